This design comes from an exercise in tuning for small area on the open sky130 flow, not from production work. Only simulation tests tie the RTL to the original design; equivalence was not proved. Order is by start time. A run may have started before the one above it ended, and the first run may already hold edits. Some runs may be left out. An edit can pass the tests and still lose a function that they never use. Power and IR drop assume default switching activity.

==> flow/config.mk <==
export PLATFORM = sky130hd
export DESIGN_NAME = haar_database_scheduler
export DESIGN_NICKNAME = haar_database_scheduler
export VERILOG_FILES = /design/flow/design.v
export SDC_FILE = /design/flow/constraint.sdc
export NUM_CORES = 4
export LEC_CHECK = 0
export CAP_MARGIN = 20
export CORE_MARGIN = 2
export CORE_UTILIZATION = 40
export SLEW_MARGIN = 20
==> flow/constraint.sdc <==
create_clock -name core_clock -period 10.0 [get_ports {clk_fpga}]
set_input_delay 2.0000 -clock core_clock [delete_from_list [all_inputs] [get_ports {clk_fpga}]]
set_output_delay 2.0000 -clock core_clock [all_outputs]
set_load 0.01 [all_outputs]
==> flow/design.v <==
module haar_database_scheduler #(
    parameter int DATA_WIDTH_12            = 12,
    parameter int NUM_STAGES               = 24,
    parameter int NUM_PARAM_PER_CLASSIFIER = 18
) (
    input  logic                     clk_fpga,
    input  logic                     reset_fpga,
    input  logic                     i_restart,
    input  logic [NUM_STAGES-1:0]    i_req,
    input  logic [NUM_STAGES*DATA_WIDTH_12-1:0] i_stage_base,
    input  logic [NUM_STAGES*DATA_WIDTH_12-1:0] i_num_classifier,
    output logic                     o_rom_en,
    output logic [DATA_WIDTH_12-1:0] o_rom_addr,
    input  logic [DATA_WIDTH_12-1:0] i_rom_data,
    output logic [DATA_WIDTH_12-1:0] o_data,
    output logic                     o_data_valid,
    output logic [DATA_WIDTH_12-1:0] o_data_stage,
    output logic [DATA_WIDTH_12-1:0] o_data_index,
    output logic [NUM_STAGES-1:0]    o_grant,
    output logic [NUM_STAGES-1:0]    o_end_single_classifier,
    output logic [NUM_STAGES-1:0]    o_end_all_classifier,
    output logic                     o_busy
);
    localparam int SW = (NUM_STAGES > 1) ? $clog2(NUM_STAGES) : 1;
    localparam logic [DATA_WIDTH_12-1:0] ONE        = DATA_WIDTH_12'(1);
    localparam logic [DATA_WIDTH_12-1:0] LAST_WORD  = DATA_WIDTH_12'(NUM_PARAM_PER_CLASSIFIER - 1);
    localparam logic [DATA_WIDTH_12-1:0] BLOCK_LEN  = DATA_WIDTH_12'(NUM_PARAM_PER_CLASSIFIER);
    localparam logic [SW-1:0]            LAST_STAGE = SW'(NUM_STAGES - 1);
    typedef enum logic [1:0] {IDLE, FETCH, DRAIN} state_t;
    state_t                   state;
    logic [SW-1:0]            g;
    logic [SW-1:0]            last_grant;
    logic [DATA_WIDTH_12-1:0] word;
    logic [DATA_WIDTH_12-1:0] ptr [NUM_STAGES];
    logic [DATA_WIDTH_12-1:0] cnt [NUM_STAGES];
    logic                     init_load;
    logic                     restart_eff;
    logic [DATA_WIDTH_12-1:0] stage_base [NUM_STAGES];
    logic [DATA_WIDTH_12-1:0] num_classifier [NUM_STAGES];
    for (genvar gs = 0; gs < NUM_STAGES; gs++) begin : g_unpack
        assign stage_base[gs]     = i_stage_base[gs*DATA_WIDTH_12 +: DATA_WIDTH_12];
        assign num_classifier[gs] = i_num_classifier[gs*DATA_WIDTH_12 +: DATA_WIDTH_12];
    end
    logic [SW-1:0]            sel;
    logic [NUM_STAGES-1:0]    sel_oh;
    logic                     sel_found;
    assign restart_eff = i_restart | init_load;
    assign o_data      = i_rom_data;
    always_comb begin
        int            t;
        logic [SW-1:0] idx;
        sel       = '0;
        sel_oh    = '0;
        sel_found = 1'b0;
        t         = 0;
        idx       = '0;
        for (int i = 0; i < NUM_STAGES; i++) begin
            t = int'(last_grant) + 1 + i;
            if (t >= NUM_STAGES) t = t - NUM_STAGES;
            idx = SW'(t);
            if (!sel_found && i_req[idx]) begin
                sel         = idx;
                sel_oh[idx] = 1'b1;
                sel_found   = 1'b1;
            end
        end
    end
    always_ff @(posedge clk_fpga or negedge reset_fpga) begin
        if (!reset_fpga) begin
            state                   <= IDLE;
            g                       <= '0;
            last_grant              <= LAST_STAGE;
            word                    <= '0;
            init_load               <= 1'b1;
            o_rom_en                <= 1'b0;
            o_rom_addr              <= '0;
            o_data_valid            <= 1'b0;
            o_data_stage            <= '0;
            o_data_index            <= '0;
            o_grant                 <= '0;
            o_end_single_classifier <= '0;
            o_end_all_classifier    <= '0;
            o_busy                  <= 1'b0;
            for (int s = 0; s < NUM_STAGES; s++) begin
                ptr[s] <= '0;
                cnt[s] <= '0;
            end
        end else begin
            o_end_single_classifier <= '0;
            o_end_all_classifier    <= '0;
            o_data_valid            <= o_rom_en;
            o_data_stage            <= DATA_WIDTH_12'(g);
            o_data_index            <= word;
            init_load               <= 1'b0;
            if (restart_eff) begin
                state    <= IDLE;
                o_grant  <= '0;
                o_rom_en <= 1'b0;
                o_busy   <= 1'b0;
                for (int s = 0; s < NUM_STAGES; s++) begin
                    cnt[s] <= '0;
                    ptr[s] <= stage_base[s];
                end
            end else begin
                case (state)
                    IDLE: begin
                        if (sel_found) begin
                            g          <= sel;
                            last_grant <= sel;
                            o_grant    <= sel_oh;
                            word       <= '0;
                            o_rom_en   <= 1'b1;
                            o_rom_addr <= ptr[sel];
                            o_busy     <= 1'b1;
                            state      <= FETCH;
                        end
                    end
                    FETCH: begin
                        if (word == LAST_WORD) begin
                            o_rom_en <= 1'b0;
                            state    <= DRAIN;
                        end else begin
                            word       <= word + ONE;
                            o_rom_addr <= ptr[g] + word + ONE;
                        end
                    end
                    DRAIN: begin
                        o_end_single_classifier[g] <= 1'b1;
                        o_grant                    <= '0;
                        o_busy                     <= 1'b0;
                        state                      <= IDLE;
                        if (cnt[g] + ONE == num_classifier[g]) begin
                            o_end_all_classifier[g] <= 1'b1;
                            cnt[g]                  <= '0;
                            ptr[g]                  <= stage_base[g];
                        end else begin
                            cnt[g] <= cnt[g] + ONE;
                            ptr[g] <= ptr[g] + BLOCK_LEN;
                        end
                    end
                    default: state <= IDLE;
                endcase
            end
        end
    end
endmodule
==> flow/run.sh <==
#!/bin/bash
# synth_recipe.tcl (not shown) runs the flow's synth.tcl, then flattens the netlist and writes it again
# the make line also repeats each setting of config.mk as NAME=value (left out here)
make -C /OpenROAD-flow-scripts/flow DESIGN_CONFIG=/design/flow/config.mk WORK_HOME=/design/flow/orfs CLKGATE_MAP_FILE= SYNTH_SCRIPT=/design/flow/synth_recipe.tcl finish
==> results.txt, run 1 <==
----------------------------------------------------
[Logic synthesis]
  Sequential fraction of the synthesis area ... 0.353
  Post-synth design cell area ... 50000 um^2
  Synth top area cells ... sky130_fd_sc_hd__dfrtp_1 35%, sky130_fd_sc_hd__a22oi_1 5.8%, sky130_fd_sc_hd__o21ai_0 5.3%
  Area share of the largest cell type after synthesis ... 0.350
  Most frequently used flop master after synthesis ... sky130_fd_sc_hd__dfrtp_1
  Share of synthesized registers carrying an async set or reset ... 1.00
  Synthesized instance count ... 5908
  Most area-hungry cell type in the Yosys netlist ... sky130_fd_sc_hd__dfrtp_1
  Dominant cell by count in the synthesized netlist ... sky130_fd_sc_hd__dfrtp_1
  Count of distinct cell types in the synthesized netlist ... 113
  Count of state elements after synthesis ... 704
  Synth Warn # ... 5
  Most used standard cells in the synthesized netlist ... 699 x sky130_fd_sc_hd__dfrtp_1, 534 x sky130_fd_sc_hd__o21ai_0, 432 x sky130_fd_sc_hd__clkbuf_1
  Count of flip-flops with a built-in enable after synthesis ... 0
  Mean area per synthesized cell ... 8.46 um^2

[Drt]
  Antenna violation net count after detailed routing ... 0
  Length of the first detailed-routing pass in iterations ... 12
  Via count normalized by instance count ... 7.48
  Total length of routed wires ... 331000 um
  Average wire per cell in the routed design ... 40.9 um
  DRC viols ... 0
  Number of DRC markers after the initial detailed-route iteration ... 10655
  Routed vias ... 60589

[Clock tree]
  CTS-repair resized insts ... 0
  Number of buffers created by CTS ... 82
  Post-CTS setup repair buffer count ... 0
  Clk Tree Root Cell ... sky130_fd_sc_hd__clkbuf_16
  Clock buffer depth ... 3
  Depth of the CTS H-tree ... 3
  Worst-Skew Late Latency ... 0.73 ns
  Clock slew at the register clock pins of the worst setup and hold paths ... 0.06 ns
  Clock tree from TritonCTS ... done
  TritonCTS sink count ... 704
  Quantity of hold-fixing buffers added after cts ... 0

[Critical path]
  Last element of the critical path ... o_rom_addr[4]$_DFFE_PN0P_
  Worst setup path start ... last_grant[0]$_DFFE_PN1P_
  Slowest cell delay on critical path ... 0.87 ns
  Reg2Reg Capture Point ... o_rom_addr[4]$_DFFE_PN0P_
  Startpoint of the worst register-to-register path ... last_grant[0]$_DFFE_PN1P_
  Biggest fanout along the worst timing path ... 21
  Critical path data arrival time ... 10.14 ns
  Worst-case register-to-register setup slack ... 0.46 ns
  Required time of the worst setup path ... 10.60 ns
  Setup crit start kind ... flop
  Path type of the worst setup path ... reg -> reg
  Highest-delay cell along the critical path ... sky130_fd_sc_hd__nor2_1
  Kind of capture point of the worst setup path ... flop
  Depth of the worst register-to-register path ... 27

[Place]
  Port Buffer Count ... 706
  Final Wtd Congestion ... 1.10
  Total half-perimeter wirelength after legalization and detailed placement ... 237000 um

[Layout]
  Share of final-layout standard cells stronger than drive strength 1 ... 0.0943
  Area occupied by registers ... 17600 um^2
  Multi-input gate area in the final layout ... 30100 um^2
  Layout fillers ... 11761
  Net total in the final layout ... 7054
  Area overhead of the layout relative to synthesis ... 23.9%

[Timing]
  Maximum frequency from static timing analysis ... 105 MHz
  Total negative slack for setup checks ... 0 ns
  Final-report setup violation count ... 0
  Time the final worst path needs with I/O delays and setup ... 9.54 ns
  Worst-Margin Slew ... 1.27 ns
  Worst slew slack as a fraction of its limit ... 0.150
  Clock Skew ... 0.0586 ns
  RSZ-0062 raised after global routing ... false
  Final number of hold-violating endpoints ... 0
  Share of the cycle needed by the critical path after routing ... 0.954
  Hold WS ... 0.476 ns
  Slew Limit Fails ... 0

[Floorplanning]
  Full die area ... 128000 um^2
  Std-Cell Core Area ... 124000 um^2
  Total number of placement rows ... 129
  Effective utilization at floorplan ... 0.404
  Die height ... 358 um
  Count of boundary I/O pins ... 738
  DIE WIDTH ... 358 um

[GRT]
  Global route total overflow ... 0
  Total GRT Usage ... 0.501
  Number of global-route vias before repair ... 56843
  Maximum number of pins on one net before global-route repair ... 213
  First-pass GRT wire length ... 452000 um
  Antenna violations before repair ... 36

[Run]
  Max-cap check violation count ... 0

[Outcome]
  Outcome ... timing/DRC/antenna clean

[Worst hold path]
  Type of the most critical hold path ... reg -> reg

----------------------------------------------------
[layout make-up]
class / count / area share
Antenna cell: 27 / 0.00109
Clock buffer: 115 / 0.0387
Clock inverter: 35 / 0.00709
Inverter: 82 / 0.00501
Multi-Input combinational cell: 4552 / 0.485
Sequential cell: 704 / 0.285
Tap cell: 1637 / 0.0331
Timing Repair Buffer: 951 / 0.145
[metrics by stage]
stage	util	cells	worst slack, ns	instance area [um^2]
floorplan	-	5915	2.00	50000
CTS	0.499	8075	0.869	61800
finish	0.500	8103	0.460	61900
global route	0.500	8093	0.177	61900
detailed placement	0.477	7925	0.909	59000
global placement	0.476	7925	0.961	59000
[worst max-delay path, delay by kind of cell (launching register included)]
family | cells | cell delay [ns]
compound gates | 9 | 2.21
xor+xnor | 1 | 0.20
fa+ha+maj | 3 | 0.80
buf+inv | 4 | 1.10
flops | 1 | 0.84
simple gates | 10 | 4.28
[layout by cell type (no fill, tap or decap), types with 23 or more instances in the layout]
master / instances
sky130_fd_sc_hd__nor4_1: 28
sky130_fd_sc_hd__a32oi_1: 23
sky130_fd_sc_hd__a22oi_1: 385
sky130_fd_sc_hd__nand2b_1: 31
sky130_fd_sc_hd__mux2i_1: 95
sky130_fd_sc_hd__a211oi_1: 40
sky130_fd_sc_hd__clkbuf_16: 84
sky130_fd_sc_hd__and3_1: 45
sky130_fd_sc_hd__xnor2_1: 72
sky130_fd_sc_hd__nor2_1: 367
sky130_fd_sc_hd__ha_1: 63
sky130_fd_sc_hd__nand2_1: 374
sky130_fd_sc_hd__xor2_1: 32
sky130_fd_sc_hd__and2_1: 44
sky130_fd_sc_hd__mux2_2: 46
sky130_fd_sc_hd__a221oi_1: 139
sky130_fd_sc_hd__or3_1: 34
sky130_fd_sc_hd__diode_2: 27
sky130_fd_sc_hd__a31oi_1: 71
sky130_fd_sc_hd__a22o_1: 111
sky130_fd_sc_hd__a21o_1: 25
sky130_fd_sc_hd__buf_4: 239
sky130_fd_sc_hd__o221ai_1: 37
sky130_fd_sc_hd__nand3_1: 428
sky130_fd_sc_hd__a21oi_1: 165
sky130_fd_sc_hd__o211ai_1: 38
sky130_fd_sc_hd__nor2b_1: 36
sky130_fd_sc_hd__o21ai_0: 531
sky130_fd_sc_hd__dfrtp_1: 697
sky130_fd_sc_hd__clkdlybuf4s50_1: 705
sky130_fd_sc_hd__a221o_1: 226
sky130_fd_sc_hd__nand4_1: 121
sky130_fd_sc_hd__nor3_1: 348
sky130_fd_sc_hd__a222oi_1: 43
sky130_fd_sc_hd__inv_1: 73
sky130_fd_sc_hd__o22ai_1: 74
[logic make-up after synthesis]
kind of cell             after synthesis  share of synthesized area
AO/OA/AOI/OAI                       2203                      0.321
AND/OR/NAND/NOR                     1997                      0.196
flip-flops                           704                      0.353
buffers and inverters                659                     0.0539
multiplexers                         165                     0.0387
XOR/XNOR                             113                     0.0211
adder cells (fa/ha/maj)               66                     0.0167
other                                  1                  0.0000750
[how the worst min path moves through the flow]
stage / cells after the start / slack, ns / to / start
after floorplan: 0 / 0.38 / o_data_stage[4]$_DFF_PN0_ / g[4]$_DFFE_PN0P_
after global placement: 2 / 0.46 / o_busy$_DFFE_PN0P_ / o_busy$_DFFE_PN0P_
after detailed placement: 2 / 0.47 / o_busy$_DFFE_PN0P_ / o_busy$_DFFE_PN0P_
after CTS: 2 / 0.48 / o_busy$_DFFE_PN0P_ / o_busy$_DFFE_PN0P_
after global routing: 2 / 0.50 / o_busy$_DFFE_PN0P_ / o_busy$_DFFE_PN0P_
final: 2 / 0.48 / o_busy$_DFFE_PN0P_ / o_busy$_DFFE_PN0P_
[layer usage]
metal	wire, um	track usage	vias to the layer above	share of wire
met4	36500	0.448	8	0.11
met3	43600	0.171	1657	0.13
li1	-	-	24085	-
met5	183	0	-	0.00055
met1	113000	0.586	29225	0.34
met2	138000	0.726	5614	0.42
[flip-flops by register name, indices dropped and copies added, names as in the netlist]
register / cells
init_load: 1
o_rom_addr: 12
ptr: 288
o_data_index: 12
o_rom_en: 1
state: 2
cnt: 288
last_grant: 5
word: 12
o_end_all_classifier: 24
g: 4
o_busy: 1
o_grant: 24
o_data_valid: 1
o_end_single_classifier: 24
o_data_stage: 5
Power of run 1 is left out: the tool's default activity adds up to more than one toggle a clock period on the data nets, which glitch-free logic cannot reach.
==> run 2: changes to the inputs <==
==> flow/design.v (replaced) <==
module haar_database_scheduler #(
    parameter int DATA_WIDTH_12            = 12,
    parameter int NUM_STAGES               = 24,
    parameter int NUM_PARAM_PER_CLASSIFIER = 18
) (
    input  logic                     clk_fpga,
    input  logic                     reset_fpga,
    input  logic                     i_restart,
    input  logic [NUM_STAGES-1:0]    i_req,
    input  logic [NUM_STAGES*DATA_WIDTH_12-1:0] i_stage_base,
    input  logic [NUM_STAGES*DATA_WIDTH_12-1:0] i_num_classifier,
    output logic                     o_rom_en,
    output logic [DATA_WIDTH_12-1:0] o_rom_addr,
    input  logic [DATA_WIDTH_12-1:0] i_rom_data,
    output logic [DATA_WIDTH_12-1:0] o_data,
    output logic                     o_data_valid,
    output logic [DATA_WIDTH_12-1:0] o_data_stage,
    output logic [DATA_WIDTH_12-1:0] o_data_index,
    output logic [NUM_STAGES-1:0]    o_grant,
    output logic [NUM_STAGES-1:0]    o_end_single_classifier,
    output logic [NUM_STAGES-1:0]    o_end_all_classifier,
    output logic                     o_busy
);
    localparam int SW = (NUM_STAGES > 1) ? $clog2(NUM_STAGES) : 1;
    localparam int WW = $clog2(NUM_PARAM_PER_CLASSIFIER);
    localparam int DW = DATA_WIDTH_12;
    localparam logic [WW-1:0] LAST_IDX = WW'(NUM_PARAM_PER_CLASSIFIER - 2);
    logic [SW-1:0] g;           
    logic [SW-1:0] dstage;      
    logic [WW-1:0] didx;        
    logic          nogrant;     
    logic          init_load;
    logic          busy;
    logic          endp;        
    logic          lastblk;     
    logic [DW-1:0] cnt [NUM_STAGES];
    logic restart_eff;
    assign restart_eff = i_restart | init_load;
    assign o_data       = i_rom_data;
    assign o_busy       = busy;
    assign o_data_stage = DW'(dstage);
    assign o_data_index = DW'(didx);
    logic          first;
    logic [WW-1:0] word;
    logic          last_word;
    assign first     = o_rom_en & ~o_data_valid;
    assign word      = o_rom_en ? (first ? '0 : didx + 1'b1) : didx;
    assign last_word = o_rom_en & ~first & (didx == LAST_IDX);
    logic [NUM_STAGES-1:0] mask, mreq, sel_oh;
    logic                  found;
    always_comb begin
        logic seen_m, seen_r;
        for (int i = 0; i < NUM_STAGES; i++) mask[i] = ~nogrant & (SW'(i) > g);
        mreq   = i_req & mask;
        seen_m = 1'b0;
        seen_r = |mreq;
        for (int i = 0; i < NUM_STAGES; i++) begin
            sel_oh[i] = mask[i] ? (mreq[i] & ~seen_m) : (i_req[i] & ~seen_r);
            seen_m    = seen_m | mreq[i];
            seen_r    = seen_r | i_req[i];
        end
        found = |i_req;
    end
    logic [SW-1:0] sel;
    always_comb begin
        sel = '0;
        for (int i = 0; i < NUM_STAGES; i++) if (sel_oh[i]) sel = sel | SW'(i);
    end
    logic [DW-1:0] cm, bm, nm;
    always_comb begin
        cm = '0;
        bm = '0;
        nm = '0;
        for (int s = 0; s < NUM_STAGES; s++) begin
            cm = cm | (cnt[s] & {DW{sel_oh[s]}});
            bm = bm | (i_stage_base[s*DW +: DW] & {DW{sel_oh[s]}});
            nm = nm | (i_num_classifier[s*DW +: DW] & {DW{sel_oh[s]}});
        end
    end
    logic [DW-1:0] inc, ptr, wdata;
    logic          eq;
    assign inc   = cm + 1'b1;
    assign eq    = (inc == nm);
    assign ptr   = bm + {cm[DW-5:0], 4'b0} + {cm[DW-2:0], 1'b0};
    assign wdata = (restart_eff | eq) ? '0 : inc;
    logic grant_now;
    assign grant_now = ~restart_eff & ~busy & found;
    always_ff @(posedge clk_fpga) begin
        for (int s = 0; s < NUM_STAGES; s++)
            if (restart_eff | (~busy & sel_oh[s])) cnt[s] <= wdata;
    end
    always_ff @(posedge clk_fpga or negedge reset_fpga) begin
        if (!reset_fpga) begin
            g            <= '0;
            dstage       <= '0;
            didx         <= '0;
            nogrant      <= 1'b1;
            init_load    <= 1'b1;
            busy         <= 1'b0;
            endp         <= 1'b0;
            lastblk      <= 1'b0;
            o_rom_en     <= 1'b0;
            o_rom_addr   <= '0;
            o_data_valid <= 1'b0;
        end else begin
            o_data_valid <= o_rom_en;
            dstage       <= g;
            didx         <= word;
            init_load    <= 1'b0;
            endp         <= ~restart_eff & busy & ~o_rom_en;
            if (restart_eff) begin
                o_rom_en <= 1'b0;
                busy     <= 1'b0;
            end else if (grant_now) begin
                g          <= sel;
                nogrant    <= 1'b0;
                lastblk    <= eq;
                busy       <= 1'b1;
                o_rom_en   <= 1'b1;
                o_rom_addr <= ptr;
            end else if (o_rom_en) begin
                if (last_word) o_rom_en <= 1'b0;
                else           o_rom_addr <= o_rom_addr + 1'b1;
            end else if (busy) begin
                busy <= 1'b0;
            end
        end
    end
    always_comb begin
        for (int s = 0; s < NUM_STAGES; s++) begin
            o_grant[s]                 = busy & (g == SW'(s));
            o_end_single_classifier[s] = endp & (g == SW'(s));
            o_end_all_classifier[s]    = endp & lastblk & (g == SW'(s));
        end
    end
endmodule
==> run 2 against run 1 <==
  * Clock skew fell by 0.021 ns
  * Routed wire length fell by 55%
  * Die area fell by 60%
  * Synthesized cell count fell by 68%
  * Cell area fell by 53%
  * First-iteration DRC count fell by 45%
  * Still clean on timing, DRC and antenna
  * Sequential cell count fell by 382
==> results.txt, run 2 <==
----------------------------------------------------
[Timing]
  Total negative slack for setup checks ... 0 ns (unchanged)
  RSZ-0062 raised after global routing ... false
  Hold WS ... 0.550 ns (+0.0737 ns)
  Worst slew slack as a fraction of its limit ... 0.158 (+0.00732)
  Worst-Margin Slew ... 1.26 ns (-0.00815 ns)
  Slew Limit Fails ... 0 (unchanged)
  Maximum frequency from static timing analysis ... 112 MHz (+7.1%)
  Final-report setup violation count ... 0 (unchanged)
  Share of the cycle needed by the critical path after routing ... 0.890 (-0.0635)
  Clock Skew ... 0.0375 ns (-0.0211 ns)
  Time the final worst path needs with I/O delays and setup ... 8.90 ns (-0.635 ns)
  Final number of hold-violating endpoints ... 0 (unchanged)

[Clock tree]
  CTS-repair resized insts ... 0 (unchanged)
  Number of buffers created by CTS ... 34 (-59%)
  Clock buffer depth ... 3 (unchanged)
  Post-CTS setup repair buffer count ... 0 (unchanged)
  Clk Tree Root Cell ... sky130_fd_sc_hd__clkbuf_16
  Quantity of hold-fixing buffers added after cts ... 0 (unchanged)
  Clock slew at the register clock pins of the worst setup and hold paths ... 0.06 ns (about the same)
  Clock tree from TritonCTS ... done
  Worst-Skew Late Latency ... 0.54 ns (-0.19 ns)
  TritonCTS sink count ... 322 (-54%)
  Depth of the CTS H-tree ... 2 (-1)

[Logic synthesis]
  Synth top area cells ... sky130_fd_sc_hd__edfxtp_1 44%, sky130_fd_sc_hd__a22oi_1 5.2%, sky130_fd_sc_hd__a222oi_1 4.4%
  Simple-gate area share of the yosys netlist ... 0.181 (-0.0148)
  Most frequently used flop master after synthesis ... sky130_fd_sc_hd__edfxtp_1
  Count of distinct cell types in the synthesized netlist ... 92 (-19%)
  Mean area per synthesized cell ... 10.4 um^2 (+22%)
  Count of state elements after synthesis ... 322 (-54%)
  Adder and majority cell fraction of the synthesized area ... 0.0184 (+0.00176)
  Area share of the largest cell type after synthesis ... 0.442 (+0.0925)
  Most used standard cells in the synthesized netlist ... 288 x sky130_fd_sc_hd__edfxtp_1, 177 x sky130_fd_sc_hd__nand2_1, 136 x sky130_fd_sc_hd__a22oi_1
  Share of synthesized registers carrying an async set or reset ... 0.106 (-0.894)
  Multiplexer area fraction after synthesis ... 0.00160 (-0.0371)
  Dominant cell by count in the synthesized netlist ... sky130_fd_sc_hd__edfxtp_1
  Synthesized instance count ... 1886 (-68%)
  Area fraction in compound gates after synthesis ... 0.240 (-0.0811)
  Xor and xnor area share after synthesis ... 0.0166 (-0.00441)
  Sequential fraction of the synthesis area ... 0.486 (+0.134)
  Main combinational cell family by area after synthesis ... compound AO/OA/AOI/OAI gates
  Count of flip-flops with a built-in enable after synthesis ... 288 (+288)
  Post-synth design cell area ... 19500 um^2 (-61%)
  Synth Warn # ... 2 (-3)
  Most area-hungry cell type in the Yosys netlist ... sky130_fd_sc_hd__edfxtp_1

[Layout]
  Layout fillers ... 3975 (-66%)
  Most common cell after layout, fill and taps aside ... sky130_fd_sc_hd__clkdlybuf4s50_1
  Highest-count cells in the layout ignoring fill and taps ... 698 x sky130_fd_sc_hd__clkdlybuf4s50_1, 288 x sky130_fd_sc_hd__edfxtp_1, 177 x sky130_fd_sc_hd__nand2_1, 140 x sky130_fd_sc_hd__buf_4, 136 x sky130_fd_sc_hd__a22oi_1
  Multi-input gate area in the final layout ... 9190 um^2 (-69%)
  Share of final-layout standard cells stronger than drive strength 1 ... 0.102 (+0.00764)
  Largest registers ranked by flip-flop count ... cnt: 288 flops, o_rom_addr: 12 flops
  Final Instance Count excl. Fillers ... 3254 (-60%)
  Net total in the final layout ... 3233 (-54%)
  Utilization after layout ... 0.595 (+0.0951)
  Area overhead of the layout relative to synthesis ... 47.8%
  Most flops, register ... cnt
  Number of flip-flops under the largest register name ... 288
  Area occupied by registers ... 9500 um^2 (-46%)

[GRT]
  Maximum number of pins on one net before global-route repair ... 50 (-77%)
  Number of global-route vias before repair ... 21536 (-62%)
  Total GRT Usage ... 0.567 (+0.0657)
  Global route total overflow ... 0 (unchanged)
  First-pass GRT wire length ... 191000 um (-58%)
  Antenna violations before repair ... 32 (-11%)

[Power]
  Leak pwr ... 0.0104 uW
  Register share of total power ... 0.267
  Clock power frac ... 0.150
  Psw ... 4030 uW
  Power per unit of standard cell area ... 290 nW/um^2
  Highest ir drop seen on vdd ... 218 uV
  Internal ... 4360 uW
  Comb power frac ... 0.583
  Fraction of power spent switching nets ... 0.481

[Critical path]
  Slowest cell delay on critical path ... 0.83 ns (-0.04 ns)
  Highest-delay cell along the critical path ... sky130_fd_sc_hd__or4_1
  CP cell instances ... clkdlybuf4s50_1 -> or4_1 -> or4_1 -> a21oi_1 -> nand2_1 -> o21bai_4 -> buf_4 -> a22oi_1 -> nand2_1 -> or3_1 -> ha_1 -> ha_1 -> a21o_1 -> a21oi_1 -> o21bai_1 -> a21oi_1 -> o21bai_1 -> a21oi_1 -> o21bai_1 -> a21oi_1 -> xnor2_1 -> xnor2_1 -> xnor2_1 -> o21ai_0
  Biggest fanout along the worst timing path ... 13 (-38%)
  Path type of the worst setup path ... in -> reg
  Worst setup path start ... i_req[2]
  Required time of the worst setup path ... 10.37 ns (-0.23 ns)
  Reg2Reg Capture Point ... o_rom_addr[11]$_DFFE_PN0P_
  Startpoint of the worst register-to-register path ... g[3]$_DFFE_PN0P_
  Kind of capture point of the worst setup path ... flop
  Critical path data arrival time ... 9.27 ns (-0.87 ns)
  Last element of the critical path ... o_rom_addr[11]$_DFFE_PN0P_
  Setup crit start kind ... primary input
  Depth of the worst register-to-register path ... 24 (-11%)
  Worst-case register-to-register setup slack ... 2.09 ns (+1.63 ns)
  Critical path's most frequent cell ... sky130_fd_sc_hd__a21oi_1

[Floorplanning]
  Total number of placement rows ... 81 (-37%)
  DIE WIDTH ... 225 um (-37%)
  Std-Cell Core Area ... 48500 um^2 (-61%)
  Effective utilization at floorplan ... 0.403 (-0.00112)
  Count of boundary I/O pins ... 738 (unchanged)
  Die height ... 225 um (-37%)
  Full die area ... 50700 um^2 (-60%)

[Drt]
  Routed vias ... 24028 (-60%)
  Antenna violation net count after detailed routing ... 0 (unchanged)
  Via count normalized by instance count ... 7.38 (-1.2%)
  Length of the first detailed-routing pass in iterations ... 12 (unchanged)
  Average wire per cell in the routed design ... 45.6 um (+12%)
  Total length of routed wires ... 148000 um (-55%)
  Number of DRC markers after the initial detailed-route iteration ... 5852 (-45%)
  DRC viols ... 0 (unchanged)

[Place]
  Port Buffer Count ... 699 (-0.99%)
  Final Wtd Congestion ... 1.11 (+1.5%)
  Number of cells in the design after placement ... 3177 (-60%)
  Total half-perimeter wirelength after legalization and detailed placement ... 117000 um (-51%)

[Outcome]
  Outcome ... timing/DRC/antenna clean

[Worst hold path]
  Type of the most critical hold path ... reg -> reg

[Run]
  Max-cap check violation count ... 0 (unchanged)

----------------------------------------------------
==> run 2: cell count changes after synthesis, sizes merged, moves of 250 or more <==
cell,before,now
edfxtp,0,288
a22oi,386,136
nor2,374,95
dfrtp,699,32
nand3,429,99
nor3,354,69
o21ai,548,63
clkbuf,434,91
==> run 2: routing by layer <==
layer  up-vias  wire length, um  share of wire  GRT usage
met5         -              639         0.0043     0.0626
met3       581            32600           0.22      0.417
met4        38            12100          0.082      0.348
met2      2803            53300           0.36      0.699
met1     11555            49800           0.34      0.681
li1       9051                -              -          -
==> run 2: area by class of cell <==
class,count,area share
timing repair buffer,844,0.280
sequential,322,0.329
clock buffer,47,0.0333
inverter,54,0.00701
clock inverter,15,0.00450
antenna,12,0.00104
multi-input combinational,1338,0.318
tap,622,0.0269
==> run 2: kinds of logic (layout without fill, tap and decap cells) <==
kind of cell	count (synthesis)	after routing
AO/OA/AOI/OAI	588	588
XOR/XNOR	34	34
adder cells (fa/ha/maj)	24	24
buffers and inverters	240	960
flip-flops	322	322
multiplexers	3	3
other	1	27
AND/OR/NAND/NOR	674	674
==> run 2: power by group through the flow <==
stage | registers (uW) | logic (uW) | clock network [uW]
finish | 2240 | 4890 | 1260
global route | 2260 | 4920 | 1290
CTS | 2220 | 4540 | 1240
detailed placement | 2240 | 4490 | 0
global placement | 2240 | 4540 | 0
floorplan | 2160 | 2400 | 0
==> run 2: how the worst min path moves through the flow <==
stage | cells after the start | to | slack [ns] | from
3_3_place_gp | 1 | didx[4]$_DFFE_PN0P_ | 0.51 | didx[4]$_DFFE_PN0P_
5_1_grt | 1 | didx[4]$_DFFE_PN0P_ | 0.58 | didx[4]$_DFFE_PN0P_
3_5_place_dp | 1 | didx[4]$_DFFE_PN0P_ | 0.52 | didx[4]$_DFFE_PN0P_
6_report | 1 | didx[4]$_DFFE_PN0P_ | 0.55 | didx[4]$_DFFE_PN0P_
2_1_floorplan | 0 | dstage[1]$_DFF_PN0_ | 0.40 | g[1]$_DFFE_PN0P_
4_1_cts | 1 | didx[4]$_DFFE_PN0P_ | 0.54 | didx[4]$_DFFE_PN0P_
==> run 2: critical path: cells and delay by family <==
family	cells	cell delay [ns]
XOR/XNOR	3	0.46
AO/OA/AOI/OAI	12	2.91
adder cells (fa/ha/maj)	2	0.61
buffers and inverters	2	1.11
AND/OR/NAND/NOR	5	2.16
==> run 2: through the flow <==
| stage | total power, uW | setup slack [ns] | instance area (um^2) |
|---|---|---|---|
| 4_1_cts | 8000 | 1.44 | 28800 |
| 5_1_grt | 8470 | 1.00 | 28900 |
| 2_1_floorplan | 4560 | 2.38 | 19600 |
| 6_report | 8390 | 1.10 | 28900 |
| 3_3_place_gp | 6780 | 0.844 | 27700 |
| 3_5_place_dp | 6740 | 0.944 | 27800 |
==> run 3: changes to the inputs <==
==> flow/flow/run.sh (new file) <==
#!/bin/bash
# Standard ORFS layout with two changes: an area-oriented ABC mapping script in
# synthesis, and the smallest buffer cell for the port buffers.
set -euo pipefail
W=$(pwd)
export FLOW_ABC_SCRIPT=$W/flow/abc_area.script
bash standard.sh SYNTH_SCRIPT=$W/flow/synth.tcl \
  "BUFFER_PORTS_ARGS=-buffer_cell sky130_fd_sc_hd__buf_1" finish > $W/orfs_make.log 2>&1
==> flow/flow/abc_area.script (new file) <==
strash; &get -n; &fraig -x; &put; scorr; dc2; dretime; strash; &get -n; &dch -f; &nf; &put
==> flow/flow/synth.tcl (new file) <==
# The standard synthesis (synth_recipe.tcl), with ABC's technology mapping
# run with an area-oriented script instead of ORFS's speed script.
proc synth {args} { yosys synth -nofsm -noshare {*}$args }
proc abc {args} {
  set i [lsearch -exact $args -script]
  if { $i >= 0 } {
    set args [lreplace $args $i [expr {$i + 1}] -script $::env(FLOW_ABC_SCRIPT)]
  }
  yosys abc {*}$args
}
source $::env(SCRIPTS_DIR)/synth.tcl
# left out here: clear keep_hierarchy, flatten, clean up, hide names made inside functions, write 1_2_yosys.v
==> flow/standard.sh (new file) <==
#!/bin/bash
# synth_recipe.tcl (not shown) runs the flow's synth.tcl, then flattens the netlist and writes it again
# the make line also repeats each setting of config.mk as NAME=value (left out here)
make -C /OpenROAD-flow-scripts/flow DESIGN_CONFIG=/design/flow/config.mk WORK_HOME=/design/flow/orfs CLKGATE_MAP_FILE= SYNTH_SCRIPT=/design/flow/synth_recipe.tcl "${@:-finish}"
removed: flow/run.sh
==> run 3 against run 2 <==
  * Maximum frequency is 2.4% lower
  * Non-clock buffer count fell by 19
  * Highest routed layer unchanged
  * Synthesized area is 13% lower
  * Power decreased by 15%
  * Cell count down 12%
  * Via count decreased by 17%
  * Critical path depth up 7
==> results.txt, run 3 <==
----------------------------------------------------
[Logic synthesis]
  Count of flip-flops with a built-in enable after synthesis ... 288 (unchanged)
  Post-synth design cell area ... 16900 um^2 (-13%)
  Area share of the largest cell type after synthesis ... 0.511 (+0.0686)
  Share of synthesized registers carrying an async set or reset ... 0.106 (unchanged)
  Sequential fraction of the synthesis area ... 0.561 (+0.0754)
  Synth top area cells ... sky130_fd_sc_hd__edfxtp_1 51%, sky130_fd_sc_hd__a222oi_1 9.6%, sky130_fd_sc_hd__dfrtp_1 4.7%
  Synthesized instance count ... 1443 (-23%)
  Synth Warn # ... 2 (unchanged)
  Most area-hungry cell type in the Yosys netlist ... sky130_fd_sc_hd__edfxtp_1
  Count of state elements after synthesis ... 322 (unchanged)
  Dominant cell by count in the synthesized netlist ... sky130_fd_sc_hd__edfxtp_1
  Most used standard cells in the synthesized netlist ... 288 x sky130_fd_sc_hd__edfxtp_1, 164 x sky130_fd_sc_hd__nand2_1, 162 x sky130_fd_sc_hd__a222oi_1
  Count of distinct cell types in the synthesized netlist ... 61 (-34%)
  Mean area per synthesized cell ... 11.7 um^2 (+13%)
  Most frequently used flop master after synthesis ... sky130_fd_sc_hd__edfxtp_1

[Critical path]
  Worst-case register-to-register setup slack ... 1.16 ns (-0.93 ns)
  Required time of the worst setup path ... 10.47 ns (+0.10 ns)
  Biggest fanout along the worst timing path ... 12 (-1)
  Setup crit start kind ... primary input
  Kind of capture point of the worst setup path ... flop
  Critical path data arrival time ... 9.59 ns (+0.32 ns)
  Slowest cell delay on critical path ... 0.63 ns (-0.20 ns)
  Highest-delay cell along the critical path ... sky130_fd_sc_hd__nor4_1
  Path type of the worst setup path ... in -> reg
  Critical path's most frequent cell ... sky130_fd_sc_hd__a21oi_1

[Timing]
  Maximum frequency from static timing analysis ... 110 MHz (-2.4%)
  Clock Skew ... 0.0315 ns (-0.00597 ns)
  Final-report setup violation count ... 0 (unchanged)
  Time the final worst path needs with I/O delays and setup ... 9.13 ns (+0.224 ns)
  Share of the cycle needed by the critical path after routing ... 0.913 (+0.0224)
  RSZ-0062 raised after global routing ... false
  Worst-Margin Slew ... 1.20 ns (-0.0655 ns)
  Slew Limit Fails ... 0 (unchanged)
  Total negative slack for setup checks ... 0 ns (unchanged)
  Worst slew slack as a fraction of its limit ... 0.201 (+0.0437)
  Final number of hold-violating endpoints ... 0 (unchanged)

[GRT]
  Antenna violations before repair ... 25 (-22%)
  Maximum number of pins on one net before global-route repair ... 53 (+6.0%)
  Total GRT Usage ... 0.498 (-0.0683)
  Global route total overflow ... 0 (unchanged)
  Number of global-route vias before repair ... 18515 (-14%)
  First-pass GRT wire length ... 149000 um (-22%)

[Layout]
  Most common cell after layout, fill and taps aside ... sky130_fd_sc_hd__buf_1
  Number of flip-flops under the largest register name ... 288 (unchanged)
  Net total in the final layout ... 2932 (-9.3%)
  Layout fillers ... 3815 (-4.0%)
  Multi-input gate area in the final layout ... 7330 um^2 (-20%)
  Final Instance Count excl. Fillers ... 2877 (-12%)
  Share of final-layout standard cells stronger than drive strength 1 ... 0.0909 (-0.0110)
  Largest registers ranked by flip-flop count ... cnt: 288 flops, o_rom_addr: 12 flops
  Area overhead of the layout relative to synthesis ... 32.8%
  Most flops, register ... cnt
  Area occupied by registers ... 9500 um^2 (about the same)
  Highest-count cells in the layout ignoring fill and taps ... 698 x sky130_fd_sc_hd__buf_1, 288 x sky130_fd_sc_hd__edfxtp_1, 164 x sky130_fd_sc_hd__nand2_1, 162 x sky130_fd_sc_hd__a222oi_1, 120 x sky130_fd_sc_hd__buf_4

[Drt]
  Total length of routed wires ... 114000 um (-24%)
  Length of the first detailed-routing pass in iterations ... 11 (-1)
  Routed vias ... 20061 (-17%)
  DRC viols ... 0 (unchanged)
  Antenna violation net count after detailed routing ... 0 (unchanged)
  Via count normalized by instance count ... 6.97 (-5.6%)
  Average wire per cell in the routed design ... 39.5 um (-14%)
  Number of DRC markers after the initial detailed-route iteration ... 3876 (-34%)

[Clock tree]
  Clk Tree Root Cell ... sky130_fd_sc_hd__clkbuf_16
  CTS-repair resized insts ... 0 (unchanged)
  Post-CTS setup repair buffer count ... 0 (unchanged)
  Depth of the CTS H-tree ... 2 (unchanged)
  Clock buffer depth ... 3 (unchanged)
  Worst-Skew Late Latency ... 0.54 ns (about the same)
  Clock slew at the register clock pins of the worst setup and hold paths ... 0.06 ns (about the same)
  Clock tree from TritonCTS ... done
  TritonCTS sink count ... 322 (unchanged)
  Quantity of hold-fixing buffers added after cts ... 0 (unchanged)
  Number of buffers created by CTS ... 35 (+2.9%)

[Power]
  Leak pwr ... 0.00810 uW (-22%)
  Power per unit of standard cell area ... 319 nW/um^2 (+9.9%)
  Highest ir drop seen on vdd ... 275 uV (+26%)

[Place]
  Port Buffer Count ... 699 (unchanged)
  Final Wtd Congestion ... 1.14 (+2.9%)
  Total half-perimeter wirelength after legalization and detailed placement ... 88500 um (-24%)
  Number of cells in the design after placement ... 2795 (-12%)

[Floorplanning]
  Full die area ... 44000 um^2 (-13%)
  Die height ... 210 um (-6.8%)
  Count of boundary I/O pins ... 738 (unchanged)
  Std-Cell Core Area ... 41900 um^2 (-14%)
  Total number of placement rows ... 75 (-7.4%)
  Effective utilization at floorplan ... 0.404 (+0.00167)
  DIE WIDTH ... 210 um (-6.8%)

[Worst hold path]
  Type of the most critical hold path ... reg -> reg

[Run]
  Max-cap check violation count ... 0 (unchanged)

[Outcome]
  Outcome ... timing/DRC/antenna clean

----------------------------------------------------
==> run 3: through the flow <==
stage | util | hold slack [ns] | setup slack [ns] | area (um^2) | power (uW)
after floorplan | - | 0.550 | 0.0525 | 17000 | 4080
final | 0.537 | 0.597 | 0.872 | 22500 | 7170
after global placement | 0.509 | 0.557 | 0.595 | 21300 | 5730
after detailed placement | 0.510 | 0.572 | 0.398 | 21300 | 5740
after global routing | 0.536 | 0.632 | 0.406 | 22400 | 7380
after CTS | 0.536 | 0.586 | 0.875 | 22400 | 6980
==> run 3: area by class of cell <==
type,instances,share of cell area
sequential,322,0.423
antenna,18,0.00200
inverter,49,0.00819
clock inverter,23,0.00752
multi-input combinational,1060,0.326
clock buffer,41,0.0409
timing repair buffer,825,0.162
tap,539,0.0300
==> run 3: cells by family after synthesis <==
logic type / synth area share
xor+xnor: 0.0145
fa+ha+maj: 0.0213
buf+inv: 0.0224
other cells: 0.000222
compound gates: 0.212
simple gates: 0.167
mux: 0.000665
flops: 0.561
==> run 3: power breakdown <==
group / total [uW] / internal, uW / switching, uW
sequential: 2210 / 2010 / 200
combinational: 3710 / 1200 / 2510
clock: 1250 / 712 / 543
total: 7170 / 3910 / 3250
==> run 3: final timing paths <==
check                                           startpoint                    endpoint  cells past startpoint
worst max-delay path                              i_req[2]  o_rom_addr[11]$_DFFE_PN0P_                     31
worst min-delay path            o_rom_addr[10]$_DFFE_PN0P_  o_rom_addr[10]$_DFFE_PN0P_                      2
worst max register to register            g[3]$_DFFE_PN0P_  o_rom_addr[11]$_DFFE_PN0P_                     31
min in group asynchronous                       reset_fpga         dstage[2]$_DFF_PN0_                      1
max in group asynchronous                       reset_fpga            g[0]$_DFFE_PN0P_                      1
worst min register to register  o_rom_addr[10]$_DFFE_PN0P_  o_rom_addr[10]$_DFFE_PN0P_                      2
==> run 3: critical path: cells and delay by family <==
kind | cells | cell delay, ns
compound gates | 11 | 2.04
simple gates | 12 | 3.61
buf+inv | 4 | 0.79
fa+ha+maj | 2 | 0.80
xor+xnor | 2 | 0.33
==> run 3: metal layers <==
layer	GRT usage	up-vias	wire length, um
met5	0	-	111
met3	0.249	436	19600
li1	-	7846	-
met1	0.619	9785	39900
met2	0.696	1976	46200
met4	0.293	18	7740
==> run 4: changes to the inputs <==
--- a/flow/config.mk
+++ b/flow/config.mk
@@ -9,3 +9,4 @@
 export CORE_MARGIN = 2
-export CORE_UTILIZATION = 40
+export CORE_UTILIZATION = 25
+export CTS_BUF_LIST = sky130_fd_sc_hd__clkbuf_4
 export SLEW_MARGIN = 20
==> run 4 against run 3 <==
  * Combinational power fell by 2%
  * Still clean
  * Cell count grew 15%
  * Critical path depth down 7
  * Synthesized cell count unchanged
  * Clock skew grew 0.033 ns
  * Highest routed layer unchanged
  * First-iteration DRC count fell by 17%
==> results.txt, run 4 <==
----------------------------------------------------
[Critical path]
  Biggest fanout along the worst timing path ... 24 (+12)
  Critical path's most frequent cell ... sky130_fd_sc_hd__nand4_1
  Slowest cell delay on critical path ... 0.97 ns (+0.34 ns)
  Kind of capture point of the worst setup path ... flop
  Startpoint of the worst register-to-register path ... g[3]$_DFFE_PN0P_
  Worst-case register-to-register setup slack ... 1.34 ns (+0.18 ns)
  CP cell instances ... nor4_1 -> nand3_1 -> nand4_1 -> nor4_1 -> and4_1 -> nand4_1 -> nand4b_1 -> nor4b_1 -> buf_4 -> a31o_2 -> a222oi_1 -> and4_1 -> nand4_1 -> nor3_1 -> clkinv_1 -> ha_1 -> xor2_1 -> nor2_1 -> a2111o_1 -> a2111oi_0 -> nand4_1 -> nor3_1 -> buf_4 -> and3b_1
  Reg2Reg Capture Point ... cnt[20][10]$_DFFE_PP_
  Depth of the worst register-to-register path ... 24 (-23%)
  Highest-delay cell along the critical path ... sky130_fd_sc_hd__nor4_1
  Required time of the worst setup path ... 10.33 ns (-0.14 ns)
  Setup crit start kind ... flop
  Path type of the worst setup path ... reg -> reg
  Critical path data arrival time ... 8.99 ns (-0.60 ns)

[Clock tree]
  Clock buffer depth ... 3 (unchanged)
  Number of buffers created by CTS ... 79 (+130%)
  Clock tree from TritonCTS ... done
  Depth of the CTS H-tree ... 3 (+1)
  CTS-repair resized insts ... 0 (unchanged)
  Quantity of hold-fixing buffers added after cts ... 0 (unchanged)
  Clock slew at the register clock pins of the worst setup and hold paths ... 0.07 ns (about the same)
  TritonCTS sink count ... 322 (unchanged)
  Worst-Skew Late Latency ... 0.78 ns (+0.24 ns)
  Post-CTS setup repair buffer count ... 0 (unchanged)
  Clk Tree Root Cell ... sky130_fd_sc_hd__clkbuf_4

[Logic synthesis]
  Share of synthesized registers carrying an async set or reset ... 0.106 (unchanged)
  Sequential fraction of the synthesis area ... 0.561 (unchanged)
  Post-synth design cell area ... 16900 um^2 (unchanged)
  Most area-hungry cell type in the Yosys netlist ... sky130_fd_sc_hd__edfxtp_1
  Synth top area cells ... sky130_fd_sc_hd__edfxtp_1 51%, sky130_fd_sc_hd__a222oi_1 9.6%, sky130_fd_sc_hd__dfrtp_1 4.7%
  Synth Warn # ... 2 (unchanged)
  Count of distinct cell types in the synthesized netlist ... 61 (unchanged)
  Synthesized instance count ... 1443 (unchanged)
  Mean area per synthesized cell ... 11.7 um^2 (unchanged)
  Most used standard cells in the synthesized netlist ... 288 x sky130_fd_sc_hd__edfxtp_1, 164 x sky130_fd_sc_hd__nand2_1, 162 x sky130_fd_sc_hd__a222oi_1
  Count of flip-flops with a built-in enable after synthesis ... 288 (unchanged)
  Most frequently used flop master after synthesis ... sky130_fd_sc_hd__edfxtp_1
  Count of state elements after synthesis ... 322 (unchanged)
  Dominant cell by count in the synthesized netlist ... sky130_fd_sc_hd__edfxtp_1
  Area share of the largest cell type after synthesis ... 0.511 (unchanged)

[Layout]
  Largest registers ranked by flip-flop count ... cnt: 288 flops, o_rom_addr: 12 flops
  Multi-input gate area in the final layout ... 7330 um^2 (about the same)
  Final Instance Count excl. Fillers ... 3295 (+15%)
  Number of flip-flops under the largest register name ... 288 (unchanged)
  Area overhead of the layout relative to synthesis ... 35.3%
  Share of final-layout standard cells stronger than drive strength 1 ... 0.124 (+0.0328)
  Design Area, Final ... 22900 um^2 (+1.9%)
  Highest-count cells in the layout ignoring fill and taps ... 698 x sky130_fd_sc_hd__buf_1, 288 x sky130_fd_sc_hd__edfxtp_1, 164 x sky130_fd_sc_hd__nand2_1, 162 x sky130_fd_sc_hd__a222oi_1, 131 x sky130_fd_sc_hd__buf_4
  Area occupied by registers ... 9500 um^2 (unchanged)
  Most flops, register ... cnt
  Net total in the final layout ... 2986 (+1.8%)
  Most common cell after layout, fill and taps aside ... sky130_fd_sc_hd__buf_1
  Utilization after layout ... 0.341 (-0.195)
  Layout fillers ... 6931 (+82%)

[Place]
  Number of cells in the design after placement ... 3138 (+12%)
  Port Buffer Count ... 699 (unchanged)
  Cell area reported after detailed placement ... 21800 um^2 (+2.2%)
  Final Wtd Congestion ... 1.01 (-12%)
  Total half-perimeter wirelength after legalization and detailed placement ... 95900 um (+8.3%)

[Run]
  Max-cap check violation count ... 0 (unchanged)

[GRT]
  Maximum number of pins on one net before global-route repair ... 47 (-11%)
  Antenna violations before repair ... 22 (-12%)
  Global route total overflow ... 0 (unchanged)
  Total GRT Usage ... 0.335 (-0.164)
  Number of global-route vias before repair ... 19081 (+3.1%)
  First-pass GRT wire length ... 161000 um (+7.6%)

[Floorplanning]
  Effective utilization at floorplan ... 0.252 (-0.152)
  Total number of placement rows ... 95 (+27%)
  Count of boundary I/O pins ... 738 (unchanged)
  Die height ... 264 um (+26%)
  DIE WIDTH ... 264 um (+26%)
  Full die area ... 69800 um^2 (+59%)
  Std-Cell Core Area ... 67000 um^2 (+60%)

[Power]
  Leak pwr ... 0.00824 uW (+1.7%)
  Highest ir drop seen on vdd ... 228 uV (-17%)
  Power per unit of standard cell area ... 305 nW/um^2 (-4.5%)

[Timing]
  Final-report setup violation count ... 0 (unchanged)
  Total negative slack for setup checks ... 0 ns (unchanged)
  Share of the cycle needed by the critical path after routing ... 0.866 (-0.0473)
  Slew Limit Fails ... 0 (unchanged)
  Worst slew slack as a fraction of its limit ... 0.223 (+0.0215)
  Final number of hold-violating endpoints ... 0 (unchanged)
  Maximum frequency from static timing analysis ... 116 MHz (+5.5%)
  Time the final worst path needs with I/O delays and setup ... 8.66 ns (-0.473 ns)
  Clock Skew ... 0.0644 ns (+0.0329 ns)
  Worst-Margin Slew ... 1.17 ns (-0.0322 ns)
  RSZ-0062 raised after global routing ... false

[Drt]
  Antenna violation net count after detailed routing ... 0 (unchanged)
  Via count normalized by instance count ... 5.99 (-14%)
  Routed vias ... 19753 (-1.5%)
  Number of DRC markers after the initial detailed-route iteration ... 3232 (-17%)
  Length of the first detailed-routing pass in iterations ... 10 (-1)
  Total length of routed wires ... 121000 um (+6.8%)
  Average wire per cell in the routed design ... 36.8 um (-6.7%)
  DRC viols ... 0 (unchanged)

[Worst hold path]
  Hold worst-path end ... didx[0]$_DFFE_PN0P_
  Count of cells along the worst hold path ... 1 (-1)
  Startpoint of the worst hold path ... didx[0]$_DFFE_PN0P_
  Type of the most critical hold path ... reg -> reg

[Outcome]
  Outcome ... timing/DRC/antenna clean

----------------------------------------------------
==> run 4: cell count changes in the layout (fill, tap and decap cells not counted), sizes merged <==
cell / previous run / this run
buf: 824 / 835
clkinv: 68 / 74
diode: 18 / 13
inv: 1 / 2
bufinv: 2 / 3
clkbuf: 42 / 112
==> run 4: power by group <==
group | leakage (uW) | total (uW) | internal, uW | switching (uW)
registers | 0.00361 | 2200 | 2010 | 195
clock network | 0.000622 | 1160 | 600 | 560
logic | 0.00401 | 3620 | 1200 | 2420
==> run 4: metrics by stage <==
step                total power, uW  hold WS [ns]  setup slack [ns]
CTS                            6870         0.568              1.22
floorplan                      4080         0.550            0.0525
global placement               5680         0.533             0.778
detailed placement             5700         0.559             0.443
global route                   7300         0.605             0.728
finish                         6980         0.568              1.34
==> run 4: cell families after synthesis <==
| kind of cell | after synthesis | share of synthesized area |
|---|---|---|
| xor+xnor | 28 | 0.0145 |
| simple gates | 560 | 0.167 |
| compound gates | 432 | 0.212 |
| mux | 1 | 0.000665 |
| other cells | 1 | 0.000222 |
| fa+ha+maj | 24 | 0.0213 |
| flops | 322 | 0.561 |
| buf+inv | 75 | 0.0224 |
==> run 4: worst max path at each step <==
stage,from,endpoint,slack [ns],depth (start not counted)
3_3_place_gp,i_req[3],cnt[15][9]$_DFFE_PP_,0.78,26
5_1_grt,g[1]$_DFFE_PN0P_,o_rom_addr[11]$_DFFE_PN0P_,0.73,32
3_5_place_dp,i_req[3],cnt[1][3]$_DFFE_PP_,0.44,26
6_report,g[3]$_DFFE_PN0P_,cnt[20][10]$_DFFE_PP_,1.34,24
2_1_floorplan,i_req[3],cnt[0][5]$_DFFE_PP_,0.05,20
4_1_cts,i_req[3],cnt[21][3]$_DFFE_PP_,1.22,26
==> run 4: layout make-up <==
type                            count  area share
Sequential cell                   322       0.415
Multi-Input combinational cell   1060       0.320
Timing Repair Buffer              835       0.162
Tap cell                          873      0.0477
Clock buffer                      112      0.0367
Clock inverter                     31     0.00946
Inverter                           49     0.00803
Antenna cell                       13     0.00142
==> run 4: routing by layer <==
| layer | GRT usage | wire, um | vias up |
|---|---|---|---|
| li1 | - | - | 8013 |
| met1 | 0.396 | 43000 | 9868 |
| met2 | 0.547 | 56500 | 1591 |
| met3 | 0.0989 | 14300 | 267 |
| met4 | 0.181 | 7340 | 14 |
| met5 | 0 | 97 | - |
==> run 4: critical path, delay by kind of cell, from the launching register on <==
| kind | cells | cell delay [ns] |
|---|---|---|
| AOI/OAI and AO/OA | 4 | 1.84 |
| xor gates and xnor gates | 1 | 0.29 |
| adders and majority gates | 1 | 0.31 |
| buffers and inverters | 3 | 0.68 |
| DFF | 1 | 0.65 |
| and+or+nand+nor | 15 | 4.42 |
==> run 5: changes to the inputs <==
==> flow/flow/abc_area.script (replaced) <==
strash; &get -n; &fraig -x; &put; scorr; dc2; dretime; strash; &get -n; &dch -f; &nf -R 1000; &put; &get -n; &dch -f; &nf -R 1000; &put; &get -n; &dch -f; &nf -R 1000; &put; &get -n; &dch -f; &nf -R 1000; &put
--- a/flow/config.mk
+++ b/flow/config.mk
@@ -9,3 +9,3 @@
 export CORE_MARGIN = 2
-export CORE_UTILIZATION = 25
+export CORE_UTILIZATION = 40
 export CTS_BUF_LIST = sky130_fd_sc_hd__clkbuf_4
==> run 5 against run 4 <==
  * Die area fell by 39%
  * Still clean
  * Hold slack worse by 0.0025 ns
  * Largest cell class unchanged
  * Sequential cell count is the same
  * Clock skew down 0.016 ns
==> results.txt, run 5 <==
----------------------------------------------------
[Layout]
  Highest-count cells in the layout ignoring fill and taps ... 698 x sky130_fd_sc_hd__buf_1, 288 x sky130_fd_sc_hd__edfxtp_1, 178 x sky130_fd_sc_hd__a222oi_1, 142 x sky130_fd_sc_hd__nand2_1, 139 x sky130_fd_sc_hd__buf_4
  Largest registers ranked by flip-flop count ... cnt: 288 flops, o_rom_addr: 12 flops
  Net total in the final layout ... 2947 (-1.3%)
  Number of flip-flops under the largest register name ... 288 (unchanged)
  Area overhead of the layout relative to synthesis ... 33.8%
  Layout fillers ... 3813 (-45%)
  Most flops, register ... cnt
  Utilization after layout ... 0.541 (+0.200)
  Most common cell after layout, fill and taps aside ... sky130_fd_sc_hd__buf_1
  Share of final-layout standard cells stronger than drive strength 1 ... 0.132 (+0.00839)

[Drt]
  DRC viols ... 0 (unchanged)
  Number of DRC markers after the initial detailed-route iteration ... 4095 (+27%)
  Average wire per cell in the routed design ... 36.4 um (-1.1%)
  Total length of routed wires ... 106000 um (-13%)
  Length of the first detailed-routing pass in iterations ... 13 (+3)
  Antenna violation net count after detailed routing ... 0 (unchanged)
  Via count normalized by instance count ... 6.72 (+12%)
  Routed vias ... 19509 (-1.2%)

[Power]
  Leak pwr ... 0.00793 uW (-3.8%)
  Highest ir drop seen on vdd ... 432 uV (+90%)
  Power per unit of standard cell area ... 326 nW/um^2 (+6.8%)

[GRT]
  Global route total overflow ... 0 (unchanged)
  First-pass GRT wire length ... 139000 um (-14%)
  Total GRT Usage ... 0.479 (+0.145)
  Maximum number of pins on one net before global-route repair ... 35 (-26%)
  Antenna violations before repair ... 7 (-68%)
  Number of global-route vias before repair ... 18035 (-5.5%)

[Logic synthesis]
  Count of state elements after synthesis ... 322 (unchanged)
  Count of distinct cell types in the synthesized netlist ... 50 (-18%)
  Dominant cell by count in the synthesized netlist ... sky130_fd_sc_hd__edfxtp_1
  Mean area per synthesized cell ... 11.9 um^2 (+1.1%)
  Synth Warn # ... 2 (unchanged)
  Area share of the largest cell type after synthesis ... 0.525 (+0.0139)
  Share of synthesized registers carrying an async set or reset ... 0.106 (unchanged)
  Most used standard cells in the synthesized netlist ... 288 x sky130_fd_sc_hd__edfxtp_1, 178 x sky130_fd_sc_hd__a222oi_1, 142 x sky130_fd_sc_hd__nand2_1
  Sequential fraction of the synthesis area ... 0.577 (+0.0152)
  Synth top area cells ... sky130_fd_sc_hd__edfxtp_1 52%, sky130_fd_sc_hd__a222oi_1 11%, sky130_fd_sc_hd__dfrtp_1 4.9%
  Most area-hungry cell type in the Yosys netlist ... sky130_fd_sc_hd__edfxtp_1
  Post-synth design cell area ... 16500 um^2 (-2.6%)
  Count of flip-flops with a built-in enable after synthesis ... 288 (unchanged)
  Most frequently used flop master after synthesis ... sky130_fd_sc_hd__edfxtp_1
  Synthesized instance count ... 1389 (-3.7%)

[Clock tree]
  Worst-Skew Late Latency ... 0.73 ns (-0.05 ns)
  TritonCTS sink count ... 322 (unchanged)
  Clock tree from TritonCTS ... done
  Number of buffers created by CTS ... 82 (+3.8%)
  Clk Tree Root Cell ... sky130_fd_sc_hd__clkbuf_4
  Depth of the CTS H-tree ... 3 (unchanged)
  Clock slew at the register clock pins of the worst setup and hold paths ... 0.07 ns (about the same)
  Clock buffer depth ... 3 (unchanged)

[Critical path]
  Highest-delay cell along the critical path ... sky130_fd_sc_hd__o21ai_0
  Biggest fanout along the worst timing path ... 20 (-17%)
  Required time of the worst setup path ... 10.58 ns (+0.25 ns)
  Critical path data arrival time ... 10.00 ns (+1.01 ns)
  Setup crit start kind ... flop
  Kind of capture point of the worst setup path ... flop
  Critical path's most frequent cell ... sky130_fd_sc_hd__a21oi_1
  Path type of the worst setup path ... reg -> reg
  Slowest cell delay on critical path ... 0.63 ns (-0.34 ns)
  Cell type group with the largest total delay on the critical path ... compound AO/OA/AOI/OAI gates
  Count of buffer and inverter cells on the critical path ... 3 (unchanged)

[Timing]
  Final Worst Setup Slack ... 0.576 ns (-0.769 ns)
  Clock Skew ... 0.0481 ns (-0.0163 ns)
  Maximum frequency from static timing analysis ... 106 MHz (-8.2%)
  Worst slew slack as a fraction of its limit ... 0.208 (-0.0145)
  Time the final worst path needs with I/O delays and setup ... 9.42 ns (+0.769 ns)
  Hold WS ... 0.565 ns (-0.00246 ns)
  Final number of hold-violating endpoints ... 0 (unchanged)
  Worst-Margin Slew ... 1.19 ns (+0.0218 ns)
  Share of the cycle needed by the critical path after routing ... 0.942 (+0.0769)
  Final-report setup violation count ... 0 (unchanged)
  RSZ-0062 raised after global routing ... false
  Total negative slack for setup checks ... 0 ns (unchanged)
  Slew Limit Fails ... 0 (unchanged)

[Place]
  Final Wtd Congestion ... 1.04 (+3.8%)
  Total half-perimeter wirelength after legalization and detailed placement ... 81900 um (-15%)
  Port Buffer Count ... 699 (unchanged)
  Pre-CTS worst setup slack ... -0.0593 ns (-0.502 ns)

[Floorplanning]
  Count of boundary I/O pins ... 738 (unchanged)
  DIE WIDTH ... 207 um (-22%)
  Total number of placement rows ... 74 (-22%)
  Full die area ... 42800 um^2 (-39%)
  Die height ... 207 um (-22%)
  Std-Cell Core Area ... 40700 um^2 (-39%)
  Effective utilization at floorplan ... 0.404 (+0.152)

[Worst hold path]
  Type of the most critical hold path ... reg -> reg

[Outcome]
  Outcome ... timing/DRC/antenna clean

[Run]
  Max-cap check violation count ... 0 (unchanged)

----------------------------------------------------
-- run 5: changes by cell type after synthesis, moves of 5 or more --
cell	before	now
sky130_fd_sc_hd__nand3_1	82	65
sky130_fd_sc_hd__a221oi_1	60	52
sky130_fd_sc_hd__nor2_1	79	133
sky130_fd_sc_hd__clkinv_1	49	42
sky130_fd_sc_hd__nand4_1	39	55
sky130_fd_sc_hd__and4_1	10	1
sky130_fd_sc_hd__and3_1	66	11
sky130_fd_sc_hd__and2_0	40	12
sky130_fd_sc_hd__a222oi_1	162	178
sky130_fd_sc_hd__o21ai_0	36	47
sky130_fd_sc_hd__nor3b_1	7	2
sky130_fd_sc_hd__nand2_1	164	142
sky130_fd_sc_hd__nor3_1	25	37
-- run 5: path summary, 6_finish.rpt --
kind                                           from                          to  slack (ns)  cells past startpoint
worst max-delay path               g[3]$_DFFE_PN0P_  o_rom_addr[10]$_DFFE_PN0P_        0.58                     44
worst min-delay path            nogrant$_DFFE_PN1P_         nogrant$_DFFE_PN1P_        0.57                      1
worst max register to register     g[3]$_DFFE_PN0P_  o_rom_addr[10]$_DFFE_PN0P_        0.58                     44
worst min register to register  nogrant$_DFFE_PN1P_         nogrant$_DFFE_PN1P_        0.57                      1
max in group asynchronous                reset_fpga         dstage[1]$_DFF_PN0_        8.15                      2
min in group asynchronous                reset_fpga   o_rom_addr[9]$_DFFE_PN0P_        1.37                      2
-- run 5: cell families after synthesis --
family | Yosys count | synth area share
compound gates | 440 | 0.221
xor+xnor | 32 | 0.0170
fa+ha+maj | 24 | 0.0219
buf+inv | 68 | 0.0214
flops | 322 | 0.577
other cells | 1 | 0.000228
simple gates | 502 | 0.142
-- run 5: per-stage QoR --
stage,total power [uW],instance area [um^2],instances
floorplan,3970,16600,1403
global placement,5760,21000,2752
detailed placement,5790,21000,2753
CTS,6910,22000,2891
global route,7380,22000,2897
finish,7180,22100,2903
-- run 5: layer usage --
layer | up-vias | GRT usage | part of all wire
li1 | 7829 | - | -
met1 | 9455 | 0.647 | 0.37
met2 | 1940 | 0.632 | 0.40
met3 | 277 | 0.253 | 0.18
met4 | 8 | 0.201 | 0.045
met5 | - | 0.0518 | 0.0033
-- run 5: where the power goes --
group          switching, uW  internal [uW]  total [uW]
Clock                    537            573        1110
Combinational           2690           1210        3910
Sequential               174           1990        2170
-- run 5: what timing repair did --
item | in CTS | in global routing
hold buffers | 0 | 0
setup buffers | 0 | 1
endpoints found under the setup margin | 0 | 250
resized for setup | 0 | 7
-- run 5: cell type report --
class	instances	area, um^2	share of cell area
Antenna cell	9	22.5	0.00102
Clock buffer	120	901	0.0409
Clock inverter	18	100	0.00454
Inverter	42	158	0.00715
Multi-Input combinational cell	1013	6880	0.312
Sequential cell	322	9500	0.431
Tap cell	532	666	0.0302
Timing Repair Buffer	847	3820	0.173
==> run 6: changes to the inputs <==
==> flow/flow/run.sh (replaced) <==
#!/bin/bash
# Standard ORFS layout with three changes: an area-oriented ABC mapping script
# in synthesis, the smallest buffer cell for the port buffers, and clock tree
# synthesis with clkbuf_4 buffers and no dummy balancing loads.
set -euo pipefail
W=$(pwd)
export FLOW_ABC_SCRIPT=$W/flow/abc_area.script
bash standard.sh SYNTH_SCRIPT=$W/flow/synth.tcl \
  "BUFFER_PORTS_ARGS=-buffer_cell sky130_fd_sc_hd__buf_1" \
  "CTS_ARGS=-sink_clustering_enable -repair_clock_nets -buf_list sky130_fd_sc_hd__clkbuf_4 -dont_use_dummy_load" \
  finish > $W/orfs_make.log 2>&1
--- a/flow/config.mk
+++ b/flow/config.mk
@@ -10,3 +10,2 @@
 export CORE_UTILIZATION = 40
-export CTS_BUF_LIST = sky130_fd_sc_hd__clkbuf_4
 export SLEW_MARGIN = 20
==> run 6 against run 5 <==
  * Highest routed layer unchanged
  * Core utilization is 0.74 points lower
  * Combinational power hardly changed
  * Critical endpoint is now o_rom_addr[11]$_DFFE_PN0P_
  * Critical path depth is 1 lower
  * Sequential share of layout area is 0.60 points higher
  * Global-route usage is 0.10 points lower
  * Register-to-register slack worse by 0.05 ns
  * Sequential cell count stayed put
  * Cell area is 1.4% lower
==> results.txt, run 6 <==
----------------------------------------------------
[Logic synthesis]
  Synth top area cells ... sky130_fd_sc_hd__edfxtp_1 52%, sky130_fd_sc_hd__a222oi_1 11%, sky130_fd_sc_hd__dfrtp_1 4.9%
  Share of synthesized registers carrying an async set or reset ... 0.106 (unchanged)
  Most frequently used flop master after synthesis ... sky130_fd_sc_hd__edfxtp_1
  Dominant cell by count in the synthesized netlist ... sky130_fd_sc_hd__edfxtp_1
  Count of distinct cell types in the synthesized netlist ... 50 (unchanged)
  Area share of the largest cell type after synthesis ... 0.525 (unchanged)
  Count of state elements after synthesis ... 322 (unchanged)
  Mean area per synthesized cell ... 11.9 um^2 (unchanged)
  Synthesized instance count ... 1389 (unchanged)
  Synth Warn # ... 2 (unchanged)
  Most used standard cells in the synthesized netlist ... 288 x sky130_fd_sc_hd__edfxtp_1, 178 x sky130_fd_sc_hd__a222oi_1, 142 x sky130_fd_sc_hd__nand2_1
  Post-synth design cell area ... 16500 um^2 (unchanged)
  Most area-hungry cell type in the Yosys netlist ... sky130_fd_sc_hd__edfxtp_1
  Count of flip-flops with a built-in enable after synthesis ... 288 (unchanged)
  Sequential fraction of the synthesis area ... 0.577 (unchanged)

[Power]
  Highest ir drop seen on vdd ... 431 uV (-0.27%)
  Power per unit of standard cell area ... 317 nW/um^2 (-2.6%)
  Leak pwr ... 0.00775 uW (-2.3%)

[Timing]
  Worst-Margin Slew ... 1.18 ns (-0.00495 ns)
  Slew Limit Fails ... 0 (unchanged)
  Total negative slack for setup checks ... 0 ns (unchanged)
  Share of the cycle needed by the critical path after routing ... 0.947 (+0.00493)
  Clock Skew ... 0.0536 ns (+0.00550 ns)
  Time the final worst path needs with I/O delays and setup ... 9.47 ns (+0.0493 ns)
  RSZ-0062 raised after global routing ... false
  Final number of hold-violating endpoints ... 0 (unchanged)
  Final Worst Setup Slack ... 0.526 ns (-0.0493 ns)
  Final-report setup violation count ... 0 (unchanged)
  Maximum frequency from static timing analysis ... 106 MHz (-0.52%)
  Worst slew slack as a fraction of its limit ... 0.211 (+0.00330)

[Layout]
  Share of final-layout standard cells stronger than drive strength 1 ... 0.119 (-0.0132)
  Largest registers ranked by flip-flop count ... cnt: 288 flops, o_rom_addr: 12 flops
  Number of flip-flops under the largest register name ... 288 (unchanged)
  Layout fillers ... 3819 (+0.16%)
  Utilization after layout ... 0.534 (-0.00740)
  Net total in the final layout ... 2955 (+0.27%)
  Area overhead of the layout relative to synthesis ... 32.0%
  Most flops, register ... cnt
  Highest-count cells in the layout ignoring fill and taps ... 698 x sky130_fd_sc_hd__buf_1, 288 x sky130_fd_sc_hd__edfxtp_1, 178 x sky130_fd_sc_hd__a222oi_1, 145 x sky130_fd_sc_hd__buf_4, 142 x sky130_fd_sc_hd__nand2_1
  Final Instance Count excl. Fillers ... 2851 (-1.8%)
  Most common cell after layout, fill and taps aside ... sky130_fd_sc_hd__buf_1

[Critical path]
  Kind of capture point of the worst setup path ... flop
  Highest-delay cell along the critical path ... sky130_fd_sc_hd__nor3_1
  Reg2Reg Capture Point ... o_rom_addr[11]$_DFFE_PN0P_
  Slowest cell delay on critical path ... 0.82 ns (+0.19 ns)
  Critical path data arrival time ... 10.04 ns (+0.04 ns)
  Worst-case register-to-register setup slack ... 0.53 ns (-0.05 ns)
  Critical path's most frequent cell ... sky130_fd_sc_hd__a21oi_1
  Depth of the worst register-to-register path ... 43 (-2.3%)
  Startpoint of the worst register-to-register path ... g[3]$_DFFE_PN0P_
  Setup crit start kind ... flop
  Path type of the worst setup path ... reg -> reg
  Required time of the worst setup path ... 10.57 ns (about the same)
  Biggest fanout along the worst timing path ... 20 (unchanged)

[Clock tree]
  Worst-Skew Late Latency ... 0.72 ns (about the same)
  Clk Tree Root Cell ... sky130_fd_sc_hd__clkbuf_4
  Number of buffers created by CTS ... 82 (unchanged)
  Clock tree from TritonCTS ... done
  Depth of the CTS H-tree ... 3 (unchanged)
  Clock slew at the register clock pins of the worst setup and hold paths ... 0.06 ns (about the same)
  Clock buffer depth ... 3 (unchanged)
  TritonCTS sink count ... 322 (unchanged)

[Worst hold path]
  Startpoint of the worst hold path ... nogrant$_DFFE_PN1P_
  Type of the most critical hold path ... reg -> reg
  Hold worst-path end ... nogrant$_DFFE_PN1P_
  Count of cells along the worst hold path ... 1 (unchanged)

[Floorplanning]
  DIE WIDTH ... 207 um (unchanged)
  Full die area ... 42800 um^2 (unchanged)
  Std-Cell Core Area ... 40700 um^2 (unchanged)
  Effective utilization at floorplan ... 0.404 (unchanged)
  Total number of placement rows ... 74 (unchanged)
  Count of boundary I/O pins ... 738 (unchanged)
  Die height ... 207 um (unchanged)

[Place]
  Total half-perimeter wirelength after legalization and detailed placement ... 81900 um (unchanged)
  Number of cells in the design after placement ... 2753 (unchanged)
  Final Wtd Congestion ... 1.04 (unchanged)
  Pre-CTS worst setup slack ... -0.0593 ns (unchanged)
  Port Buffer Count ... 699 (unchanged)

[Drt]
  Antenna violation net count after detailed routing ... 0 (unchanged)
  DRC viols ... 0 (unchanged)
  Total length of routed wires ... 105000 um (-0.33%)
  Routed vias ... 19406 (-0.53%)
  Number of DRC markers after the initial detailed-route iteration ... 4304 (+5.1%)
  Length of the first detailed-routing pass in iterations ... 12 (-1)
  Via count normalized by instance count ... 6.81 (+1.3%)
  Average wire per cell in the routed design ... 36.9 um (+1.5%)

[GRT]
  Maximum number of pins on one net before global-route repair ... 35 (unchanged)
  Antenna violations before repair ... 11 (+4)
  First-pass GRT wire length ... 138000 um (-0.46%)
  Global route total overflow ... 0 (unchanged)
  Total GRT Usage ... 0.478 (-0.00101)
  Number of global-route vias before repair ... 17874 (-0.89%)

[Outcome]
  Outcome ... timing/DRC/antenna clean

[Run]
  Max-cap check violation count ... 0 (unchanged)

----------------------------------------------------
-- run 6: worst max-delay path: cells and delay by family (launching register included) --
kind,cells,cell delay (ns)
DFF,1,0.58
xor gates and xnor gates,2,0.31
buffers and inverters,4,0.64
adders and majority gates,2,0.81
and+or+nand+nor,18,3.61
AOI/OAI and AO/OA,17,3.32
-- run 6: worst max-delay path by stage --
stage / from / to / slack (ns) / cells after the start
final: g[3]$_DFFE_PN0P_ / o_rom_addr[11]$_DFFE_PN0P_ / 0.53 / 43
after global routing: i_req[1] / o_rom_addr[11]$_DFFE_PN0P_ / 0.05 / 49
after CTS: g[3]$_DFFE_PN0P_ / o_rom_addr[11]$_DFFE_PN0P_ / 0.58 / 44
after detailed placement: i_req[1] / o_rom_addr[11]$_DFFE_PN0P_ / -0.06 / 46
after global placement: i_req[1] / cnt[0][4]$_DFFE_PP_ / 0.09 / 40
after floorplan: i_req[1] / o_rom_addr[11]$_DFFE_PN0P_ / 0.01 / 45
-- run 6: cells by family after synthesis --
logic type / count (synthesis) / share of synthesized area
buf+inv: 68 / 0.0214
flops: 322 / 0.577
xor+xnor: 32 / 0.0170
compound gates: 440 / 0.221
fa+ha+maj: 24 / 0.0219
other cells: 1 / 0.000228
simple gates: 502 / 0.142
-- run 6: per-stage QoR --
step	power, uW	hold WS, ns	cell area, um^2
final	6900	0.560	21700
after global routing	7120	0.573	21700
after CTS	6630	0.553	21600
after detailed placement	5790	0.545	21000
after global placement	5760	0.536	21000
after floorplan	3970	0.507	16600
-- run 6: per-layer routing --
metal / global-route usage / part of all wire / vias to the layer above
met5: 0.0438 / 0.0034 / -
met4: 0.200 / 0.043 / 18
met2: 0.627 / 0.40 / 1833
met3: 0.260 / 0.18 / 276
li1: - / - / 7798
met1: 0.645 / 0.37 / 9481
-- run 6: report_power, final --
group          internal (uW)  leakage [uW]  switching (uW)
logic                   1220       0.00375            2680
registers               1990       0.00361             172
clock network            372      0.000377             471
total                   3580       0.00775            3320
-- run 6: area by class of cell --
class,instances,area [um^2],area share
Clock buffer,82,616,0.0283
Inverter,42,158,0.00725
Sequential cell,322,9500,0.437
Tap cell,532,666,0.0306
Timing Repair Buffer,855,3910,0.180
Multi-Input combinational cell,1013,6890,0.317
Antenna cell,5,12.5,0.000575
-- run 6: what timing repair did --
item | in CTS | in global routing
setup buffers | 0 | 9
setup endpoints to repair | 0 | 262
hold buffers | 0 | 0
gates resized for setup | 0 | 8
==> run 7: changes to the inputs <==
==> flow/flow/run.sh (replaced) <==
#!/bin/bash
# Standard ORFS layout with four changes: an area-oriented ABC mapping script
# in synthesis, the smallest buffer cell for the port buffers, clock tree
# synthesis with clkbuf_4 buffers and no dummy balancing loads, and ORFS's
# power recovery (downsizing gates on paths with positive slack) after global
# routing.
set -euo pipefail
W=$(pwd)
export FLOW_ABC_SCRIPT=$W/flow/abc_area.script
bash standard.sh SYNTH_SCRIPT=$W/flow/synth.tcl \
  "BUFFER_PORTS_ARGS=-buffer_cell sky130_fd_sc_hd__buf_1" \
  "CTS_ARGS=-sink_clustering_enable -repair_clock_nets -buf_list sky130_fd_sc_hd__clkbuf_4 -dont_use_dummy_load" \
  RECOVER_POWER=100 \
  finish > $W/orfs_make.log 2>&1
==> run 7 against run 6 <==
  * Now fails the layout checks on capacitance limit, slew limit
  * Maximum frequency rose by 0.23%
  * Cell count barely moved
  * Synthesized cell count did not move
  * Register-to-register slack improved by 0.08 ns
  * Worst setup slack improved by 0.022 ns
  * Largest power group unchanged
==> results.txt, run 7 <==
----------------------------------------------------
[Layout]
  Number of flip-flops under the largest register name ... 288 (unchanged)
  Most flops, register ... cnt
  Largest registers ranked by flip-flop count ... cnt: 288 flops, o_rom_addr: 12 flops
  Area overhead of the layout relative to synthesis ... 30.4%
  Most common cell after layout, fill and taps aside ... sky130_fd_sc_hd__buf_1
  Net total in the final layout ... 2955 (unchanged)
  Final Instance Count excl. Fillers ... 2849 (-0.070%)
  Highest-count cells in the layout ignoring fill and taps ... 698 x sky130_fd_sc_hd__buf_1, 288 x sky130_fd_sc_hd__edfxtp_1, 178 x sky130_fd_sc_hd__a222oi_1, 142 x sky130_fd_sc_hd__nand2_1, 130 x sky130_fd_sc_hd__nor2_1
  Share of final-layout standard cells stronger than drive strength 1 ... 0.0955 (-0.0233)

[GRT]
  Global route total overflow ... 0 (unchanged)
  First-pass GRT wire length ... 138000 um (unchanged)
  Antenna violations before repair ... 11 (unchanged)
  Number of global-route vias before repair ... 17874 (unchanged)
  Maximum number of pins on one net before global-route repair ... 35 (unchanged)
  Total GRT Usage ... 0.478 (unchanged)

[Timing]
  Slew Limit Fails ... 80 (+80)
  Final-report setup violation count ... 0 (unchanged)
  Total negative slack for setup checks ... 0 ns (unchanged)
  Share of the cycle needed by the critical path after routing ... 0.945 (-0.00222)
  Time the final worst path needs with I/O delays and setup ... 9.45 ns (-0.0222 ns)
  RSZ-0062 raised after global routing ... false
  Worst slew slack as a fraction of its limit ... -0.956 (-1.17)
  Final number of hold-violating endpoints ... 0 (unchanged)
  Worst-Margin Slew ... 2.91 ns (+1.73 ns)
  Clock Skew ... 0.0502 ns (-0.00341 ns)
  Maximum frequency from static timing analysis ... 106 MHz (+0.23%)

[Drt]
  Via count normalized by instance count ... 6.84 (+0.50%)
  Antenna violation net count after detailed routing ... 0 (unchanged)
  Number of DRC markers after the initial detailed-route iteration ... 4213 (-2.1%)
  Routed vias ... 19490 (+0.43%)
  Length of the first detailed-routing pass in iterations ... 11 (-1)
  DRC viols ... 0 (unchanged)
  Average wire per cell in the routed design ... 37.0 um (+0.26%)
  Total length of routed wires ... 106000 um (+0.19%)

[Logic synthesis]
  Synth top area cells ... sky130_fd_sc_hd__edfxtp_1 52%, sky130_fd_sc_hd__a222oi_1 11%, sky130_fd_sc_hd__dfrtp_1 4.9%
  Share of synthesized registers carrying an async set or reset ... 0.106 (unchanged)
  Count of distinct cell types in the synthesized netlist ... 50 (unchanged)
  Count of flip-flops with a built-in enable after synthesis ... 288 (unchanged)
  Sequential fraction of the synthesis area ... 0.577 (unchanged)
  Mean area per synthesized cell ... 11.9 um^2 (unchanged)
  Post-synth design cell area ... 16500 um^2 (unchanged)
  Area share of the largest cell type after synthesis ... 0.525 (unchanged)
  Most area-hungry cell type in the Yosys netlist ... sky130_fd_sc_hd__edfxtp_1
  Count of state elements after synthesis ... 322 (unchanged)
  Most frequently used flop master after synthesis ... sky130_fd_sc_hd__edfxtp_1
  Synth Warn # ... 2 (unchanged)
  Synthesized instance count ... 1389 (unchanged)
  Dominant cell by count in the synthesized netlist ... sky130_fd_sc_hd__edfxtp_1
  Most used standard cells in the synthesized netlist ... 288 x sky130_fd_sc_hd__edfxtp_1, 178 x sky130_fd_sc_hd__a222oi_1, 142 x sky130_fd_sc_hd__nand2_1

[Floorplanning]
  DIE WIDTH ... 207 um (unchanged)
  Count of boundary I/O pins ... 738 (unchanged)
  Full die area ... 42800 um^2 (unchanged)
  Effective utilization at floorplan ... 0.404 (unchanged)
  Std-Cell Core Area ... 40700 um^2 (unchanged)
  Total number of placement rows ... 74 (unchanged)
  Die height ... 207 um (unchanged)

[Critical path]
  Count of buffer and inverter cells on the critical path ... 7 (+3)
  Startpoint of the worst register-to-register path ... g[0]$_DFFE_PN0P_
  Number of cells on the critical path ... 40 (-7.0%)
  Worst-case register-to-register setup slack ... 0.61 ns (+0.08 ns)
  Highest-delay cell along the critical path ... sky130_fd_sc_hd__clkbuf_1
  Reg2Reg Capture Point ... cnt[12][9]$_DFFE_PP_
  Biggest fanout along the worst timing path ... 24 (+20%)
  Cell type group with the largest total delay on the critical path ... simple AND/OR/NAND/NOR gates
  Slowest cell delay on critical path ... 0.53 ns (-0.29 ns)
  Required time of the worst setup path ... 10.29 ns (-0.28 ns)
  Kind of capture point of the worst setup path ... flop
  Critical path data arrival time ... 9.74 ns (-0.30 ns)
  Depth of the worst register-to-register path ... 41 (-4.7%)
  Setup crit start kind ... primary input
  Path type of the worst setup path ... in -> reg

[Power]
  Comb power frac ... 0.561 (-0.003)
  Power per unit of standard cell area ... 319 nW/um^2 (+0.67%)
  Psw ... 3310 uW (-0.19%)
  Internal ... 3550 uW (-0.90%)
  Fraction of power spent switching nets ... 0.483 (+0.00177)
  Register share of total power ... 0.316 (+0.002)
  Clock power frac ... 0.123 (about the same)
  Highest ir drop seen on vdd ... 430 uV (-0.35%)
  Leak pwr ... 0.00758 uW (-2.2%)

[Worst hold path]
  Count of cells along the worst hold path ... 1 (unchanged)
  Startpoint of the worst hold path ... nogrant$_DFFE_PN1P_
  Hold worst-path end ... nogrant$_DFFE_PN1P_
  Type of the most critical hold path ... reg -> reg

[Place]
  Number of cells in the design after placement ... 2753 (unchanged)
  Total half-perimeter wirelength after legalization and detailed placement ... 81900 um (unchanged)
  Final Wtd Congestion ... 1.04 (unchanged)
  Port Buffer Count ... 699 (unchanged)

[Clock tree]
  Clock buffer depth ... 3 (unchanged)
  Quantity of hold-fixing buffers added after cts ... 0 (unchanged)
  Number of buffers created by CTS ... 82 (unchanged)
  Clk Tree Root Cell ... sky130_fd_sc_hd__clkbuf_4
  Clock slew at the register clock pins of the worst setup and hold paths ... 0.06 ns (about the same)
  Clock tree from TritonCTS ... done
  Worst-Skew Late Latency ... 0.73 ns (about the same)
  TritonCTS sink count ... 322 (unchanged)
  Depth of the CTS H-tree ... 3 (unchanged)

[Run]
  Max-cap check violation count ... 3 (+3)

[Outcome]
  Outcome ... complete, but fails checks
  Failed Checks ... capacitance limit, slew limit

----------------------------------------------------
## run 7: cell counts after synthesis
Identical to the previous run, type by type.
## run 7: cell families (layout without fill, tap and decap cells)
group,Yosys count,count (layout),share of synthesized area
fa+ha+maj,24,24,0.0219
simple gates,502,502,0.142
compound gates,440,440,0.221
buf+inv,68,979,0.0214
xor+xnor,32,32,0.0170
flops,322,322,0.577
other cells,1,18,0.000228
## run 7: worst max-delay path by stage
stage,from,to,slack [ns]
after floorplan,i_req[1],o_rom_addr[11]$_DFFE_PN0P_,0.01
after global placement,i_req[1],cnt[0][4]$_DFFE_PP_,0.09
after detailed placement,i_req[1],o_rom_addr[11]$_DFFE_PN0P_,-0.06
after CTS,g[3]$_DFFE_PN0P_,o_rom_addr[11]$_DFFE_PN0P_,0.58
after global routing,i_req[1],cnt[12][9]$_DFFE_PP_,0.04
final,i_req[1],cnt[12][9]$_DFFE_PP_,0.55
## run 7: timing repair
action                                  CTS  global route
endpoints found under the hold margin     0             0
setup buffers                             0             9
endpoints found under the setup margin    0           262
gates resized for setup                   0             8
## run 7: routing by layer
metal | vias up | global-route usage | part of all wire
li1 | 7798 | - | -
met3 | 285 | 0.260 | 0.18
met5 | - | 0.0438 | 0.0033
met1 | 9510 | 0.645 | 0.37
met4 | 18 | 0.200 | 0.045
met2 | 1879 | 0.627 | 0.39
## run 7: power by group through the flow
stage / clock network, uW / logic (uW) / registers [uW]
after floorplan: 0 / 1810 / 2160
after global placement: 0 / 3590 / 2170
after detailed placement: 0 / 3610 / 2180
after CTS: 846 / 3630 / 2160
after global routing: 910 / 3960 / 2200
final: 844 / 3850 / 2170
## run 7: stage by stage
stage	setup WS (ns)	area, um^2	total power (uW)	hold slack (ns)	util
6_report	0.549	21500	6860	0.559	0.527
5_1_grt	0.0442	21500	7070	0.573	0.527
4_1_cts	0.584	21600	6630	0.553	0.530
3_5_place_dp	-0.0593	21000	5790	0.545	0.515
3_3_place_gp	0.0940	21000	5760	0.536	0.515
2_1_floorplan	0.0100	16600	3970	0.507	-
## run 7: final cells by class
type                    instances  area (um^2)
clock buffers                  82          616
fillers                      3874        19300
diodes                          3         7.51
flip-flops and latches        322         9500
well taps                     532          666
repair buffers                855         3710
multi-input cells            1013         6820
inverters                      42          158
==> run 8: changes to the inputs <==
==> flow/flow/run.sh (replaced) <==
#!/bin/bash
# Standard ORFS layout with three changes: an area-oriented ABC mapping script
# in synthesis, the smallest buffer cell for the port buffers, and clock tree
# synthesis with clkbuf_4 buffers and no dummy balancing loads.
set -euo pipefail
W=$(pwd)
export FLOW_ABC_SCRIPT=$W/flow/abc_area.script
bash standard.sh SYNTH_SCRIPT=$W/flow/synth.tcl \
  "BUFFER_PORTS_ARGS=-buffer_cell sky130_fd_sc_hd__buf_1" \
  "CTS_ARGS=-sink_clustering_enable -repair_clock_nets -buf_list sky130_fd_sc_hd__clkbuf_4 -dont_use_dummy_load" \
  finish > $W/orfs_make.log 2>&1
--- a/flow/config.mk
+++ b/flow/config.mk
@@ -10,2 +10,3 @@
 export CORE_UTILIZATION = 40
+export PLACE_DENSITY = 0.85
 export SLEW_MARGIN = 20
==> run 8 against run 7 <==
  * Now clean on timing, DRC and antenna
  * Count of clock-buffer cells in the layout fell by 1
  * Clock power fell by 0.9%
  * Non-clock buffer count fell by 24
  * Cell area rose by 0.15%
  * Cell count fell by 0.46%
  * Clock skew rose by 0.081 ns
  * First-iteration DRC count fell by 1.1%
  * Highest routed layer unchanged
  * Via count fell by 1.8%
  * Critical endpoint is now cnt[14][11]$_DFFE_PP_
==> results.txt, run 8 <==
----------------------------------------------------
[Layout]
  Net total in the final layout ... 2930 (-0.85%)
  Area overhead of the layout relative to synthesis ... 30.6%
  Largest registers ranked by flip-flop count ... cnt: 288 flops, o_rom_addr: 12 flops
  Share of final-layout standard cells stronger than drive strength 1 ... 0.109 (+0.0133)
  Most common cell after layout, fill and taps aside ... sky130_fd_sc_hd__buf_1
  Most flops, register ... cnt
  Number of flip-flops under the largest register name ... 288 (unchanged)
  Highest-count cells in the layout ignoring fill and taps ... 698 x sky130_fd_sc_hd__buf_1, 288 x sky130_fd_sc_hd__edfxtp_1, 178 x sky130_fd_sc_hd__a222oi_1, 142 x sky130_fd_sc_hd__nand2_1, 130 x sky130_fd_sc_hd__nor2_1
  Layout fillers ... 3677 (-5.1%)

[Drt]
  Via count normalized by instance count ... 6.75 (-1.3%)
  Antenna violation net count after detailed routing ... 0 (unchanged)
  Total length of routed wires ... 98200 um (-6.9%)
  Routed vias ... 19144 (-1.8%)
  DRC viols ... 0 (unchanged)
  Length of the first detailed-routing pass in iterations ... 12 (+1)
  Number of DRC markers after the initial detailed-route iteration ... 4166 (-1.1%)
  Average wire per cell in the routed design ... 34.6 um (-6.5%)

[Worst hold path]
  Hold worst-path end ... nogrant$_DFFE_PN1P_
  Count of cells along the worst hold path ... 1 (unchanged)
  Type of the most critical hold path ... reg -> reg
  Startpoint of the worst hold path ... nogrant$_DFFE_PN1P_

[Critical path]
  Biggest fanout along the worst timing path ... 24 (unchanged)
  Reg2Reg Capture Point ... o_rom_addr[11]$_DFFE_PN0P_
  Critical path's most frequent cell ... sky130_fd_sc_hd__a21oi_1
  Path type of the worst setup path ... in -> reg
  Depth of the worst register-to-register path ... 47 (+15%)
  Highest-delay cell along the critical path ... sky130_fd_sc_hd__nor4_1
  Required time of the worst setup path ... 10.34 ns (+0.05 ns)
  Setup crit start kind ... primary input
  Startpoint of the worst register-to-register path ... g[2]$_DFFE_PN0P_
  Kind of capture point of the worst setup path ... flop
  Slowest cell delay on critical path ... 0.35 ns (-0.18 ns)
  Worst-case register-to-register setup slack ... 0.90 ns (+0.29 ns)
  Critical path data arrival time ... 9.56 ns (-0.18 ns)

[Timing]
  Worst-Margin Slew ... 1.15 ns (-1.76 ns)
  Maximum frequency from static timing analysis ... 108 MHz (+2.5%)
  RSZ-0062 raised after global routing ... false
  Clock Skew ... 0.131 ns (+0.0811 ns)
  Share of the cycle needed by the critical path after routing ... 0.922 (-0.0234)
  Total negative slack for setup checks ... 0 ns (unchanged)
  Final-report setup violation count ... 0 (unchanged)
  Worst slew slack as a fraction of its limit ... 0.232 (+1.19)
  Time the final worst path needs with I/O delays and setup ... 9.22 ns (-0.234 ns)
  Slew Limit Fails ... 0 (-100%)
  Final number of hold-violating endpoints ... 0 (unchanged)

[Place]
  Final Wtd Congestion ... 0.967 (-7.4%)
  Port Buffer Count ... 699 (unchanged)
  Total half-perimeter wirelength after legalization and detailed placement ... 74500 um (-9.1%)

[Logic synthesis]
  Count of flip-flops with a built-in enable after synthesis ... 288 (unchanged)
  Synthesized instance count ... 1389 (unchanged)
  Synth top area cells ... sky130_fd_sc_hd__edfxtp_1 52%, sky130_fd_sc_hd__a222oi_1 11%, sky130_fd_sc_hd__dfrtp_1 4.9%
  Most used standard cells in the synthesized netlist ... 288 x sky130_fd_sc_hd__edfxtp_1, 178 x sky130_fd_sc_hd__a222oi_1, 142 x sky130_fd_sc_hd__nand2_1
  Sequential fraction of the synthesis area ... 0.577 (unchanged)
  Dominant cell by count in the synthesized netlist ... sky130_fd_sc_hd__edfxtp_1
  Mean area per synthesized cell ... 11.9 um^2 (unchanged)
  Most frequently used flop master after synthesis ... sky130_fd_sc_hd__edfxtp_1
  Area share of the largest cell type after synthesis ... 0.525 (unchanged)
  Count of distinct cell types in the synthesized netlist ... 50 (unchanged)
  Synth Warn # ... 2 (unchanged)
  Post-synth design cell area ... 16500 um^2 (unchanged)
  Share of synthesized registers carrying an async set or reset ... 0.106 (unchanged)
  Most area-hungry cell type in the Yosys netlist ... sky130_fd_sc_hd__edfxtp_1
  Count of state elements after synthesis ... 322 (unchanged)

[Outcome]
  Outcome ... timing/DRC/antenna clean

[Clock tree]
  Worst-Skew Late Latency ... 0.74 ns (about the same)
  TritonCTS sink count ... 322 (unchanged)
  Clock slew at the register clock pins of the worst setup and hold paths ... 0.06 ns (about the same)
  Clock tree from TritonCTS ... done
  Number of buffers created by CTS ... 81 (-1.2%)
  Post-CTS setup repair buffer count ... 0 (unchanged)
  Depth of the CTS H-tree ... 3 (unchanged)
  Clk Tree Root Cell ... sky130_fd_sc_hd__clkbuf_4
  Clock buffer depth ... 3 (unchanged)

[Floorplanning]
  Die height ... 207 um (unchanged)
  Std-Cell Core Area ... 40700 um^2 (unchanged)
  Full die area ... 42800 um^2 (unchanged)
  Count of boundary I/O pins ... 738 (unchanged)
  Total number of placement rows ... 74 (unchanged)
  Effective utilization at floorplan ... 0.404 (unchanged)
  DIE WIDTH ... 207 um (unchanged)

[GRT]
  Antenna violations before repair ... 18 (+7)
  First-pass GRT wire length ... 131000 um (-4.9%)
  Number of global-route vias before repair ... 18227 (+2.0%)
  Total GRT Usage ... 0.444 (-0.0347)
  Maximum number of pins on one net before global-route repair ... 35 (unchanged)
  Global route total overflow ... 0 (unchanged)

[Power]
  Leak pwr ... 0.00759 uW (+0.18%)
  Power per unit of standard cell area ... 303 nW/um^2 (-5.0%)
  Power consumption ... 6530 uW (-4.9%)
  Highest ir drop seen on vdd ... 279 uV (-35%)

[Run]
  Max-cap check violation count ... 0 (-3)

----------------------------------------------------
[run 8: logic make-up (layout without fill, tap and decap cells)]
logic type	count (synthesis)	in the layout	synth area share
simple gates	502	502	0.142
buf+inv	68	954	0.0214
other cells	1	30	0.000228
xor+xnor	32	32	0.0170
fa+ha+maj	24	24	0.0219
compound gates	440	440	0.221
flops	322	322	0.577
[run 8: cell type report]
type	instances	area (um^2)	share of cell area
tap	532	666	0.0309
multi-input combinational	1013	6870	0.320
sequential	322	9500	0.442
antenna	15	37.5	0.00174
inverter	42	158	0.00733
clock buffer	81	608	0.0283
timing repair buffer	831	3670	0.171
[run 8: metrics by stage]
stage	cells	area [um^2]	hold WS (ns)	setup slack [ns]	util
3_3_place_gp	2740	20800	0.547	0.356	0.512
3_5_place_dp	2740	20800	0.547	-0.0286	0.512
5_1_grt	2830	21500	0.603	0.0000711	0.528
4_1_cts	2821	21400	0.560	0.603	0.526
2_1_floorplan	1403	16600	0.507	0.0100	-
6_report	2836	21500	0.562	0.782	0.528
[run 8: where the power goes]
part	total (uW)	internal (uW)	switching, uW
sequential	2160	1990	168
clock	836	367	469
combinational	3530	1180	2340
total	6530	3540	2980
[run 8: critical path: cells and delay by family]
kind,cells,cell delay (ns)
AND/OR/NAND/NOR,21,3.54
buffers and inverters,6,1.11
AO/OA/AOI/OAI,13,2.49
XOR/XNOR,2,0.42
[run 8: repair_timing]
item                                    4_1_cts  5_1_grt
gates resized for setup                       0        9
endpoints found under the setup margin        0      265
hold buffers                                  0        0
[run 8: metal layers]
metal	share of wire	routed length [um]	GRT usage	vias to the layer above
met3	0.17	17000	0.198	338
met5	0.0020	192	0.0184	-
met1	0.35	34300	0.571	9205
met2	0.42	41500	0.636	1847
met4	0.053	5240	0.212	18
li1	-	-	-	7736
[run 8: worst max path at each step]
stage | start | to | slack (ns) | cells after the start
4_1_cts | i_req[1] | cnt[14][11]$_DFFE_PP_ | 0.60 | 41
3_5_place_dp | i_req[1] | cnt[2][3]$_DFFE_PP_ | -0.03 | 41
5_1_grt | i_req[1] | o_rom_addr[11]$_DFFE_PN0P_ | 0.00007 | 48
6_report | i_req[1] | cnt[14][11]$_DFFE_PP_ | 0.78 | 42
2_1_floorplan | i_req[1] | o_rom_addr[11]$_DFFE_PN0P_ | 0.01 | 45
3_3_place_gp | i_req[1] | cnt[3][11]$_DFFE_PP_ | 0.36 | 42

port drivers added, routing unchanged:
How much do the figures lean on ideal ports? The routed layouts below were timed once more, with nothing changed but the port constraints. Step 1: set_driving_cell puts a clkbuf_16 on clk_fpga and a buf_2 on each other input, an assumption about the parent block. Step 2 also shifts input and output timing later by t, the mid clock arrival at the registers, as if the neighbouring blocks saw the same clock. Slacks: ideal ports / drivers / drivers and shift; pairs: ideal ports / drivers.
| run | shift t [ns] | slack for setup (ns) | hold slack, ns |
|---|---|---|---|
| run 1 | 0.789 | 0.460 / 0.460 / 0.460 | 0.476 / 0.476 / 0.476 |
| run 2 | 0.572 | 1.095 / 1.126 / 0.554 | 0.550 / 0.550 / 0.550 |
| run 3 | 0.576 | 0.872 / 0.900 / 0.324 | 0.597 / 0.597 / 0.597 |
| run 4 | 0.796 | 1.345 / 1.345 / 0.618 | 0.568 / 0.568 / 0.568 |
| run 5 | 0.763 | 0.576 / 0.576 / -0.075 | 0.565 / 0.565 / 0.565 |
| run 6 | 0.756 | 0.526 / 0.526 / 0.023 | 0.560 / 0.560 / 0.560 |
| run 7 | 0.760 | 0.549 / 0.581 / -0.179 | 0.559 / 0.559 / 0.559 |
| run 8 | 0.727 | 0.782 / 0.811 / 0.085 | 0.562 / 0.562 / 0.562 |
The setup slack of run 7, which loses most, moves by +0.032 ns with the drivers and by -0.728 ns with both steps.
